From an optimization exercise on the open Yosys and OpenROAD flow, aimed at a short achievable clock period and few clock cycles; shortcuts taken in it are not production practice.
Where RTL was checked, it was by simulation tests only, not by an equivalence proof against the original.
The runs stand in the order in which they began. Some may have run side by side, so a run need not build on the results above it, and the first need not be the original design.
Not every run is shown, and edits may drop behaviour that the tests do not exercise.
Only the layout flow was run in runs 1 and 2; the RTL was not checked for function there.
Power and IR drop assume default switching activity.

## flow/config.mk

```make
export PLATFORM = sky130hd
export DESIGN_NAME = lc3b_cpu
export DESIGN_NICKNAME = lc3b_cpu
export VERILOG_FILES = /design/flow/design.v
export SDC_FILE = /design/flow/constraint.sdc
export NUM_CORES = 4
export LEC_CHECK = 0
export ABC_CLOCK_PERIOD_IN_PS = 2500
export CAP_MARGIN = 20
export CORE_MARGIN = 2
export CORE_UTILIZATION = 40
export SETUP_SLACK_MARGIN = 2.5
export SLEW_MARGIN = 20
```

## flow/constraint.sdc

```tcl
create_clock -name core_clock -period 5.5 [get_ports {clk}]
set_input_delay 1.1000 -clock core_clock [delete_from_list [all_inputs] [get_ports {clk}]]
set_output_delay 1.1000 -clock core_clock [all_outputs]
set_load 0.01 [all_outputs]
```

## flow/design.v

```verilog
package lc3b_pkg;
	typedef logic [15:0] lc3b_word;	 
	typedef logic [2:0] lc3b_reg;	 
	typedef logic [2:0] lc3b_cc;	 
	typedef logic [15:0] lc3b_ctrl;	 
	typedef enum logic [3:0] {
		op_br = 4'b0000,
		op_add = 4'b0001,
		op_ldb = 4'b0010,
		op_stb = 4'b0011,
		op_jsr = 4'b0100,	 
		op_and = 4'b0101,
		op_ldr = 4'b0110,
		op_str = 4'b0111,
		op_rti = 4'b1000,
		op_not = 4'b1001,
		op_ldi = 4'b1010,
		op_sti = 4'b1011,
		op_jmp = 4'b1100,
		op_shf = 4'b1101,
		op_lea = 4'b1110,
		op_trap = 4'b1111
	} lc3b_opcode;
	localparam int ctrl_ld_reg = 0;	 
	localparam int ctrl_ld_cc = 1;	 
	localparam int ctrl_sr2_needed = 2;
	localparam int ctrl_sr1_needed = 3;
	localparam int ctrl_alu_op = 4;	 
	localparam int ctrl_use_imm5 = 6;
	localparam int ctrl_addr_sel = 7;	 
	localparam int ctrl_mem_read = 8;
	localparam int ctrl_mem_write = 9;
	localparam int ctrl_byte_op = 10;
	localparam int ctrl_br_op = 11;
	localparam int ctrl_jmp_op = 12;
	localparam int ctrl_jsr_op = 13;
	localparam int ctrl_wb_sel = 14;	 
	localparam logic [1:0] alu_add = 2'b00;
	localparam logic [1:0] alu_and = 2'b01;
	localparam logic [1:0] alu_not = 2'b10;
	localparam logic [1:0] alu_shift = 2'b11;	 
	localparam logic [1:0] wb_alu = 2'b00;
	localparam logic [1:0] wb_addr = 2'b01;	 
	localparam logic [1:0] wb_load = 2'b10;
	localparam logic [1:0] wb_pc = 2'b11;	 
endpackage
`timescale 1ns/1ps
module lc3b_regfile (
	input logic clk,
	input logic rst_n,
	input logic load,
	input lc3b_pkg::lc3b_reg dest,
	input lc3b_pkg::lc3b_word in,
	input lc3b_pkg::lc3b_reg src_a,
	input lc3b_pkg::lc3b_reg src_b,
	output lc3b_pkg::lc3b_word reg_a,
	output lc3b_pkg::lc3b_word reg_b
);
	lc3b_pkg::lc3b_word regs [8];	 
	always_ff @(posedge clk) begin
		if (!rst_n) begin
			for (int i = 0; i < 8; i++)
				regs[i] <= '0;
		end else if (load) begin
			regs[dest] <= in;
		end
	end
	assign reg_a = regs[src_a];
	assign reg_b = regs[src_b];
endmodule
`timescale 1ns/1ps
module lc3b_cpu #(
	parameter lc3b_pkg::lc3b_word reset_pc = 16'h0000	 
) (
	input logic clk,
	input logic rst_n,
	input lc3b_pkg::lc3b_word imem_rdata,
	input logic imem_resp,
	input lc3b_pkg::lc3b_word dmem_rdata,
	input logic dmem_resp,
	output logic imem_read,
	output lc3b_pkg::lc3b_word imem_address,
	output logic dmem_read,
	output logic dmem_write,
	output lc3b_pkg::lc3b_word dmem_address,
	output lc3b_pkg::lc3b_word dmem_wdata,
	output logic [1:0] dmem_byte_enable
);
	localparam logic [7:0] fwd_taken = 8'b1010_1000;	 
	logic [15:0] pc;
	logic d_valid;
	logic [15:0] d_ir, d_pc2, d_tgt, d_npc;
	logic d_pred_t;
	logic e_valid;
	logic [15:0] e_a, e_b, e_sd, e_pass, e_pc2, e_tgt, e_npc;
	logic e_fwd_a, e_fwd_b, e_fwd_sd;
	logic e_wr, e_setcc, e_load, e_store, e_byte, e_br, e_jmp;
	logic [2:0] e_dr, e_nzp;
	logic [4:0] e_sel;	 
	logic [3:0] e_shamt;
	logic [1:0] e_shtype;
	logic e_mis_t, e_mis_nt;	 
	logic m_valid, m_wr, m_setcc, m_load, m_byte;
	logic [2:0] m_dr;
	logic [15:0] m_result;
	logic [2:0] cc;
	logic mem_stall, ld_use, redirect, full_redirect;
	logic [15:0] redirect_pc;
	logic [15:0] rdata_sel, m_val;
	logic [2:0] m_cc;
	assign mem_stall = (dmem_read | dmem_write) & ~dmem_resp;
	assign rdata_sel = m_byte ? {8'h00, dmem_address[0] ? dmem_rdata[15:8] : dmem_rdata[7:0]}
		: dmem_rdata;	 
	assign m_val = m_load ? rdata_sel : m_result;
	assign m_cc = {m_val[15], m_val == 16'h0000, ~m_val[15] & (m_val != 16'h0000)};
	logic [15:0] pc2_f, f_off9, f_off11, f_tgt9, f_tgt11, f_npc;
	logic [3:0] f_op;
	logic f_br, f_jsr, f_jsrr, f_jmp, f_lea, f_pred_t, f_accept;
	logic [2:0] f_base;
	logic [15:0] trk_val [8];	 
	logic [7:0] trk_v;
	assign imem_address = pc;
	assign pc2_f = pc + 16'd2;
	assign f_op = imem_rdata[15:12];
	assign f_br = (f_op == 4'b0000) & (imem_rdata[11:9] != 3'b000);
	assign f_jsr = (f_op == 4'b0100) & imem_rdata[11];
	assign f_jsrr = (f_op == 4'b0100) & ~imem_rdata[11];
	assign f_jmp = (f_op == 4'b1100);
	assign f_lea = (f_op == 4'b1110);
	assign f_base = imem_rdata[8:6];
	assign f_off9 = {{6{imem_rdata[8]}}, imem_rdata[8:0], 1'b0};
	assign f_off11 = {{4{imem_rdata[10]}}, imem_rdata[10:0], 1'b0};
	assign f_tgt9 = pc2_f + f_off9;
	assign f_tgt11 = pc2_f + f_off11;
	assign f_pred_t = f_br & (imem_rdata[8] | fwd_taken[imem_rdata[11:9]]);
	always_comb begin
		if (f_jsr)
			f_npc = f_tgt11;
		else if (f_pred_t)
			f_npc = f_tgt9;
		else if ((f_jmp | f_jsrr) & trk_v[f_base])
			f_npc = trk_val[f_base];
		else
			f_npc = pc2_f;
	end
	assign f_accept = imem_read & imem_resp & ~mem_stall & ~ld_use & ~full_redirect;
	always_ff @(posedge clk) begin
		if (!rst_n) begin
			imem_read <= 1'b0;
			pc <= reset_pc;
			trk_v <= 8'hff;
			for (int i = 0; i < 8; i++)
				trk_val[i] <= 16'h0000;
		end else begin
			imem_read <= 1'b1;
			if (!mem_stall && full_redirect)
				pc <= redirect_pc;
			else if (f_accept)
				pc <= f_npc;
			if (f_accept) begin
				if (f_lea) begin
					trk_val[imem_rdata[11:9]] <= f_tgt9;
					trk_v[imem_rdata[11:9]] <= 1'b1;
				end else if (f_jsr | f_jsrr) begin
					trk_val[7] <= pc2_f;
					trk_v[7] <= 1'b1;
				end else if (f_op == 4'b0001 || f_op == 4'b0101 || f_op == 4'b1001
					|| f_op == 4'b1101 || f_op == 4'b0110 || f_op == 4'b0010) begin
					trk_v[imem_rdata[11:9]] <= 1'b0;
				end
			end
		end
	end
	always_ff @(posedge clk) begin
		if (!rst_n)
			d_valid <= 1'b0;
		else if (!mem_stall && !ld_use)
			d_valid <= f_accept;
		if (!mem_stall && !ld_use) begin
			d_ir <= imem_rdata;
			d_pc2 <= pc2_f;
			d_tgt <= f_lea | f_br ? f_tgt9 : f_tgt11;
			d_npc <= f_npc;
			d_pred_t <= f_pred_t;
		end
	end
	logic [3:0] d_op;
	logic [2:0] d_sr1, d_sr2, d_dr;
	logic d_store, d_load, d_byte, d_wr, d_setcc, d_use_a, d_use_b, d_br, d_jmp;
	logic [15:0] rf_a, rf_b, d_a, d_b, d_sd;
	logic [4:0] d_sel;
	assign d_op = d_ir[15:12];
	assign d_store = (d_op == 4'b0111) | (d_op == 4'b0011);
	assign d_load = (d_op == 4'b0110) | (d_op == 4'b0010);
	assign d_byte = (d_op == 4'b0010) | (d_op == 4'b0011);
	assign d_sr1 = d_ir[8:6];
	assign d_sr2 = d_store ? d_ir[11:9] : d_ir[2:0];
	assign d_dr = (d_op == 4'b0100) ? 3'b111 : d_ir[11:9];
	assign d_setcc = (d_op == 4'b0001) | (d_op == 4'b0101) | (d_op == 4'b1001)
		| (d_op == 4'b1101) | d_load;
	assign d_wr = d_setcc | (d_op == 4'b1110) | (d_op == 4'b0100);
	assign d_use_a = d_setcc | d_store | (d_op == 4'b1100) | ((d_op == 4'b0100) & ~d_ir[11]);
	assign d_use_b = ((d_op == 4'b0001) | (d_op == 4'b0101)) & ~d_ir[5];
	assign d_br = (d_op == 4'b0000) & (d_ir[11:9] != 3'b000);
	assign d_jmp = (d_op == 4'b1100) | ((d_op == 4'b0100) & ~d_ir[11]);
	assign d_sel[0] = (d_op == 4'b0001) | d_load | d_store;
	assign d_sel[1] = (d_op == 4'b0101);
	assign d_sel[2] = (d_op == 4'b1001);
	assign d_sel[3] = (d_op == 4'b1101);
	assign d_sel[4] = (d_op == 4'b1110) | (d_op == 4'b0100);
	lc3b_regfile regfile0 (
		.clk, .rst_n, .load(~mem_stall & m_valid & m_wr), .dest(m_dr), .in(m_val),
		.src_a(d_sr1), .src_b(d_sr2), .reg_a(rf_a), .reg_b(rf_b)
	);
	assign d_a = (m_valid & m_wr & (m_dr == d_sr1)) ? m_val : rf_a;
	assign d_sd = (m_valid & m_wr & (m_dr == d_sr2)) ? m_val : rf_b;
	always_comb begin
		if (d_load | d_store)
			d_b = d_byte ? {{10{d_ir[5]}}, d_ir[5:0]} : {{9{d_ir[5]}}, d_ir[5:0], 1'b0};
		else if (d_ir[5])
			d_b = {{11{d_ir[4]}}, d_ir[4:0]};
		else
			d_b = d_sd;
	end
	logic hit_a, hit_b;
	assign hit_a = e_valid & e_wr & (e_dr == d_sr1);
	assign hit_b = e_valid & e_wr & (e_dr == d_sr2);
	assign ld_use = d_valid & e_valid & e_load & ((d_use_a & hit_a) | (d_use_b & hit_b));
	always_ff @(posedge clk) begin
		if (!rst_n)
			e_valid <= 1'b0;
		else if (!mem_stall)
			e_valid <= d_valid & ~ld_use & ~redirect;
		if (!mem_stall) begin
			e_a <= d_a;
			e_b <= d_b;
			e_sd <= d_sd;
			e_pass <= (d_op == 4'b1110) ? d_tgt : d_pc2;
			e_pc2 <= d_pc2;
			e_tgt <= d_tgt;
			e_npc <= d_npc;
			e_fwd_a <= hit_a;
			e_fwd_b <= hit_b & d_use_b;
			e_fwd_sd <= hit_b;
			e_wr <= d_wr;
			e_setcc <= d_setcc;
			e_load <= d_load;
			e_store <= d_store;
			e_byte <= d_byte;
			e_br <= d_br;
			e_jmp <= d_jmp;
			e_dr <= d_dr;
			e_nzp <= d_ir[11:9];
			e_sel <= d_sel;
			e_shamt <= d_ir[3:0];
			e_shtype <= d_ir[5:4];
			e_mis_t <= ~d_pred_t & (d_ir[8:0] != 9'd0);
			e_mis_nt <= d_pred_t & (d_ir[8:0] != 9'd0);
		end
	end
	logic [15:0] a, b, sd, sum, shf, result;
	logic [2:0] cc_cur;
	logic taken, mis, skip;
	assign a = e_fwd_a ? m_result : e_a;
	assign b = e_fwd_b ? m_result : e_b;
	assign sd = e_fwd_sd ? m_val : e_sd;	 
	assign sum = a + b;
	always_comb begin
		if (!e_shtype[0])
			shf = a << e_shamt;
		else if (!e_shtype[1])
			shf = a >> e_shamt;
		else
			shf = lc3b_pkg::lc3b_word'($signed(a) >>> e_shamt);
	end
	assign result = ({16{e_sel[0]}} & sum) | ({16{e_sel[1]}} & (a & b))
		| ({16{e_sel[2]}} & ~a) | ({16{e_sel[3]}} & shf) | ({16{e_sel[4]}} & e_pass);
	assign cc_cur = (m_valid & m_setcc) ? m_cc : cc;
	assign taken = |(e_nzp & cc_cur);
	assign mis = e_br ? (taken ? e_mis_t : e_mis_nt) : (e_jmp & (a != e_npc));
	assign redirect = e_valid & mis;
	assign redirect_pc = e_jmp ? a : (taken ? e_tgt : e_pc2);
	assign skip = e_br & (taken ? (pc == e_tgt) : (pc == e_pc2));
	assign full_redirect = redirect & ~skip;
	always_ff @(posedge clk) begin
		if (!rst_n) begin
			m_valid <= 1'b0;
			dmem_read <= 1'b0;
			dmem_write <= 1'b0;
			dmem_byte_enable <= 2'b00;
		end else if (!mem_stall) begin
			m_valid <= e_valid;
			dmem_read <= e_valid & e_load;
			dmem_write <= e_valid & e_store;
			if (e_valid & (e_load | e_store))
				dmem_byte_enable <= e_byte ? (sum[0] ? 2'b10 : 2'b01) : 2'b11;
			else
				dmem_byte_enable <= 2'b00;
		end
		if (!mem_stall) begin
			m_wr <= e_wr;
			m_setcc <= e_setcc;
			m_load <= e_load;
			m_byte <= e_byte;
			m_dr <= e_dr;
			m_result <= result;
			dmem_address <= sum;
			dmem_wdata <= e_byte ? {sd[7:0], sd[7:0]} : sd;
		end
	end
	always_ff @(posedge clk) begin
		if (!rst_n)
			cc <= 3'b010;	 
		else if (!mem_stall && m_valid && m_setcc)
			cc <= m_cc;
	end
endmodule
```

## flow/run.sh

```bash
#!/bin/bash
# synth_recipe.tcl (not shown) runs the flow's synth.tcl, then flattens the netlist and writes it again
# the make line also repeats each setting of config.mk as NAME=value (left out here)
make -C /OpenROAD-flow-scripts/flow DESIGN_CONFIG=/design/flow/config.mk WORK_HOME=/design/flow/orfs CLKGATE_MAP_FILE= SYNTH_SCRIPT=/design/flow/synth_recipe.tcl finish
```

==> impl_results.md, run 1 <==
* Detailed Place HPWL at 61500 um
* Final cell area excluding filler cells at 36790 um2
* Final count of hold timing violations at 0
* Worst path cell trace: buf_6 > or4_4 > a22oi_2 > and4_4 > nand4_1 > a22oi_4 > mux2_4 > a31oi_4 > buf_6 > nand3_4 > buf_6 > o21ai_4 > clkbuf_16
* Worst slew margin relative to its limit at 26.27%
* Worst Tran Pin Value at 1106 ps
* Highest cell delay on the worst timing path at 530 ps
* GRT Residual Overflow at 0
* Number of hold buffers added after CTS at 0
* Via count of the first global-routing pass at 21530
* Global-route wire length before repair at 136800 um
* Number of synthesized flops with an enable pin at 515
* Number of antenna violations at the first check in global routing at 0
* Sw Pwr at 3.220 mW
* Fmax at 259.7 MHz
* Power density cells at 307.5 nW/um2
* Clock tree root driver cell: sky130_fd_sc_hd__clkbuf_16
* Cell area after synthesis at 28830 um2
* Maximum number of pins on one net before global-route repair at 193
* Number of unique standard cell types used by synthesis at 80
* Port bufs at 88
* Dominant cell type by count on the critical path: sky130_fd_sc_hd__buf_6
* Fraction of synthesized cell area taken by the top area cell type at 53.64%
* Initial core utilization at 40.40%
* Largest cells by area after synthesis: sky130_fd_sc_hd__edfxtp_1 (54%), sky130_fd_sc_hd__mux4_2 (5.3%), sky130_fd_sc_hd__nand2_1 (4.4%), sky130_fd_sc_hd__nor2_1 (4.0%), sky130_fd_sc_hd__mux2i_1 (2.8%)
* TritonCTS Sinks at 553
* Cell internal power dissipation at 8.091 mW
* Critical path arrival at 4200 ps
* Count of yosys warnings during synthesis at 2
* Status: complete, no violations
* Horizontal die dimension at 272.5 um
* Clock-pin transition on the worst setup and hold timing paths at 60 ps
* Final-stage net count at 2850
* Routed Wire Length at 94240 um
* Row cnt at 98
* Type of the setup path with the least slack: primary input to flip-flop
* Maximum capacitance violations at 0
* Number of synthesized register bits at 553
* Total track usage at 24.49%
* Total design power at 11.31 mW
* Min Tclk post-route at 3851 ps
* Placer's final routability congestion estimate at 0.9209
* Number of levels the H-tree was split into at 2
* Core Box Area at 71360 um2
* Setup repair after global routing missed its margin: yes
* Period utilisation layout at 70.01%
* Reg power frac at 45.9%
* Share of power burned in the clock network at 33.8%
* Final routed DRC violation total at 0
* Maximum root-to-sink buffer count at 3
* Critical path buffer and inverter count at 4
* Combinational share of power at 20.3%
* Async set-or-reset flop fraction in the synthesized netlist at 0%
* Via-per-instance ratio at 5.894
* Sort of element at the end of the critical path: flip-flop
* Synthesized netlist cell count at 2527
* Synthesized area divided by synthesized cell count at 11.41 um2
* Leading cell types in the layout, fill and taps excluded: sky130_fd_sc_hd__edfxtp_1 (515), sky130_fd_sc_hd__nand2_1 (312), sky130_fd_sc_hd__nor2_1 (269), sky130_fd_sc_hd__buf_4 (176), sky130_fd_sc_hd__o21ai_0 (106)
* Switching power as a share of total power at 28.47%
* Critical path required time at 5850 ps
* Antenna viol nets, final at 0
* Most common cell after layout, fill and taps aside: sky130_fd_sc_hd__edfxtp_1
* Highest ir drop seen on vdd at 262.5 uV
* Area of the die at 74240 um2
* Synth-to-layout area growth at 27.61%
* Clock insertion delay at the later pin of the skew report at 640 ps
* Finish-stage setup viols at 0
* Largest registers ranked by flip-flop count: regfile0.regs x128, trk_val x128
* Cell with the largest stage delay on the worst path: sky130_fd_sc_hd__or4_4
* Worst Clk Skew at 29.09 ps
* Final routed wire length divided by cell count at 25.00 um
* Main flop type after synthesis: sky130_fd_sc_hd__edfxtp_1
* Top delay family on crit path: simple AND/OR/NAND/NOR gates
* Number of buffers created by CTS at 59
* Height of the die at 272.5 um
* Number of placed I/O pins at 89
* Fraction of layout instances using a drive strength above 1 at 27.74%
* Type of element launching the critical path: primary input
* Clock tree from TritonCTS: done
* Leakage dissipation at 13.74 nW
* Fill cells at 6129
* Class of the tightest hold or removal check: flip-flop to flip-flop
* DRC violation total after the first TritonRoute iteration at 2411
* Library cell occupying the most area in the post-synthesis netlist: sky130_fd_sc_hd__edfxtp_1
* Total cell area at the placement stage at 31310 um2
* First-pass iteration count of the detailed router at 8
* DR vias at 22221
* Total count of max-transition violations in the final report at 0
* Seq/Total Area, Yosys at 56.28%
* Crit Path Max Fanout at 8
==> Yosys cell counts (all sizes together), types with 42 or more instances <==
| cell type | n |
|---|---|
| nand2 | 335 |
| mux4 | 68 |
| edfxtp | 515 |
| a21oi | 73 |
| clkbuf | 132 |
| o21ai | 125 |
| mux2 | 56 |
| nand3 | 77 |
| nor2 | 307 |
| inv | 78 |
| ha | 42 |
| xnor2 | 69 |
| mux2i | 80 |
==> logic make-up after synthesis <==
group,synth area share (%)
flip-flops,56.28
XOR/XNOR,3.159
AO/OA/AOI/OAI,10.97
adder cells (fa/ha/maj),1.962
AND/OR/NAND/NOR,13.95
buffers and inverters,3.407
multiplexers,10.28
==> path summary, 6_finish.rpt <==
check,cells past startpoint,startpoint,slack [ps],endpoint
min reg2reg,0,d_npc[4],410,e_npc[4]
min,0,d_npc[4],410,e_npc[4]
max reg2reg,12,m_result[9],1670,trk_val[5][5]
max,13,dmem_rdata[12],1650,trk_val[5][5]
==> power by group through the flow <==
stage	Combinational [mW]	Clock (mW)	Sequential, mW
6_report	2.29	3.83	5.19
2_1_floorplan	1.06	0	5.19
3_3_place_gp	1.74	0	5.28
5_1_grt	2.42	4.06	5.22
3_5_place_dp	1.76	0	5.29
4_1_cts	2.04	3.89	5.20
==> per-layer routing <==
layer	routed length, um	vias to the layer above	GRT usage [%]	share of wire (%)
li1	-	9901	-	-
met1	38780	11068	33.35	41
met2	44970	1051	40.00	48
met3	6754	201	3.200	7.2
met4	3737	0	9.297	4.0
met5	0	-	0	0
==> stage by stage <==
step	TNS [ps]	hold slack (ps)	util (%)	setup WS [ps]	cells
floorplan	-45180	400.3	-	-669.9	2527
global placement	0	401.9	43.86	536.2	3473
detailed placement	0	405.4	43.88	468.5	3473
CTS	0	411.7	49.54	1797	3704
global route	0	408.1	51.55	1647	3769
finish	0	406.7	51.55	1649	3770
==> layout make-up <==
type                       instances  area, um2  area share [%]
antenna                            1      2.502        0.006802
clock buffer                      73       1550           4.214
clock inverter                    37      287.8          0.7822
inverter                          80      321.6          0.8741
multi-input combinational       1728      13790           37.49
sequential                       553      16270           44.23
tap                              950       1189           3.231
timing repair buffer             348       3373           9.169
==> what timing repair did <==
item / in CTS / in global routing
hold endpoints to repair: 0 / 0
gates cloned: 8 / 5
setup buffers: 113 / 57
gates resized for setup: 298 / 205
endpoints found under the setup margin: 450 / 444
pin swaps: 71 / 48
==> inputs of run 2 (changes only) <==
--- a/flow/design.v
+++ b/flow/design.v
@@ -225,7 +225,7 @@
 	logic hit_a, hit_b;
 	assign hit_a = e_valid & e_wr & (e_dr == d_sr1);
 	assign hit_b = e_valid & e_wr & (e_dr == d_sr2);
-	assign ld_use = d_valid & e_valid & e_load & ((d_use_a & hit_a) | (d_use_b & hit_b));
+	assign ld_use = d_valid & e_valid & e_load & d_jmp & hit_a;
 	always_ff @(posedge clk) begin
 		if (!rst_n)
 			e_valid <= 1'b0;
@@ -261,8 +261,8 @@
 	logic [15:0] a, b, sd, sum, shf, result;
 	logic [2:0] cc_cur;
 	logic taken, mis, skip;
-	assign a = e_fwd_a ? m_result : e_a;
-	assign b = e_fwd_b ? m_result : e_b;
+	assign a = e_fwd_a ? m_val : e_a;
+	assign b = e_fwd_b ? m_val : e_b;
 	assign sd = e_fwd_sd ? m_val : e_sd;	 
 	assign sum = a + b;
 	always_comb begin
==> impl_results.md, run 2 <==
* Launch point of the worst path: dmem_address[0]
* Class of the tightest hold or removal check: flip-flop to flip-flop
* Post-Place Cells at 3436 (-1.1%)
* Main combinational cell family by area after synthesis: multiplexers
* Antenna viol nets, final at 0 (unchanged)
* Routed Wire Length at 105200 um (+12%)
* Critical path required time at 5870 ps (+20 ps)
* Largest registers ranked by flip-flop count: regfile0.regs x128, trk_val x128
* CP endpoint: trk_val[6][13]
* Row cnt at 99 (+1.0%)
* Most common cell after layout, fill and taps aside: sky130_fd_sc_hd__edfxtp_1
* GRT Residual Overflow at 0 (unchanged)
* Fmax at 230.6 MHz (-11%)
* Synthesized area divided by synthesized cell count at 12.12 um2 (+6.2%)
* Cell with the most instances after synthesis: sky130_fd_sc_hd__edfxtp_1
* Seq/Total Area, Yosys at 54.82% (-1.5 points)
* Power density cells at 307.1 nW/um2 (-0.11%)
* Worst path cell trace: buf_12 > and3_4 > o31a_1 > or4_4 > or4_4 > a211o_4 > mux2i_1 > or3b_4 > buf_4 > nand3_4 > buf_12 > o31ai_4 > clkbuf_16
* Placer's final routability congestion estimate at 0.9640 (+4.7%)
* Number of synthesized flops with an enable pin at 515 (unchanged)
* Synth-to-layout area growth at 33.59%
* Maximum capacitance violations at 0 (unchanged)
* Setup slack on the worst flop-to-flop path at 1160 ps (-510 ps)
* Number of placed I/O pins at 89 (unchanged)
* Cell area after synthesis at 29600 um2 (+2.7%)
* Worst Clk Skew at 39.77 ps (+10.68 ps)
* Initial core utilization at 40.50% (+0.099 points)
* Period utilisation layout at 78.85% (+8.8 points)
* Number of synthesized register bits at 553 (unchanged)
* Highest ir drop seen on vdd at 302.2 uV (+15%)
* Count of yosys warnings during synthesis at 2 (unchanged)
* Detailed Place HPWL at 68890 um (+12%)
* Type of element launching the critical path: flip-flop
* Number of antenna cells inserted at 0 (-1)
* Total cell area at the placement stage at 32630 um2 (+4.2%)
* Synthesized netlist cell count at 2443 (-3.3%)
* Leakage dissipation at 14.68 nW (+6.8%)
* Origin of the critical flop-to-flop path: dmem_address[0]
* TritonCTS Sinks at 553 (unchanged)
* Synthesized-area fraction occupied by and/or/nand/nor cells at 12.18% (-1.8 points)
* Clock tree root driver cell: sky130_fd_sc_hd__clkbuf_16
* Via count of the first global-routing pass at 22866 (+6.2%)
* Number of hold buffers added after CTS at 0 (unchanged)
* Final cell area excluding filler cells at 39540 um2 (+7.5%)
* Final routed wire length divided by cell count at 27.82 um (+11%)
* Worst hold start: d_pc2[15]
* Final routed DRC violation total at 0 (unchanged)
* Critical path buffer and inverter count at 4 (unchanged)
* Total track usage at 26.45% (+2.0 points)
* Via-per-instance ratio at 6.139 (+4.2%)
* Sort of element at the end of the critical path: flip-flop
* Maximum number of pins on one net before global-route repair at 126 (-35%)
* Area of the die at 76180 um2 (+2.6%)
* Main flop type after synthesis: sky130_fd_sc_hd__edfxtp_1
* Setup repair after global routing missed its margin: yes
* Clock tree from TritonCTS: done
* Cell with the largest stage delay on the worst path: sky130_fd_sc_hd__or4_4
* Global-route wire length before repair at 151900 um (+11%)
* Crit Path Max Fanout at 8 (unchanged)
* Share of cell area taken by muxes after synthesis at 14.10% (+3.8 points)
* Total count of max-transition violations in the final report at 0 (unchanged)
* First-pass iteration count of the detailed router at 19 (+11)
* Worst reg2reg path depth at 13 (+1)
* Worst slew margin relative to its limit at 26.16% (-0.10 points)
* Final-stage net count at 2853 (+0.11%)
* Setup Total Neg Slack at 0 ps (unchanged)
* Post-synthesis share of cell area spent on xor and xnor gates at 3.124% (-0.035 points)
* Fraction of layout instances using a drive strength above 1 at 35.41% (+7.7 points)
* Critical path arrival at 4700 ps (+500 ps)
* Horizontal die dimension at 276.0 um (+1.3%)
* Highest cell delay on the worst timing path at 600 ps (+70 ps)
* DR vias at 23205 (+4.4%)
* Number of levels the H-tree was split into at 2 (unchanged)
* Async set-or-reset flop fraction in the synthesized netlist at 0% (unchanged)
* Fraction of synthesized cell area taken by the top area cell type at 52.25% (-1.4 points)
* Clock-pin transition on the worst setup and hold timing paths at 60 ps (about the same)
* Largest cells by area after synthesis: sky130_fd_sc_hd__edfxtp_1 (52%), sky130_fd_sc_hd__mux4_2 (8.2%), sky130_fd_sc_hd__mux2i_1 (4.2%), sky130_fd_sc_hd__nor2_1 (2.9%), sky130_fd_sc_hd__nor3_1 (2.9%)
* Finish-stage setup viols at 0 (unchanged)
* Number of antenna violations at the first check in global routing at 2 (+2)
* Core Box Area at 73080 um2 (+2.4%)
* Final cell count without fillers at 3780 (+0.27%)
* Library cell occupying the most area in the post-synthesis netlist: sky130_fd_sc_hd__edfxtp_1
* Leading cell types in the layout, fill and taps excluded: sky130_fd_sc_hd__edfxtp_1 (515), sky130_fd_sc_hd__buf_4 (215), sky130_fd_sc_hd__nor2_1 (213), sky130_fd_sc_hd__nand2_1 (157), sky130_fd_sc_hd__mux4_2 (108)
* Type of the setup path with the least slack: flip-flop to flip-flop
* Worst Tran Pin Value at 1108 ps (+1.576 ps)
* Number of buffers created by CTS at 59 (unchanged)
* Most frequent cells after synthesis: sky130_fd_sc_hd__edfxtp_1 (515), sky130_fd_sc_hd__nor2_1 (231), sky130_fd_sc_hd__nor3_1 (171)
* Port bufs at 88 (unchanged)
* Clock insertion delay at the later pin of the skew report at 650 ps (about the same)
* Final count of hold timing violations at 0 (unchanged)
* Crit path depth at 13 (unchanged)
* Maximum root-to-sink buffer count at 3 (unchanged)
* Height of the die at 276.0 um (+1.3%)
* Top delay family on crit path: simple AND/OR/NAND/NOR gates
* Complex-gate fraction of the synthesized area at 10.15% (-0.82 points)
* Capturing point of the worst reg2reg path: trk_val[6][13]
* Adder-cell area share of the yosys netlist at 1.911% (-0.051 points)
* Number of unique standard cell types used by synthesis at 85 (+6.3%)
* DRC violation total after the first TritonRoute iteration at 2637 (+9.4%)
* Status: complete, no violations
* Min Tclk post-route at 4337 ps (+486.0 ps)
## run 2: through the flow
stage          total power, mW  util (%)  worst slack (ps)  hold slack (ps)
2_1_floorplan            6.513         -             725.1            400.3
3_3_place_gp             7.485     44.63             13.97            403.8
3_5_place_dp             7.508     44.65            -1.853            405.6
4_1_cts                  11.89     52.04              1261            421.5
5_1_grt                  12.50     54.10              1103            424.9
6_report                 12.14     54.10              1163            415.4
## run 2: layout make-up
class / count / area [um2]
Multi-Input combinational cell: 1619 / 15110
Fill cell: 5986 / 33540
Tap cell: 959 / 1200
Inverter: 99 / 399.1
Sequential cell: 553 / 16260
Clock buffer: 83 / 1658
Clock inverter: 26 / 241.5
Timing Repair Buffer: 441 / 4671
## run 2: what timing repair did
action | in CTS | in global routing
cloned | 16 | 7
gates resized for setup | 385 | 194
endpoints found under the hold margin | 0 | 0
setup buffers | 160 | 51
pin swaps | 90 | 93
setup endpoints to repair | 505 | 525
## run 2: logic make-up after synthesis
group / after synthesis
DFF: 553
xor gates and xnor gates: 104
muxes: 276
AOI/OAI and AO/OA: 429
and+or+nand+nor: 766
adders and majority gates: 44
buffers and inverters: 271
## run 2: metal layers
metal  track usage (%)  wire [um]  vias up
met5                 0         30        -
met4             9.822       4229        4
met3             3.591       7439      216
met2             43.28      50510     1147
met1             36.03      42940    11814
li1                  -          -    10024
## run 2: worst register-to-register path, stage by stage (launching register included)
cell,delay [ps]
sky130_fd_sc_hd__edfxtp_1,430
sky130_fd_sc_hd__buf_12,170
sky130_fd_sc_hd__and3_4,180
sky130_fd_sc_hd__o31a_1,310
sky130_fd_sc_hd__or4_4,600
sky130_fd_sc_hd__or4_4,510
sky130_fd_sc_hd__a211o_4,380
sky130_fd_sc_hd__mux2i_1,140
sky130_fd_sc_hd__or3b_4,290
sky130_fd_sc_hd__buf_4,140
sky130_fd_sc_hd__nand3_4,110
sky130_fd_sc_hd__buf_12,190
sky130_fd_sc_hd__o31ai_4,400
sky130_fd_sc_hd__clkbuf_16,240
## run 2: worst min path at each step
stage               depth (start not counted)         to
floorplan                                   0   e_npc[0]
global placement                            0  e_npc[10]
detailed placement                          0  e_npc[14]
CTS                                         0   e_npc[3]
global route                                0   e_npc[9]
finish                                      0  e_pc2[15]
## run 2: power by group
| group | internal, mW | leakage (nW) | total [mW] | switching, mW |
|---|---|---|---|---|
| registers | 5.00 | 5.87 | 5.30 | 0.296 |
| logic | 1.27 | 7.89 | 2.89 | 1.61 |
| clock network | 2.24 | 0.925 | 3.96 | 1.72 |
| total | 8.52 | 14.7 | 12.1 | 3.63 |
==> inputs of run 3 (changes only) <==
--- a/flow/design.v
+++ b/flow/design.v
@@ -45,28 +45,72 @@
 	localparam logic [1:0] wb_pc = 2'b11;	 
 endpackage
 `timescale 1ns/1ps
-module lc3b_regfile (
-	input logic clk,
-	input logic rst_n,
-	input logic load,
-	input lc3b_pkg::lc3b_reg dest,
-	input lc3b_pkg::lc3b_word in,
-	input lc3b_pkg::lc3b_reg src_a,
-	input lc3b_pkg::lc3b_reg src_b,
-	output lc3b_pkg::lc3b_word reg_a,
-	output lc3b_pkg::lc3b_word reg_b
+module lc3b_adder #(
+	parameter int W = 16
+) (
+	input logic [W-1:0] a,
+	input logic [W-1:0] b,
+	input logic cin,
+	output logic [W-1:0] sum,
+	output logic cout
 );
-	lc3b_pkg::lc3b_word regs [8];	 
-	always_ff @(posedge clk) begin
-		if (!rst_n) begin
-			for (int i = 0; i < 8; i++)
-				regs[i] <= '0;
-		end else if (load) begin
-			regs[dest] <= in;
+	localparam int L = (W > 8) ? 4 : (W > 4) ? 3 : (W > 2) ? 2 : 1;	 
+	logic [(L+1)*W-1:0] g, p;
+	assign g[W-1:0] = (a & b) | {{(W-1){1'b0}}, (a[0] ^ b[0]) & cin};
+	assign p[W-1:0] = a ^ b;
+	for (genvar l = 1; l <= L; l++) begin : gl
+		for (genvar i = 0; i < W; i++) begin : gb
+			if (i >= 2**(l-1)) begin : gc
+				assign g[l*W+i] = g[(l-1)*W+i] | (p[(l-1)*W+i] & g[(l-1)*W+i-2**(l-1)]);
+				assign p[l*W+i] = p[(l-1)*W+i] & p[(l-1)*W+i-2**(l-1)];
+			end else begin : gp
+				assign g[l*W+i] = g[(l-1)*W+i];
+				assign p[l*W+i] = p[(l-1)*W+i];
+			end
 		end
 	end
-	assign reg_a = regs[src_a];
-	assign reg_b = regs[src_b];
+	if (W > 1) begin : gs
+		assign sum = p[W-1:0] ^ {g[L*W +: W-1], cin};
+	end else begin : gs1
+		assign sum = p[0] ^ cin;
+	end
+	assign cout = g[L*W+W-1];
+endmodule
+module lc3b_alu (
+	input logic [15:0] e_a,	 
+	input logic [15:0] e_b,
+	input logic [15:0] m_sum,	 
+	input logic [15:0] m_lgc,
+	input logic [15:0] m_shf,
+	input logic [15:0] rdata,	 
+	input logic [6:0] a_sel,
+	input logic [6:0] b_sel,
+	input logic [2:0] lsel,	 
+	input logic [3:0] shamt,
+	input logic [1:0] shtype,
+	input logic [15:0] pass,
+	output logic [15:0] sum,
+	output logic [15:0] lgc,
+	output logic [15:0] shf
+);
+	logic [15:0] a, b;
+	logic unused_cout;
+	assign a = ({16{a_sel[0]}} & e_a) | ({16{a_sel[1]}} & m_sum) | ({16{a_sel[2]}} & m_lgc)
+		| ({16{a_sel[3]}} & m_shf) | ({16{a_sel[4]}} & rdata)
+		| ({16{a_sel[5]}} & {8'h00, rdata[7:0]}) | ({16{a_sel[6]}} & {8'h00, rdata[15:8]});
+	assign b = ({16{b_sel[0]}} & e_b) | ({16{b_sel[1]}} & m_sum) | ({16{b_sel[2]}} & m_lgc)
+		| ({16{b_sel[3]}} & m_shf) | ({16{b_sel[4]}} & rdata)
+		| ({16{b_sel[5]}} & {8'h00, rdata[7:0]}) | ({16{b_sel[6]}} & {8'h00, rdata[15:8]});
+	lc3b_adder #(.W(16)) add0 (.a, .b, .cin(1'b0), .sum, .cout(unused_cout));
+	always_comb begin
+		if (!shtype[0])
+			shf = a << shamt;
+		else if (!shtype[1])
+			shf = a >> shamt;
+		else
+			shf = 16'($signed(a) >>> shamt);
+	end
+	assign lgc = ({16{lsel[0]}} & (a & b)) | ({16{lsel[1]}} & ~a) | ({16{lsel[2]}} & pass);
 endmodule
 `timescale 1ns/1ps
 module lc3b_cpu #(
@@ -87,40 +131,62 @@
 	output logic [1:0] dmem_byte_enable
 );
 	localparam logic [7:0] fwd_taken = 8'b1010_1000;	 
+	localparam int bht_bits = 7;
 	logic [15:0] pc;
 	logic d_valid;
 	logic [15:0] d_ir, d_pc2, d_tgt, d_npc;
 	logic d_pred_t;
+	logic [bht_bits-1:0] d_idx;
+	logic [2:0] d_bht;	 
 	logic e_valid;
 	logic [15:0] e_a, e_b, e_sd, e_pass, e_pc2, e_tgt, e_npc;
-	logic e_fwd_a, e_fwd_b, e_fwd_sd;
+	logic [6:0] e_a_sel, e_b_sel;
+	logic e_fwd_sd;
+	logic e_neq;	 
 	logic e_wr, e_setcc, e_load, e_store, e_byte, e_br, e_jmp;
 	logic [2:0] e_dr, e_nzp;
 	logic [4:0] e_sel;	 
 	logic [3:0] e_shamt;
 	logic [1:0] e_shtype;
 	logic e_mis_t, e_mis_nt;	 
+	logic [bht_bits-1:0] e_idx;
+	logic [1:0] e_cnt_t, e_cnt_nt;	 
 	logic m_valid, m_wr, m_setcc, m_load, m_byte;
 	logic [2:0] m_dr;
-	logic [15:0] m_result;
+	logic [15:0] m_sum, m_lgc, m_shf, m_result;
+	logic [2:0] m_rsel;	 
 	logic [2:0] cc;
-	logic mem_stall, ld_use, redirect, full_redirect;
-	logic [15:0] redirect_pc;
+	logic mem_stall, ld_use, redirect, full_redirect, taken;
+	logic [15:0] redirect_pc, sum;
 	logic [15:0] rdata_sel, m_val;
 	logic [2:0] m_cc;
 	assign mem_stall = (dmem_read | dmem_write) & ~dmem_resp;
+	assign m_result = ({16{m_rsel[0]}} & m_sum) | ({16{m_rsel[1]}} & m_lgc)
+		| ({16{m_rsel[2]}} & m_shf);
 	assign rdata_sel = m_byte ? {8'h00, dmem_address[0] ? dmem_rdata[15:8] : dmem_rdata[7:0]}
 		: dmem_rdata;	 
 	assign m_val = m_load ? rdata_sel : m_result;
 	assign m_cc = {m_val[15], m_val == 16'h0000, ~m_val[15] & (m_val != 16'h0000)};
-	logic [15:0] pc2_f, f_off9, f_off11, f_tgt9, f_tgt11, f_npc;
+	logic [15:0] pc2_f, f_tgt9, f_tgt11, f_npc;
+	logic [8:0] f_lo9;
+	logic [10:0] f_lo11;
+	logic f_c9, f_c11;
+	logic [5:0] pc_hi6_p1, pc_hi6_m1, f_hi6;
+	logic [3:0] pc_hi4_p1, pc_hi4_m1, f_hi4;
 	logic [3:0] f_op;
 	logic f_br, f_jsr, f_jsrr, f_jmp, f_lea, f_pred_t, f_accept;
 	logic [2:0] f_base;
 	logic [15:0] trk_val [8];	 
 	logic [7:0] trk_v;
+	logic [1:0] bht_c [2**bht_bits];	 
+	logic [2**bht_bits-1:0] bht_v;
+	logic [bht_bits-1:0] f_idx;
 	assign imem_address = pc;
-	assign pc2_f = pc + 16'd2;
+	logic unused_c15;
+	lc3b_adder #(.W(15)) add_pc2 (
+		.a(pc[15:1]), .b(15'd0), .cin(1'b1), .sum(pc2_f[15:1]), .cout(unused_c15)
+	);
+	assign pc2_f[0] = pc[0];
 	assign f_op = imem_rdata[15:12];
 	assign f_br = (f_op == 4'b0000) & (imem_rdata[11:9] != 3'b000);
 	assign f_jsr = (f_op == 4'b0100) & imem_rdata[11];
@@ -128,22 +194,59 @@
 	assign f_jmp = (f_op == 4'b1100);
 	assign f_lea = (f_op == 4'b1110);
 	assign f_base = imem_rdata[8:6];
-	assign f_off9 = {{6{imem_rdata[8]}}, imem_rdata[8:0], 1'b0};
-	assign f_off11 = {{4{imem_rdata[10]}}, imem_rdata[10:0], 1'b0};
-	assign f_tgt9 = pc2_f + f_off9;
-	assign f_tgt11 = pc2_f + f_off11;
-	assign f_pred_t = f_br & (imem_rdata[8] | fwd_taken[imem_rdata[11:9]]);
+	logic [3:0] unused_c;
+	lc3b_adder #(.W(6)) add_hi6_p1 (
+		.a(pc[15:10]), .b(6'd0), .cin(1'b1), .sum(pc_hi6_p1), .cout(unused_c[0])
+	);
+	lc3b_adder #(.W(6)) add_hi6_m1 (
+		.a(pc[15:10]), .b(6'h3f), .cin(1'b0), .sum(pc_hi6_m1), .cout(unused_c[1])
+	);
+	lc3b_adder #(.W(4)) add_hi4_p1 (
+		.a(pc[15:12]), .b(4'd0), .cin(1'b1), .sum(pc_hi4_p1), .cout(unused_c[2])
+	);
+	lc3b_adder #(.W(4)) add_hi4_m1 (
+		.a(pc[15:12]), .b(4'hf), .cin(1'b0), .sum(pc_hi4_m1), .cout(unused_c[3])
+	);
+	lc3b_adder #(.W(9)) add_off9 (
+		.a(pc[9:1]), .b(imem_rdata[8:0]), .cin(1'b1), .sum(f_lo9), .cout(f_c9)
+	);
+	lc3b_adder #(.W(11)) add_off11 (
+		.a(pc[11:1]), .b(imem_rdata[10:0]), .cin(1'b1), .sum(f_lo11), .cout(f_c11)
+	);
+	always_comb begin
+		case ({imem_rdata[8], f_c9})
+			2'b01: f_hi6 = pc_hi6_p1;
+			2'b10: f_hi6 = pc_hi6_m1;
+			default: f_hi6 = pc[15:10];
+		endcase
+		case ({imem_rdata[10], f_c11})
+			2'b01: f_hi4 = pc_hi4_p1;
+			2'b10: f_hi4 = pc_hi4_m1;
+			default: f_hi4 = pc[15:12];
+		endcase
+	end
+	assign f_tgt9 = {f_hi6, f_lo9, pc[0]};
+	assign f_tgt11 = {f_hi4, f_lo11, pc[0]};
+	logic f_static_t, f_flip;
+	logic [15:0] f_npc_static, f_npc_flip;
+	assign f_idx = pc[bht_bits:1];
+	assign f_static_t = f_br & (imem_rdata[8] | fwd_taken[imem_rdata[11:9]]);
+	assign f_flip = f_br & ~imem_rdata[8] & bht_v[f_idx]
+		& (bht_c[f_idx][1] != fwd_taken[imem_rdata[11:9]]);
+	assign f_pred_t = f_static_t ^ f_flip;
 	always_comb begin
 		if (f_jsr)
-			f_npc = f_tgt11;
-		else if (f_pred_t)
-			f_npc = f_tgt9;
+			f_npc_static = f_tgt11;
+		else if (f_static_t)
+			f_npc_static = f_tgt9;
 		else if ((f_jmp | f_jsrr) & trk_v[f_base])
-			f_npc = trk_val[f_base];
+			f_npc_static = trk_val[f_base];
 		else
-			f_npc = pc2_f;
+			f_npc_static = pc2_f;
 	end
-	assign f_accept = imem_read & imem_resp & ~mem_stall & ~ld_use & ~full_redirect;
+	assign f_npc_flip = f_static_t ? pc2_f : f_tgt9;
+	assign f_npc = f_flip ? f_npc_flip : f_npc_static;
+	assign f_accept = imem_read & imem_resp & ~mem_stall & ~ld_use;
 	always_ff @(posedge clk) begin
 		if (!rst_n) begin
 			imem_read <= 1'b0;
@@ -175,13 +278,15 @@
 		if (!rst_n)
 			d_valid <= 1'b0;
 		else if (!mem_stall && !ld_use)
-			d_valid <= f_accept;
+			d_valid <= imem_read & imem_resp & ~full_redirect;
 		if (!mem_stall && !ld_use) begin
 			d_ir <= imem_rdata;
 			d_pc2 <= pc2_f;
 			d_tgt <= f_lea | f_br ? f_tgt9 : f_tgt11;
 			d_npc <= f_npc;
 			d_pred_t <= f_pred_t;
+			d_idx <= f_idx;
+			d_bht <= {bht_v[f_idx], bht_c[f_idx]};
 		end
 	end
 	logic [3:0] d_op;
@@ -208,10 +313,17 @@
 	assign d_sel[2] = (d_op == 4'b1001);
 	assign d_sel[3] = (d_op == 4'b1101);
 	assign d_sel[4] = (d_op == 4'b1110) | (d_op == 4'b0100);
-	lc3b_regfile regfile0 (
-		.clk, .rst_n, .load(~mem_stall & m_valid & m_wr), .dest(m_dr), .in(m_val),
-		.src_a(d_sr1), .src_b(d_sr2), .reg_a(rf_a), .reg_b(rf_b)
-	);
+	logic [15:0] regs [8];
+	always_ff @(posedge clk) begin
+		if (!rst_n) begin
+			for (int i = 0; i < 8; i++)
+				regs[i] <= 16'h0000;
+		end else if (!mem_stall && m_valid && m_wr) begin
+			regs[m_dr] <= m_val;
+		end
+	end
+	assign rf_a = regs[d_sr1];
+	assign rf_b = regs[d_sr2];
 	assign d_a = (m_valid & m_wr & (m_dr == d_sr1)) ? m_val : rf_a;
 	assign d_sd = (m_valid & m_wr & (m_dr == d_sr2)) ? m_val : rf_b;
 	always_comb begin
@@ -222,10 +334,14 @@
 		else
 			d_b = d_sd;
 	end
-	logic hit_a, hit_b;
+	logic hit_a, hit_b, fwd_b;
+	logic [1:0] d_cnt_inc, d_cnt_dec;
 	assign hit_a = e_valid & e_wr & (e_dr == d_sr1);
 	assign hit_b = e_valid & e_wr & (e_dr == d_sr2);
+	assign fwd_b = hit_b & d_use_b;
 	assign ld_use = d_valid & e_valid & e_load & d_jmp & hit_a;
+	assign d_cnt_inc = (d_bht[1:0] == 2'b11) ? 2'b11 : d_bht[1:0] + 2'b01;
+	assign d_cnt_dec = (d_bht[1:0] == 2'b00) ? 2'b00 : d_bht[1:0] - 2'b01;
 	always_ff @(posedge clk) begin
 		if (!rst_n)
 			e_valid <= 1'b0;
@@ -239,8 +355,15 @@
 			e_pc2 <= d_pc2;
 			e_tgt <= d_tgt;
 			e_npc <= d_npc;
-			e_fwd_a <= hit_a;
-			e_fwd_b <= hit_b & d_use_b;
+			e_neq <= d_a != d_npc;
+			e_a_sel <= {hit_a & e_load & e_byte & sum[0], hit_a & e_load & e_byte & ~sum[0],
+				hit_a & e_load & ~e_byte, hit_a & ~e_load & e_sel[3],
+				hit_a & ~e_load & (e_sel[1] | e_sel[2] | e_sel[4]), hit_a & ~e_load & e_sel[0],
+				~hit_a};
+			e_b_sel <= {fwd_b & e_load & e_byte & sum[0], fwd_b & e_load & e_byte & ~sum[0],
+				fwd_b & e_load & ~e_byte, fwd_b & ~e_load & e_sel[3],
+				fwd_b & ~e_load & (e_sel[1] | e_sel[2] | e_sel[4]), fwd_b & ~e_load & e_sel[0],
+				~fwd_b};
 			e_fwd_sd <= hit_b;
 			e_wr <= d_wr;
 			e_setcc <= d_setcc;
@@ -256,32 +379,48 @@
 			e_shtype <= d_ir[5:4];
 			e_mis_t <= ~d_pred_t & (d_ir[8:0] != 9'd0);
 			e_mis_nt <= d_pred_t & (d_ir[8:0] != 9'd0);
+			e_idx <= d_idx;
+			e_cnt_t <= d_bht[2] ? d_cnt_inc : 2'b10;
+			e_cnt_nt <= d_bht[2] ? d_cnt_dec : 2'b01;
 		end
 	end
-	logic [15:0] a, b, sd, sum, shf, result;
-	logic [2:0] cc_cur;
-	logic taken, mis, skip;
-	assign a = e_fwd_a ? m_val : e_a;
-	assign b = e_fwd_b ? m_val : e_b;
+	logic [15:0] a_reg, sd, lgc, shf;
+	assign a_reg = e_a_sel[0] ? e_a : m_result;
 	assign sd = e_fwd_sd ? m_val : e_sd;	 
-	assign sum = a + b;
-	always_comb begin
-		if (!e_shtype[0])
-			shf = a << e_shamt;
-		else if (!e_shtype[1])
-			shf = a >> e_shamt;
-		else
-			shf = lc3b_pkg::lc3b_word'($signed(a) >>> e_shamt);
+	lc3b_alu alu0 (
+		.e_a, .e_b, .m_sum, .m_lgc, .m_shf, .rdata(dmem_rdata), .a_sel(e_a_sel), .b_sel(e_b_sel),
+		.lsel({e_sel[4], e_sel[2], e_sel[1]}), .shamt(e_shamt), .shtype(e_shtype), .pass(e_pass),
+		.sum, .lgc, .shf
+	);
+	logic [2:0] cc_reg, cc_ld;
+	logic taken_reg, taken_ld;
+	logic m_n, m_z;
+	assign m_n = (m_rsel[0] & m_sum[15]) | (m_rsel[1] & m_lgc[15]) | (m_rsel[2] & m_shf[15]);
+	assign m_z = (m_rsel[0] & (m_sum == 16'h0000)) | (m_rsel[1] & (m_lgc == 16'h0000))
+		| (m_rsel[2] & (m_shf == 16'h0000));
+	assign cc_reg = (m_valid & m_setcc & ~m_load) ? {m_n, m_z, ~m_n & ~m_z} : cc;
+	assign cc_ld = {rdata_sel[15], rdata_sel == 16'h0000, ~rdata_sel[15] & (rdata_sel != 16'h0000)};
+	assign taken_reg = |(e_nzp & cc_reg);
+	assign taken_ld = |(e_nzp & cc_ld);
+	assign taken = (m_valid & m_setcc & m_load) ? taken_ld : taken_reg;
+	logic jmp_mis, red_t, red_nt, fred_t, fred_nt;
+	assign jmp_mis = e_jmp & (e_a_sel[0] ? e_neq : (m_rsel[0] ? (m_sum != e_npc)
+		: m_rsel[1] ? (m_lgc != e_npc) : (m_shf != e_npc)));
+	assign red_t = e_valid & ((e_br & e_mis_t) | jmp_mis);
+	assign red_nt = e_valid & ((e_br & e_mis_nt) | jmp_mis);
+	assign fred_t = e_valid & ((e_br & e_mis_t & (pc != e_tgt)) | jmp_mis);
+	assign fred_nt = e_valid & ((e_br & e_mis_nt & (pc != e_pc2)) | jmp_mis);
+	assign redirect = taken ? red_t : red_nt;
+	assign full_redirect = taken ? fred_t : fred_nt;
+	assign redirect_pc = e_jmp ? a_reg : (taken ? e_tgt : e_pc2);
+	always_ff @(posedge clk) begin
+		if (!rst_n)
+			bht_v <= '0;
+		else if (!mem_stall && e_valid && e_br) begin
+			bht_v[e_idx] <= 1'b1;
+			bht_c[e_idx] <= taken ? e_cnt_t : e_cnt_nt;
+		end
 	end
-	assign result = ({16{e_sel[0]}} & sum) | ({16{e_sel[1]}} & (a & b))
-		| ({16{e_sel[2]}} & ~a) | ({16{e_sel[3]}} & shf) | ({16{e_sel[4]}} & e_pass);
-	assign cc_cur = (m_valid & m_setcc) ? m_cc : cc;
-	assign taken = |(e_nzp & cc_cur);
-	assign mis = e_br ? (taken ? e_mis_t : e_mis_nt) : (e_jmp & (a != e_npc));
-	assign redirect = e_valid & mis;
-	assign redirect_pc = e_jmp ? a : (taken ? e_tgt : e_pc2);
-	assign skip = e_br & (taken ? (pc == e_tgt) : (pc == e_pc2));
-	assign full_redirect = redirect & ~skip;
 	always_ff @(posedge clk) begin
 		if (!rst_n) begin
 			m_valid <= 1'b0;
@@ -303,7 +442,10 @@
 			m_load <= e_load;
 			m_byte <= e_byte;
 			m_dr <= e_dr;
-			m_result <= result;
+			m_sum <= sum;
+			m_lgc <= lgc;
+			m_shf <= shf;
+			m_rsel <= {e_sel[3], e_sel[1] | e_sel[2] | e_sel[4], e_sel[0]};
 			dmem_address <= sum;
 			dmem_wdata <= e_byte ? {sd[7:0], sd[7:0]} : sd;
 		end
--- a/flow/config.mk
+++ b/flow/config.mk
@@ -5,9 +5,9 @@
 export SDC_FILE = /design/flow/constraint.sdc
 export NUM_CORES = 4
 export LEC_CHECK = 0
-export ABC_CLOCK_PERIOD_IN_PS = 2500
 export CAP_MARGIN = 20
 export CORE_MARGIN = 2
 export CORE_UTILIZATION = 40
 export SETUP_SLACK_MARGIN = 2.5
 export SLEW_MARGIN = 20
+export SYNTH_HIERARCHICAL = 1
==> impl_results.md, run 3 <==
* Status: complete, no violations
* Worst Clk Skew at 62.58 ps (+22.81 ps)
* Number of placed I/O pins at 89 (unchanged)
* Dominant cell type by count on the critical path: sky130_fd_sc_hd__buf_12
* Clock-pin transition on the worst setup and hold timing paths at 60 ps (about the same)
* Critical path arrival at 4160 ps (-540 ps)
* Total design power at 23.19 mW (+91%)
* Highest cell delay on the worst timing path at 550 ps (-50 ps)
* Most common cell after layout, fill and taps aside: sky130_fd_sc_hd__edfxtp_1
* Maximum capacitance violations at 0 (unchanged)
* Height of the die at 359.9 um (+30%)
* Initial core utilization at 40.29% (-0.21 points)
* Setup slack on the worst flop-to-flop path at 1950 ps (+790 ps)
* Type of the setup path with the least slack: flip-flop to flip-flop
* Port bufs at 88 (unchanged)
* Via count of the first global-routing pass at 36077 (+58%)
* Row cnt at 130 (+31%)
* Cell with the largest stage delay on the worst path: sky130_fd_sc_hd__or4b_4
* Maximum root-to-sink buffer count at 3 (unchanged)
* Worst path cell trace: buf_12 > buf_12 > buf_12 > mux4_2 > mux4_2 > a22o_1 > or4b_4 > and4_4 > buf_12 > and4_4 > o311a_1
* Launch point of the worst path: pc[1]
* Worst Tran Pin Value at 1118 ps (+10.64 ps)
* Min Tclk post-route at 3548 ps (-789.0 ps)
* Number of levels the H-tree was split into at 3 (+1)
* Leakage dissipation at 22.44 nW (+53%)
* Finish-stage setup viols at 0 (unchanged)
* Placer's final routability congestion estimate at 0.9807 (+1.7%)
* Cell area after synthesis at 50660 um2 (+71%)
* GRT Residual Overflow at 0 (unchanged)
* DR vias at 38205 (+65%)
* DRC violation total after the first TritonRoute iteration at 5744 (+120%)
* Final routed wire length divided by cell count at 26.81 um (-3.6%)
* CP endpoint: pc[10]
* Synthesized netlist cell count at 4179 (+71%)
* Leading cell types in the layout, fill and taps excluded: sky130_fd_sc_hd__edfxtp_1 (824), sky130_fd_sc_hd__nor2_1 (452), sky130_fd_sc_hd__nand2_1 (359), sky130_fd_sc_hd__buf_4 (271), sky130_fd_sc_hd__mux4_2 (203)
* Type of element launching the critical path: flip-flop
* Register ranked first by flip-flop count: bht_c
* Number of buffers created by CTS at 106 (+80%)
* Horizontal die dimension at 359.9 um (+30%)
* Synthesized area divided by synthesized cell count at 12.12 um2 (about the same)
* Top delay family on crit path: multiplexers
* Clock tree root driver cell: sky130_fd_sc_hd__clkbuf_16
* Global-route wire length before repair at 242100 um (+59%)
* Clock insertion delay at the later pin of the skew report at 750 ps (+100 ps)
* Total count of max-transition violations in the final report at 0 (unchanged)
* Final-stage net count at 4677 (+64%)
* Critical path buffer and inverter count at 4 (unchanged)
* Fmax at 281.9 MHz (+22%)
* Fraction of layout instances using a drive strength above 1 at 25.23% (-10 points)
* TritonCTS Sinks at 997 (+80%)
* Crit Path Max Fanout at 6 (-2)
* Final count of hold timing violations at 0 (unchanged)
* Via-per-instance ratio at 6.078 (-1.0%)
* Worst hold slack at 424.6 ps (+9.111 ps)
* Worst slew margin relative to its limit at 25.45% (-0.71 points)
* Total track usage at 24.86% (-1.6 points)
* Largest register FFs at 256
* Sort of element at the end of the critical path: flip-flop
* Period utilisation layout at 64.50% (-14 points)
* Crit path depth at 11 (-2)
* Capturing point of the worst reg2reg path: pc[10]
* Setup Total Neg Slack at 0 ps (unchanged)
* Detailed Place HPWL at 106200 um (+54%)
* Highest ir drop seen on vdd at 286.0 uV (-5.4%)
* Origin of the critical flop-to-flop path: pc[1]
* Setup repair after global routing missed its margin: yes
* Antenna viol nets, final at 0 (unchanged)
* Class of the tightest hold or removal check: flip-flop to flip-flop
* Final routed DRC violation total at 0 (unchanged)
* Synth-to-layout area growth at 22.13%
* First-pass iteration count of the detailed router at 22 (+3)
* Power density cells at 374.8 nW/um2 (+22%)
* Number of antenna violations at the first check in global routing at 6 (+4)
* Critical path required time at 6110 ps (+240 ps)
* Routed Wire Length at 168500 um (+60%)
* Worst reg2reg path depth at 11 (-2)
* Maximum number of pins on one net before global-route repair at 129 (+2.4%)
* Area of the die at 129500 um2 (+70%)
* Clock tree from TritonCTS: done
* Core Box Area at 125700 um2 (+72%)
* Count of yosys warnings during synthesis at 8 (+6)
==> run 3: changes by cell type in the layout (fill, tap and decap cells not counted), sizes merged, moves of 49 or more <==
cell	before	now
a21oi	70	190
a22oi	4	53
and3	11	63
clkbuf	94	166
dfxtp	38	173
edfxtp	515	824
mux2	44	102
mux4	108	203
nand2	170	388
nor2	231	485
nor2b	28	136
nor3	171	38
o21ai	92	189
==> run 3: final cells by class <==
class                      instances  area, um2
fill                           11016      63860
sequential                       997      28270
multi-input combinational       2894      23200
timing repair buffer             459       4462
clock buffer                     150       2908
tap                             1650       2064
clock inverter                    47      589.3
inverter                          85      360.3
timing repair inverter             1      16.27
antenna                            3      7.507
==> run 3: metrics by stage <==
step / utilization [%] / cell area, um2 / instances / setup WS (ps)
after floorplan: - / 51330 / 4224 / 1891
after global placement: 42.87 / 53910 / 5803 / 772.9
after detailed placement: 42.87 / 53910 / 5803 / 791.1
after CTS: 47.70 / 59980 / 6175 / 1943
after global routing: 49.20 / 61870 / 6284 / 1791
final: 49.21 / 61870 / 6286 / 1952
==> run 3: worst min-delay path by stage <==
stage,start,endpoint,slack (ps),cells after the start
after floorplan,d_idx[0],e_idx[0],400,0
after global placement,d_idx[1],e_idx[1],400,0
after detailed placement,d_idx[3],e_idx[3],410,0
after CTS,d_tgt[8],e_tgt[8],430,0
after global routing,d_idx[2],e_idx[2],440,0
final,d_tgt[0],e_pass[0],420,0
==> run 3: layer usage <==
metal | routed length (um) | up-vias | track usage, % | part of all wire, %
li1 | - | 16574 | - | -
met1 | 69390 | 19050 | 35.22 | 41
met2 | 76310 | 2162 | 38.43 | 45
met3 | 16790 | 417 | 4.647 | 10
met4 | 5999 | 2 | 8.362 | 3.6
met5 | 12 | - | 0 | 0.0071
==> run 3: power breakdown <==
part           switching [mW]  total [mW]  internal, mW
Clock                    3.12        7.32          4.21
Sequential              0.775        9.90          9.12
Combinational            3.45        5.97          2.51
Total                    7.34        23.2          15.8
==> run 3: timing repair <==
action                                  in CTS  in global routing
setup buffers                              147                 83
cloned                                      28                 24
endpoints found under the setup margin     998                557
pin swaps                                   77                 72
hold buffers                                 0                  0
gates resized for setup                    284                237
Testbench counts for the RTL of run 3, summed over its fixed seeds: cycles 45,958.
==> inputs of run 4 (changes only) <==
--- a/flow/design.v
+++ b/flow/design.v
@@ -91,7 +91,10 @@
 	input logic [15:0] pass,
 	output logic [15:0] sum,
 	output logic [15:0] lgc,
-	output logic [15:0] shf
+	output logic [15:0] shf,
+	output logic z_sum,	 
+	output logic z_lgc,
+	output logic z_shf
 );
 	logic [15:0] a, b;
 	logic unused_cout;
@@ -111,6 +114,106 @@
 			shf = 16'($signed(a) >>> shamt);
 	end
 	assign lgc = ({16{lsel[0]}} & (a & b)) | ({16{lsel[1]}} & ~a) | ({16{lsel[2]}} & pass);
+	assign z_lgc = (lgc == 16'h0000);
+	assign z_sum = ((a ^ b) == {a[14:0] | b[14:0], 1'b0});
+	logic [15:0] low_z, high_z;
+	for (genvar j = 0; j < 16; j++) begin : gz
+		assign low_z[j] = (a[j:0] == '0);
+		assign high_z[j] = (a[15:j] == '0);
+	end
+	assign z_shf = shtype[0] ? high_z[shamt] : low_z[4'd15 - shamt];
+endmodule
+`timescale 1ns/1ps
+module lc3b_fetch_npc (
+	input logic [15:0] pc,
+	input logic [15:0] rdata,	 
+	input logic [127:0] trk_val,	 
+	input logic [7:0] trk_v,
+	input logic [2:0] bht,	 
+	input logic [7:0] fwd_taken,	 
+	input logic accept,	 
+	input logic redirect,	 
+	input logic [15:0] redirect_pc,
+	output logic [15:0] pc2,	 
+	output logic [15:0] tgt9,	 
+	output logic [15:0] tgt11,	 
+	output logic [15:0] npc,	 
+	output logic pred_t,	 
+	output logic [15:0] pc_next
+);
+	logic [8:0] lo9;
+	logic [10:0] lo11;
+	logic c9, c11;
+	logic [5:0] hi6_p1, hi6_m1, hi6;
+	logic [3:0] hi4_p1, hi4_m1, hi4;
+	logic [3:0] op;
+	logic br, jsr, jmp, static_t, flip;
+	logic [15:0] npc_static, npc_flip, trk;
+	logic [4:0] unused_c;
+	lc3b_adder #(.W(15)) add_pc2 (
+		.a(pc[15:1]), .b(15'd0), .cin(1'b1), .sum(pc2[15:1]), .cout(unused_c[0])
+	);
+	assign pc2[0] = pc[0];
+	lc3b_adder #(.W(6)) add_hi6_p1 (
+		.a(pc[15:10]), .b(6'd0), .cin(1'b1), .sum(hi6_p1), .cout(unused_c[1])
+	);
+	lc3b_adder #(.W(6)) add_hi6_m1 (
+		.a(pc[15:10]), .b(6'h3f), .cin(1'b0), .sum(hi6_m1), .cout(unused_c[2])
+	);
+	lc3b_adder #(.W(4)) add_hi4_p1 (
+		.a(pc[15:12]), .b(4'd0), .cin(1'b1), .sum(hi4_p1), .cout(unused_c[3])
+	);
+	lc3b_adder #(.W(4)) add_hi4_m1 (
+		.a(pc[15:12]), .b(4'hf), .cin(1'b0), .sum(hi4_m1), .cout(unused_c[4])
+	);
+	lc3b_adder #(.W(9)) add_off9 (
+		.a(pc[9:1]), .b(rdata[8:0]), .cin(1'b1), .sum(lo9), .cout(c9)
+	);
+	lc3b_adder #(.W(11)) add_off11 (
+		.a(pc[11:1]), .b(rdata[10:0]), .cin(1'b1), .sum(lo11), .cout(c11)
+	);
+	always_comb begin
+		case ({rdata[8], c9})
+			2'b01: hi6 = hi6_p1;
+			2'b10: hi6 = hi6_m1;
+			default: hi6 = pc[15:10];
+		endcase
+		case ({rdata[10], c11})
+			2'b01: hi4 = hi4_p1;
+			2'b10: hi4 = hi4_m1;
+			default: hi4 = pc[15:12];
+		endcase
+	end
+	assign tgt9 = {hi6, lo9, pc[0]};
+	assign tgt11 = {hi4, lo11, pc[0]};
+	assign op = rdata[15:12];
+	assign br = (op == 4'b0000) & (rdata[11:9] != 3'b000);
+	assign jsr = (op == 4'b0100) & rdata[11];
+	assign jmp = ((op == 4'b1100) | ((op == 4'b0100) & ~rdata[11])) & trk_v[rdata[8:6]];
+	assign trk = trk_val[16*rdata[8:6] +: 16];
+	assign static_t = br & (rdata[8] | fwd_taken[rdata[11:9]]);
+	assign flip = br & ~rdata[8] & bht[2] & (bht[1] != fwd_taken[rdata[11:9]]);
+	assign pred_t = static_t ^ flip;
+	always_comb begin
+		if (jsr)
+			npc_static = tgt11;
+		else if (static_t)
+			npc_static = tgt9;
+		else if (jmp)
+			npc_static = trk;
+		else
+			npc_static = pc2;
+	end
+	assign npc_flip = static_t ? pc2 : tgt9;
+	assign npc = flip ? npc_flip : npc_static;
+	always_comb begin
+		if (redirect)
+			pc_next = redirect_pc;
+		else if (accept)
+			pc_next = npc;
+		else
+			pc_next = pc;
+	end
 endmodule
 `timescale 1ns/1ps
 module lc3b_cpu #(
@@ -155,6 +258,7 @@
 	logic [2:0] m_dr;
 	logic [15:0] m_sum, m_lgc, m_shf, m_result;
 	logic [2:0] m_rsel;	 
+	logic m_z;	 
 	logic [2:0] cc;
 	logic mem_stall, ld_use, redirect, full_redirect, taken;
 	logic [15:0] redirect_pc, sum;
@@ -168,99 +272,50 @@
 	assign m_val = m_load ? rdata_sel : m_result;
 	assign m_cc = {m_val[15], m_val == 16'h0000, ~m_val[15] & (m_val != 16'h0000)};
 	logic [15:0] pc2_f, f_tgt9, f_tgt11, f_npc;
-	logic [8:0] f_lo9;
-	logic [10:0] f_lo11;
-	logic f_c9, f_c11;
-	logic [5:0] pc_hi6_p1, pc_hi6_m1, f_hi6;
-	logic [3:0] pc_hi4_p1, pc_hi4_m1, f_hi4;
 	logic [3:0] f_op;
-	logic f_br, f_jsr, f_jsrr, f_jmp, f_lea, f_pred_t, f_accept;
-	logic [2:0] f_base;
+	logic f_br, f_jsr, f_jsrr, f_lea, f_pred_t, f_accept;
 	logic [15:0] trk_val [8];	 
 	logic [7:0] trk_v;
 	logic [1:0] bht_c [2**bht_bits];	 
 	logic [2**bht_bits-1:0] bht_v;
-	logic [bht_bits-1:0] f_idx;
 	assign imem_address = pc;
-	logic unused_c15;
-	lc3b_adder #(.W(15)) add_pc2 (
-		.a(pc[15:1]), .b(15'd0), .cin(1'b1), .sum(pc2_f[15:1]), .cout(unused_c15)
-	);
-	assign pc2_f[0] = pc[0];
 	assign f_op = imem_rdata[15:12];
 	assign f_br = (f_op == 4'b0000) & (imem_rdata[11:9] != 3'b000);
 	assign f_jsr = (f_op == 4'b0100) & imem_rdata[11];
 	assign f_jsrr = (f_op == 4'b0100) & ~imem_rdata[11];
-	assign f_jmp = (f_op == 4'b1100);
 	assign f_lea = (f_op == 4'b1110);
-	assign f_base = imem_rdata[8:6];
-	logic [3:0] unused_c;
-	lc3b_adder #(.W(6)) add_hi6_p1 (
-		.a(pc[15:10]), .b(6'd0), .cin(1'b1), .sum(pc_hi6_p1), .cout(unused_c[0])
-	);
-	lc3b_adder #(.W(6)) add_hi6_m1 (
-		.a(pc[15:10]), .b(6'h3f), .cin(1'b0), .sum(pc_hi6_m1), .cout(unused_c[1])
-	);
-	lc3b_adder #(.W(4)) add_hi4_p1 (
-		.a(pc[15:12]), .b(4'd0), .cin(1'b1), .sum(pc_hi4_p1), .cout(unused_c[2])
-	);
-	lc3b_adder #(.W(4)) add_hi4_m1 (
-		.a(pc[15:12]), .b(4'hf), .cin(1'b0), .sum(pc_hi4_m1), .cout(unused_c[3])
-	);
-	lc3b_adder #(.W(9)) add_off9 (
-		.a(pc[9:1]), .b(imem_rdata[8:0]), .cin(1'b1), .sum(f_lo9), .cout(f_c9)
-	);
-	lc3b_adder #(.W(11)) add_off11 (
-		.a(pc[11:1]), .b(imem_rdata[10:0]), .cin(1'b1), .sum(f_lo11), .cout(f_c11)
-	);
-	always_comb begin
-		case ({imem_rdata[8], f_c9})
-			2'b01: f_hi6 = pc_hi6_p1;
-			2'b10: f_hi6 = pc_hi6_m1;
-			default: f_hi6 = pc[15:10];
-		endcase
-		case ({imem_rdata[10], f_c11})
-			2'b01: f_hi4 = pc_hi4_p1;
-			2'b10: f_hi4 = pc_hi4_m1;
-			default: f_hi4 = pc[15:12];
-		endcase
+	logic [127:0] trk_flat;
+	logic [15:0] pc_next;
+	logic [2:0] bht_rd;	 
+	logic [bht_bits-1:0] bht_key;	 
+	for (genvar i = 0; i < 8; i++) begin : gtrk
+		assign trk_flat[16*i +: 16] = trk_val[i];
 	end
-	assign f_tgt9 = {f_hi6, f_lo9, pc[0]};
-	assign f_tgt11 = {f_hi4, f_lo11, pc[0]};
-	logic f_static_t, f_flip;
-	logic [15:0] f_npc_static, f_npc_flip;
-	assign f_idx = pc[bht_bits:1];
-	assign f_static_t = f_br & (imem_rdata[8] | fwd_taken[imem_rdata[11:9]]);
-	assign f_flip = f_br & ~imem_rdata[8] & bht_v[f_idx]
-		& (bht_c[f_idx][1] != fwd_taken[imem_rdata[11:9]]);
-	assign f_pred_t = f_static_t ^ f_flip;
-	always_comb begin
-		if (f_jsr)
-			f_npc_static = f_tgt11;
-		else if (f_static_t)
-			f_npc_static = f_tgt9;
-		else if ((f_jmp | f_jsrr) & trk_v[f_base])
-			f_npc_static = trk_val[f_base];
-		else
-			f_npc_static = pc2_f;
+	logic [2:0] bht_next [2**bht_bits];
+	for (genvar i = 0; i < 2**bht_bits; i++) begin : gbht
+		assign bht_next[i] = {bht_v[(i + 1) % (2**bht_bits)], bht_c[(i + 1) % (2**bht_bits)]};
 	end
-	assign f_npc_flip = f_static_t ? pc2_f : f_tgt9;
-	assign f_npc = f_flip ? f_npc_flip : f_npc_static;
+	lc3b_fetch_npc fetch_npc0 (
+		.pc, .rdata(imem_rdata), .trk_val(trk_flat), .trk_v, .bht(bht_rd), .fwd_taken,
+		.accept(f_accept), .redirect(~mem_stall & full_redirect), .redirect_pc,
+		.pc2(pc2_f), .tgt9(f_tgt9), .tgt11(f_tgt11), .npc(f_npc), .pred_t(f_pred_t), .pc_next
+	);
 	assign f_accept = imem_read & imem_resp & ~mem_stall & ~ld_use;
 	always_ff @(posedge clk) begin
 		if (!rst_n) begin
 			imem_read <= 1'b0;
 			pc <= reset_pc;
+			bht_key <= '0;
+			bht_rd <= 3'b000;
 			trk_v <= 8'hff;
 			for (int i = 0; i < 8; i++)
 				trk_val[i] <= 16'h0000;
 		end else begin
 			imem_read <= 1'b1;
-			if (!mem_stall && full_redirect)
-				pc <= redirect_pc;
-			else if (f_accept)
-				pc <= f_npc;
+			pc <= pc_next;
 			if (f_accept) begin
+				bht_key <= pc2_f[bht_bits:1];
+				bht_rd <= bht_next[pc[bht_bits:1]];
 				if (f_lea) begin
 					trk_val[imem_rdata[11:9]] <= f_tgt9;
 					trk_v[imem_rdata[11:9]] <= 1'b1;
@@ -285,8 +340,8 @@
 			d_tgt <= f_lea | f_br ? f_tgt9 : f_tgt11;
 			d_npc <= f_npc;
 			d_pred_t <= f_pred_t;
-			d_idx <= f_idx;
-			d_bht <= {bht_v[f_idx], bht_c[f_idx]};
+			d_idx <= bht_key;
+			d_bht <= bht_rd;
 		end
 	end
 	logic [3:0] d_op;
@@ -339,7 +394,7 @@
 	assign hit_a = e_valid & e_wr & (e_dr == d_sr1);
 	assign hit_b = e_valid & e_wr & (e_dr == d_sr2);
 	assign fwd_b = hit_b & d_use_b;
-	assign ld_use = d_valid & e_valid & e_load & d_jmp & hit_a;
+	assign ld_use = d_valid & e_valid & ((e_load & d_br) | (d_jmp & hit_a & ~e_sel[4]));
 	assign d_cnt_inc = (d_bht[1:0] == 2'b11) ? 2'b11 : d_bht[1:0] + 2'b01;
 	assign d_cnt_dec = (d_bht[1:0] == 2'b00) ? 2'b00 : d_bht[1:0] - 2'b01;
 	always_ff @(posedge clk) begin
@@ -355,7 +410,7 @@
 			e_pc2 <= d_pc2;
 			e_tgt <= d_tgt;
 			e_npc <= d_npc;
-			e_neq <= d_a != d_npc;
+			e_neq <= hit_a ? (e_pass != d_npc) : (d_a != d_npc);
 			e_a_sel <= {hit_a & e_load & e_byte & sum[0], hit_a & e_load & e_byte & ~sum[0],
 				hit_a & e_load & ~e_byte, hit_a & ~e_load & e_sel[3],
 				hit_a & ~e_load & (e_sel[1] | e_sel[2] | e_sel[4]), hit_a & ~e_load & e_sel[0],
@@ -385,27 +440,21 @@
 		end
 	end
 	logic [15:0] a_reg, sd, lgc, shf;
+	logic z_sum, z_lgc, z_shf;
 	assign a_reg = e_a_sel[0] ? e_a : m_result;
 	assign sd = e_fwd_sd ? m_val : e_sd;	 
 	lc3b_alu alu0 (
 		.e_a, .e_b, .m_sum, .m_lgc, .m_shf, .rdata(dmem_rdata), .a_sel(e_a_sel), .b_sel(e_b_sel),
 		.lsel({e_sel[4], e_sel[2], e_sel[1]}), .shamt(e_shamt), .shtype(e_shtype), .pass(e_pass),
-		.sum, .lgc, .shf
+		.sum, .lgc, .shf, .z_sum, .z_lgc, .z_shf
 	);
-	logic [2:0] cc_reg, cc_ld;
-	logic taken_reg, taken_ld;
-	logic m_n, m_z;
+	logic [2:0] cc_reg;
+	logic m_n;
 	assign m_n = (m_rsel[0] & m_sum[15]) | (m_rsel[1] & m_lgc[15]) | (m_rsel[2] & m_shf[15]);
-	assign m_z = (m_rsel[0] & (m_sum == 16'h0000)) | (m_rsel[1] & (m_lgc == 16'h0000))
-		| (m_rsel[2] & (m_shf == 16'h0000));
 	assign cc_reg = (m_valid & m_setcc & ~m_load) ? {m_n, m_z, ~m_n & ~m_z} : cc;
-	assign cc_ld = {rdata_sel[15], rdata_sel == 16'h0000, ~rdata_sel[15] & (rdata_sel != 16'h0000)};
-	assign taken_reg = |(e_nzp & cc_reg);
-	assign taken_ld = |(e_nzp & cc_ld);
-	assign taken = (m_valid & m_setcc & m_load) ? taken_ld : taken_reg;
+	assign taken = |(e_nzp & cc_reg);
 	logic jmp_mis, red_t, red_nt, fred_t, fred_nt;
-	assign jmp_mis = e_jmp & (e_a_sel[0] ? e_neq : (m_rsel[0] ? (m_sum != e_npc)
-		: m_rsel[1] ? (m_lgc != e_npc) : (m_shf != e_npc)));
+	assign jmp_mis = e_jmp & e_neq;
 	assign red_t = e_valid & ((e_br & e_mis_t) | jmp_mis);
 	assign red_nt = e_valid & ((e_br & e_mis_nt) | jmp_mis);
 	assign fred_t = e_valid & ((e_br & e_mis_t & (pc != e_tgt)) | jmp_mis);
@@ -446,6 +495,7 @@
 			m_lgc <= lgc;
 			m_shf <= shf;
 			m_rsel <= {e_sel[3], e_sel[1] | e_sel[2] | e_sel[4], e_sel[0]};
+			m_z <= (e_sel[0] & z_sum) | ((e_sel[1] | e_sel[2] | e_sel[4]) & z_lgc) | (e_sel[3] & z_shf);
 			dmem_address <= sum;
 			dmem_wdata <= e_byte ? {sd[7:0], sd[7:0]} : sd;
 		end
==> impl_results.md, run 4 <==
* Placer's final routability congestion estimate at 0.9706 (-1.0%)
* Routed Wire Length at 183600 um (+9.0%)
* Synthesized area divided by synthesized cell count at 11.56 um2 (-4.6%)
* Port bufs at 88 (unchanged)
* Maximum capacitance violations at 0 (unchanged)
* Origin of the critical flop-to-flop path: e_a_sel[3]
* Worst slack at placement at 787.8 ps (-3.217 ps)
* Type of the setup path with the least slack: flip-flop to flip-flop
* Area of the die at 131100 um2 (+1.2%)
* Clock-pin transition on the worst setup and hold timing paths at 60 ps (about the same)
* Type of element launching the critical path: flip-flop
* DR vias at 40695 (+6.5%)
* Setup repair after global routing missed its margin: yes
* Critical path required time at 5960 ps (-150 ps)
* Initial core utilization at 40.27% (about the same)
* Min Tclk post-route at 3158 ps (-389.8 ps)
* Number of hold buffers added after CTS at 0 (unchanged)
* Setup Total Neg Slack at 0 ps (unchanged)
* Via count of the first global-routing pass at 38454 (+6.6%)
* Launch point of the worst path: e_a_sel[3]
* Slack of the critical path at 2342 ps (+389.8 ps)
* Synthesized netlist cell count at 4435 (+6.1%)
* Final count of hold timing violations at 0 (unchanged)
* Maximum number of pins on one net before global-route repair at 132 (+2.3%)
* Worst slew margin relative to its limit at 27.12% (+1.7 points)
* Sort of element at the end of the critical path: flip-flop
* Final-stage net count at 4981 (+6.5%)
* Met3 WL post-DR at 19460 um (+16%)
* Count of yosys warnings during synthesis at 10 (+2)
* Height of the die at 362.1 um (+0.61%)
* Clock tree root driver cell: sky130_fd_sc_hd__clkbuf_16
* Detailed Place HPWL at 118300 um (+11%)
* Worst reg2reg path depth at 11 (unchanged)
* Highest signal layer in the routed design: met5
* DRC violation total after the first TritonRoute iteration at 5863 (+2.1%)
* TritonCTS Sinks at 987 (-1.0%)
* Leakage dissipation at 22.88 nW (+1.9%)
* Final routed wire length divided by cell count at 27.93 um (+4.2%)
* Worst hold start: d_idx[1]
* Core Box Area at 127400 um2 (+1.3%)
* Largest register FFs at 256 (unchanged)
* Via-per-instance ratio at 6.189 (+1.8%)
* Maximum root-to-sink buffer count at 3 (unchanged)
* Synth-to-layout area growth at 22.75%
* Total track usage at 26.93% (+2.1 points)
* Number of antenna violations at the first check in global routing at 6 (unchanged)
* Number of buffers created by CTS at 108 (+1.9%)
* Highest ir drop seen on vdd at 252.4 uV (-12%)
* Antenna viol nets, final at 0 (unchanged)
* Period utilisation layout at 57.41% (-7.1 points)
* Routed length on met1 at 74370 um (+7.2%)
* Global-route wire length before repair at 262900 um (+8.6%)
* Status: complete, no violations
* First-pass iteration count of the detailed router at 9 (-59%)
* Register ranked first by flip-flop count: bht_c
* Leading cell types in the layout, fill and taps excluded: sky130_fd_sc_hd__edfxtp_1 (811), sky130_fd_sc_hd__nor2_1 (399), sky130_fd_sc_hd__nand2_1 (342), sky130_fd_sc_hd__buf_4 (337), sky130_fd_sc_hd__a21oi_1 (198)
* Row cnt at 131 (+0.77%)
* Worst hold stages at 0 (unchanged)
* Power density cells at 325.5 nW/um2 (-13%)
* Clock tree from TritonCTS: done
* Clock insertion delay at the later pin of the skew report at 760 ps (about the same)
* Met2 Wirelength at 80670 um (+5.7%)
* Finish-stage setup viols at 0 (unchanged)
* Worst Clk Skew at 41.33 ps (-21.26 ps)
* Class of the tightest hold or removal check: flip-flop to flip-flop
* Final routed DRC violation total at 0 (unchanged)
* Critical path arrival at 3620 ps (-540 ps)
* Crit Path Max Fanout at 7 (+1)
* Cell area after synthesis at 51290 um2 (+1.2%)
* Number of levels the H-tree was split into at 3 (unchanged)
* Most common cell after layout, fill and taps aside: sky130_fd_sc_hd__edfxtp_1
* Number of placed I/O pins at 89 (unchanged)
* Fmax at 316.7 MHz (+12%)
* Fraction of layout instances using a drive strength above 1 at 24.46% (-0.77 points)
* Horizontal die dimension at 362.1 um (+0.61%)
* Worst Tran Pin Value at 1092 ps (-26.16 ps)
* GRT Residual Overflow at 0 (unchanged)
* Total count of max-transition violations in the final report at 0 (unchanged)
## run 4: path summary, 6_finish.rpt
check	endpoint	slack [ps]
setup / recovery	m_shf[10]	2340
hold / removal	e_idx[1]	420
setup reg to reg	m_shf[10]	2340
hold reg to reg	e_idx[1]	420
## run 4: per-layer routing
layer	vias up	global-route usage, %
li1	17435	-
met1	20149	37.67
met2	2572	40.26
met3	531	5.814
met4	8	11.69
met5	-	0
## run 4: stage by stage
stage / hold slack (ps) / util, % / instance area, um2 / cells / power [mW]
2_1_floorplan: 400.3 / - / 51670 / 4486 / 11.07
3_5_place_dp: 404.5 / 42.82 / 54540 / 6071 / 12.54
3_3_place_gp: 407.3 / 42.81 / 54530 / 6070 / 12.53
4_1_cts: 410.0 / 48.09 / 61240 / 6482 / 20.13
6_report: 419.4 / 49.43 / 62950 / 6575 / 20.49
5_1_grt: 423.0 / 49.43 / 62950 / 6573 / 21.08
## run 4: area by class of cell
type / count / area [um2]
Multi-Input combinational cell: 3064 / 23920
Sequential cell: 987 / 27940
Tap cell: 1662 / 2079
Inverter: 131 / 545.5
Timing Repair inverter: 2 / 21.27
Timing Repair Buffer: 530 / 4967
Clock buffer: 151 / 3018
Fill cell: 11227 / 64400
Clock inverter: 45 / 454.2
Antenna cell: 3 / 7.507
## run 4: what timing repair did
item	4_1_cts	5_1_grt
endpoints found under the setup margin	934	477
pin swaps	81	109
resized for setup	374	228
setup buffers	210	77
endpoints found under the hold margin	0	0
cloned	5	12
## run 4: report_power, final
part           leakage, nW  total [mW]  internal, mW  switching [mW]
clock network         1.69        7.21          4.07            3.15
registers             9.70        9.14          8.65           0.487
logic                 11.5        4.14          1.72            2.42
## run 4: worst max-delay path, cell delays in order, from the launching register on
cell and delay, ps:
sky130_fd_sc_hd__edfxtp_1 470, sky130_fd_sc_hd__buf_4 220, sky130_fd_sc_hd__a222oi_1 350, sky130_fd_sc_hd__and3_4 290, sky130_fd_sc_hd__clkinvlp_4 150, sky130_fd_sc_hd__buf_4 170, sky130_fd_sc_hd__buf_4 130, sky130_fd_sc_hd__buf_4 130
sky130_fd_sc_hd__mux4_1 550, sky130_fd_sc_hd__and2_1 180, sky130_fd_sc_hd__o21ai_1 140, sky130_fd_sc_hd__a31oi_1 100
Testbench counts for the RTL of run 4, summed over its fixed seeds: cycles 46,383.
==> inputs of run 5 (changes only) <==
--- a/flow/design.v
+++ b/flow/design.v
@@ -123,6 +123,20 @@
 	end
 	assign z_shf = shtype[0] ? high_z[shamt] : low_z[4'd15 - shamt];
 endmodule
+module lc3b_inc #(
+	parameter int W = 16,
+	parameter bit DEC = 1'b0
+) (
+	input logic [W-1:0] a,
+	output logic [W-1:0] y
+);
+	logic [W-1:0] x;
+	assign x = DEC ? ~a : a;
+	assign y[0] = ~a[0];
+	for (genvar i = 1; i < W; i++) begin : gi
+		assign y[i] = a[i] ^ (&x[i-1:0]);
+	end
+endmodule
 `timescale 1ns/1ps
 module lc3b_fetch_npc (
 	input logic [15:0] pc,
@@ -134,6 +148,8 @@
 	input logic accept,	 
 	input logic redirect,	 
 	input logic [15:0] redirect_pc,
+	input logic d_redirect,	 
+	input logic [15:0] d_redirect_pc,
 	output logic [15:0] pc2,	 
 	output logic [15:0] tgt9,	 
 	output logic [15:0] tgt11,	 
@@ -209,6 +225,8 @@
 	always_comb begin
 		if (redirect)
 			pc_next = redirect_pc;
+		else if (d_redirect)
+			pc_next = d_redirect_pc;
 		else if (accept)
 			pc_next = npc;
 		else
@@ -236,6 +254,7 @@
 	localparam logic [7:0] fwd_taken = 8'b1010_1000;	 
 	localparam int bht_bits = 7;
 	logic [15:0] pc;
+	logic [15:0] regs [8];	 
 	logic d_valid;
 	logic [15:0] d_ir, d_pc2, d_tgt, d_npc;
 	logic d_pred_t;
@@ -261,6 +280,8 @@
 	logic m_z;	 
 	logic [2:0] cc;
 	logic mem_stall, ld_use, redirect, full_redirect, taken;
+	logic d_red;	 
+	logic [15:0] d_rpc;
 	logic [15:0] redirect_pc, sum;
 	logic [15:0] rdata_sel, m_val;
 	logic [2:0] m_cc;
@@ -276,6 +297,14 @@
 	logic f_br, f_jsr, f_jsrr, f_lea, f_pred_t, f_accept;
 	logic [15:0] trk_val [8];	 
 	logic [7:0] trk_v;
+	logic [2:0] trk_cc;
+	logic trk_cc_v;
+	logic trk_fix;	 
+	logic s2_wr, s2_and, s2_setcc, s2_cc_v;	 
+	logic [2:0] s2_dr;
+	logic [15:0] s2_x, s2_imm, s2_sum, s2_res;
+	logic unused_s2c, s2_z;
+	logic [5:0] s2_nimm;	 
 	logic [1:0] bht_c [2**bht_bits];	 
 	logic [2**bht_bits-1:0] bht_v;
 	assign imem_address = pc;
@@ -298,8 +327,22 @@
 	lc3b_fetch_npc fetch_npc0 (
 		.pc, .rdata(imem_rdata), .trk_val(trk_flat), .trk_v, .bht(bht_rd), .fwd_taken,
 		.accept(f_accept), .redirect(~mem_stall & full_redirect), .redirect_pc,
+		.d_redirect(d_red), .d_redirect_pc(d_rpc),
 		.pc2(pc2_f), .tgt9(f_tgt9), .tgt11(f_tgt11), .npc(f_npc), .pred_t(f_pred_t), .pc_next
 	);
+	lc3b_adder #(.W(16)) add_s2 (.a(s2_x), .b(s2_imm), .cin(1'b0), .sum(s2_sum), .cout(unused_s2c));
+	assign s2_res = s2_and ? (s2_x & s2_imm) : s2_sum;
+	assign s2_z = s2_and ? ((s2_x & s2_imm) == 16'h0000) : (s2_x == {{10{s2_nimm[5]}}, s2_nimm});
+	logic [15:0] f_x;
+	logic f_xv, f_wr, f_setcc, f_known;
+	assign f_x = trk_val[imem_rdata[8:6]];
+	assign f_xv = trk_v[imem_rdata[8:6]] & ~trk_fix;
+	assign f_wr = (f_op == 4'b0001) | (f_op == 4'b0101) | (f_op == 4'b1001) | (f_op == 4'b1101)
+		| (f_op == 4'b0110) | (f_op == 4'b0010) | f_lea | f_jsr | f_jsrr;
+	assign f_setcc = (f_op == 4'b0001) | (f_op == 4'b0101) | (f_op == 4'b1001) | (f_op == 4'b1101)
+		| (f_op == 4'b0110) | (f_op == 4'b0010);
+	assign f_known = imem_rdata[5] & ~trk_fix & (((f_op == 4'b0001) & f_xv)
+		| ((f_op == 4'b0101) & (f_xv | (imem_rdata[4:0] == 5'd0))));
 	assign f_accept = imem_read & imem_resp & ~mem_stall & ~ld_use;
 	always_ff @(posedge clk) begin
 		if (!rst_n) begin
@@ -310,30 +353,71 @@
 			trk_v <= 8'hff;
 			for (int i = 0; i < 8; i++)
 				trk_val[i] <= 16'h0000;
+			trk_cc <= 3'b010;
+			trk_cc_v <= 1'b1;
+			trk_fix <= 1'b0;
+			s2_wr <= 1'b0;
+			s2_setcc <= 1'b0;
 		end else begin
 			imem_read <= 1'b1;
 			pc <= pc_next;
 			if (f_accept) begin
 				bht_key <= pc2_f[bht_bits:1];
 				bht_rd <= bht_next[pc[bht_bits:1]];
+			end
+			trk_fix <= ~mem_stall & full_redirect;
+			if (trk_fix) begin
+				for (int i = 0; i < 7; i++)
+					trk_val[i] <= regs[i];
+				trk_val[7] <= (m_valid && m_wr) ? m_lgc : regs[7];
+				trk_v <= 8'hff;
+				trk_cc <= cc;
+				trk_cc_v <= 1'b1;
+				if (d_valid && d_wr)
+					trk_v[d_dr] <= 1'b0;
+				if (d_valid && d_setcc)
+					trk_cc_v <= 1'b0;
+			end else if (s2_wr || s2_setcc) begin
+				if (s2_wr) begin
+					trk_val[s2_dr] <= s2_res;
+					trk_v[s2_dr] <= 1'b1;
+				end
+				trk_cc <= {s2_res[15], s2_z, ~s2_res[15] & ~s2_z};
+				trk_cc_v <= s2_cc_v;
+			end
+			s2_wr <= 1'b0;
+			s2_setcc <= 1'b0;
+			if (f_accept && f_wr) begin
 				if (f_lea) begin
 					trk_val[imem_rdata[11:9]] <= f_tgt9;
-					trk_v[imem_rdata[11:9]] <= 1'b1;
-				end else if (f_jsr | f_jsrr) begin
+					trk_v[imem_rdata[11:9]] <= ~trk_fix;
+				end else if (f_jsr || f_jsrr) begin
 					trk_val[7] <= pc2_f;
-					trk_v[7] <= 1'b1;
-				end else if (f_op == 4'b0001 || f_op == 4'b0101 || f_op == 4'b1001
-					|| f_op == 4'b1101 || f_op == 4'b0110 || f_op == 4'b0010) begin
-					trk_v[imem_rdata[11:9]] <= 1'b0;
+					trk_v[7] <= ~trk_fix;
+				end else if (f_op == 4'b0101 && imem_rdata[5] && imem_rdata[4:0] == 5'd0) begin
+					trk_val[imem_rdata[11:9]] <= 16'h0000;	 
+					trk_v[imem_rdata[11:9]] <= ~trk_fix;
+				end else begin
+					trk_v[imem_rdata[11:9]] <= 1'b0;	 
 				end
 			end
+			if (f_accept && f_setcc) begin
+				s2_setcc <= 1'b1;
+				s2_wr <= f_known;
+				s2_cc_v <= f_known;
+			end
+			s2_and <= f_op[2];
+			s2_dr <= imem_rdata[11:9];
+			s2_x <= (f_op[2] & ~f_xv) ? 16'h0000 : f_x;	 
+			s2_imm <= {{11{imem_rdata[4]}}, imem_rdata[4:0]};
+			s2_nimm <= 6'd0 - {imem_rdata[4], imem_rdata[4:0]};
 		end
 	end
 	always_ff @(posedge clk) begin
 		if (!rst_n)
 			d_valid <= 1'b0;
 		else if (!mem_stall && !ld_use)
-			d_valid <= imem_read & imem_resp & ~full_redirect;
+			d_valid <= imem_read & imem_resp & ~full_redirect & ~d_red;
 		if (!mem_stall && !ld_use) begin
 			d_ir <= imem_rdata;
 			d_pc2 <= pc2_f;
@@ -368,7 +452,6 @@
 	assign d_sel[2] = (d_op == 4'b1001);
 	assign d_sel[3] = (d_op == 4'b1101);
 	assign d_sel[4] = (d_op == 4'b1110) | (d_op == 4'b0100);
-	logic [15:0] regs [8];
 	always_ff @(posedge clk) begin
 		if (!rst_n) begin
 			for (int i = 0; i < 8; i++)
@@ -389,6 +472,13 @@
 		else
 			d_b = d_sd;
 	end
+	logic d_taken, d_mis, d_pred_fix;
+	assign d_taken = |(d_ir[11:9] & trk_cc);
+	assign d_mis = d_valid & d_br & trk_cc_v & ~trk_fix & (d_taken != d_pred_t)
+		& (d_ir[8:0] != 9'd0);
+	assign d_red = d_mis & ~mem_stall & ~ld_use & ~redirect;
+	assign d_rpc = d_taken ? d_tgt : d_pc2;
+	assign d_pred_fix = d_mis ? d_taken : d_pred_t;
 	logic hit_a, hit_b, fwd_b;
 	logic [1:0] d_cnt_inc, d_cnt_dec;
 	assign hit_a = e_valid & e_wr & (e_dr == d_sr1);
@@ -432,8 +522,8 @@
 			e_sel <= d_sel;
 			e_shamt <= d_ir[3:0];
 			e_shtype <= d_ir[5:4];
-			e_mis_t <= ~d_pred_t & (d_ir[8:0] != 9'd0);
-			e_mis_nt <= d_pred_t & (d_ir[8:0] != 9'd0);
+			e_mis_t <= ~d_pred_fix & (d_ir[8:0] != 9'd0);
+			e_mis_nt <= d_pred_fix & (d_ir[8:0] != 9'd0);
 			e_idx <= d_idx;
 			e_cnt_t <= d_bht[2] ? d_cnt_inc : 2'b10;
 			e_cnt_nt <= d_bht[2] ? d_cnt_dec : 2'b01;
==> impl_results.md, run 5 <==
* DR vias at 51971 (+28%)
* Dominant cell type by count on the critical path: sky130_fd_sc_hd__buf_4
* Number of buffers created by CTS at 114 (+5.6%)
* Clock tree root driver cell: sky130_fd_sc_hd__clkbuf_16
* Final count of hold timing violations at 0 (unchanged)
* Number of levels the H-tree was split into at 3 (unchanged)
* Register ranked first by flip-flop count: bht_c
* Highest cell delay on the worst timing path at 510 ps (-40 ps)
* Total count of max-transition violations in the final report at 0 (unchanged)
* Detailed Place HPWL at 167200 um (+41%)
* Clock tree from TritonCTS: done
* Area of the die at 147100 um2 (+12%)
* Largest register FFs at 256 (unchanged)
* Via count of the first global-routing pass at 46547 (+21%)
* Leading cell types in the layout, fill and taps excluded: sky130_fd_sc_hd__edfxtp_1 (826), sky130_fd_sc_hd__nand2_1 (490), sky130_fd_sc_hd__nor2_1 (466), sky130_fd_sc_hd__buf_4 (362), sky130_fd_sc_hd__a21oi_1 (234)
* Height of the die at 383.6 um (+5.9%)
* Worst Clk Skew at 86.71 ps (+45.39 ps)
* Final-stage net count at 6028 (+21%)
* Fraction of layout instances using a drive strength above 1 at 26.75% (+2.3 points)
* Initial core utilization at 40.22% (-0.052 points)
* Total design power at 22.61 mW (+10%)
* Finish-stage setup viols at 0 (unchanged)
* Final routed wire length divided by cell count at 32.07 um (+15%)
* DRC violation total after the first TritonRoute iteration at 8950 (+53%)
* Power density cells at 310.2 nW/um2 (-4.7%)
* Final routed DRC violation total at 0 (unchanged)
* Critical path arrival at 4130 ps (+510 ps)
* Total track usage at 32.14% (+5.2 points)
* Placer's final routability congestion estimate at 1.015 (+4.5%)
* Maximum root-to-sink buffer count at 3 (unchanged)
* Critical path buffer and inverter count at 6 (+1)
* Sort of element at the end of the critical path: flip-flop
* Synthesized area divided by synthesized cell count at 10.62 um2 (-8.2%)
* Cell with the largest stage delay on the worst path: sky130_fd_sc_hd__edfxtp_1
* First-pass iteration count of the detailed router at 12 (+3)
* Routed Wire Length at 251700 um (+37%)
* Port bufs at 88 (unchanged)
* Count of yosys warnings during synthesis at 10 (unchanged)
* Clock-pin transition on the worst setup and hold timing paths at 70 ps (about the same)
* TritonCTS Sinks at 1025 (+3.9%)
* Crit Path Max Fanout at 8 (+1)
* Critical path required time at 6190 ps (+230 ps)
* Top delay family on crit path: buffers and inverters
* Clock insertion delay at the later pin of the skew report at 800 ps (+40 ps)
* Most common cell after layout, fill and taps aside: sky130_fd_sc_hd__edfxtp_1
* Fmax at 291.4 MHz (-8.0%)
* Synth-to-layout area growth at 26.48%
* Worst slew margin relative to its limit at 22.73% (-4.4 points)
* Antenna viol nets, final at 0 (unchanged)
* Worst Tran Pin Value at 1147 ps (+54.94 ps)
* Setup repair after global routing missed its margin: yes
* Period utilisation layout at 62.40% (+5.0 points)
* Status: complete, no violations
* Core Box Area at 143300 um2 (+13%)
* Leakage dissipation at 26.20 nW (+14%)
* Class of the tightest hold or removal check: flip-flop to flip-flop
* GRT Residual Overflow at 0 (unchanged)
* Type of the setup path with the least slack: flip-flop to flip-flop
* Synthesized netlist cell count at 5427 (+22%)
* Worst path cell trace: a222oi_1 > buf_4 > mux2i_1 > a222oi_1 > buf_4 > mux2i_1 > nor2_1 > nor3b_2 > buf_6 > buf_12 > buf_16 > nor2b_4 > buf_4 > and2_4 > o21a_1 > a21oi_1 > and2_1
* Highest ir drop seen on vdd at 291.0 uV (+15%)
* Fill cells at 12588 (+12%)
* Horizontal die dimension at 383.6 um (+5.9%)
* Maximum capacitance violations at 0 (unchanged)
* Number of placed I/O pins at 89 (unchanged)
* Min Tclk post-route at 3432 ps (+274.4 ps)
* Cell area after synthesis at 57630 um2 (+12%)
* Number of antenna violations at the first check in global routing at 16 (+10)
* Worst hold slack at 419.3 ps (-0.1700 ps)
* Via-per-instance ratio at 6.623 (+7.0%)
* Global-route wire length before repair at 343900 um (+31%)
* Maximum number of pins on one net before global-route repair at 148 (+12%)
* Row cnt at 139 (+6.1%)
* Type of element launching the critical path: flip-flop
[run 5: through the flow]
| step | setup WS (ps) | instance area (um2) | utilization, % | std cells | setup TNS (ps) |
|---|---|---|---|---|---|
| global placement | 732.5 | 61080 | 42.62 | 7235 | 0 |
| global route | 1994 | 72890 | 50.86 | 7846 | 0 |
| CTS | 2250 | 68990 | 48.14 | 7685 | 0 |
| finish | 2068 | 72890 | 50.87 | 7847 | 0 |
| detailed placement | 676.2 | 61080 | 42.62 | 7235 | 0 |
| floorplan | -310.2 | 58120 | - | 5479 | -82330 |
[run 5: layout make-up]
cell class | count | area (um2) | area share [%]
Clock inverter | 64 | 747.0 | 1.025
Sequential cell | 1025 | 28840 | 39.57
Antenna cell | 1 | 2.502 | 0.003433
Inverter | 168 | 669.4 | 0.9183
Tap cell | 1903 | 2381 | 3.266
Multi-Input combinational cell | 3900 | 30620 | 42.00
Clock buffer | 149 | 3054 | 4.190
Timing Repair Buffer | 637 | 6583 | 9.030
[run 5: worst paths after layout]
path	endpoint	cells past startpoint	slack (ps)	from
min	e_idx[3]	0	420	d_idx[3]
max reg2reg	pc[3]	17	2070	m_sum[15]
min reg2reg	e_idx[3]	0	420	d_idx[3]
max	pc[3]	17	2070	m_sum[15]
[run 5: layer usage]
metal | GRT usage [%] | wire length, um
met1 | 44.15 | 93740
met2 | 46.85 | 106500
met3 | 8.498 | 35260
met4 | 15.64 | 15910
met5 | 0.5848 | 245
[run 5: repair_timing]
action | CTS | global route
gates cloned | 24 | 26
setup buffers | 213 | 135
pin swaps | 102 | 200
hold buffers | 0 | 0
resized for setup | 523 | 493
endpoints found under the hold margin | 0 | 0
endpoints found under the setup margin | 1096 | 586
[run 5: power by group]
group	internal (mW)	switching (mW)
clock network	4.41	3.48
registers	8.97	0.665
logic	1.93	3.14
Testbench counts for the RTL of run 5, summed over its fixed seeds: cycles 45,774.
==> inputs of run 6 (changes only) <==
--- a/flow/design.v
+++ b/flow/design.v
@@ -123,20 +123,6 @@
 	end
 	assign z_shf = shtype[0] ? high_z[shamt] : low_z[4'd15 - shamt];
 endmodule
-module lc3b_inc #(
-	parameter int W = 16,
-	parameter bit DEC = 1'b0
-) (
-	input logic [W-1:0] a,
-	output logic [W-1:0] y
-);
-	logic [W-1:0] x;
-	assign x = DEC ? ~a : a;
-	assign y[0] = ~a[0];
-	for (genvar i = 1; i < W; i++) begin : gi
-		assign y[i] = a[i] ^ (&x[i-1:0]);
-	end
-endmodule
 `timescale 1ns/1ps
 module lc3b_fetch_npc (
 	input logic [15:0] pc,
@@ -148,8 +134,6 @@
 	input logic accept,	 
 	input logic redirect,	 
 	input logic [15:0] redirect_pc,
-	input logic d_redirect,	 
-	input logic [15:0] d_redirect_pc,
 	output logic [15:0] pc2,	 
 	output logic [15:0] tgt9,	 
 	output logic [15:0] tgt11,	 
@@ -225,8 +209,6 @@
 	always_comb begin
 		if (redirect)
 			pc_next = redirect_pc;
-		else if (d_redirect)
-			pc_next = d_redirect_pc;
 		else if (accept)
 			pc_next = npc;
 		else
@@ -254,7 +236,6 @@
 	localparam logic [7:0] fwd_taken = 8'b1010_1000;	 
 	localparam int bht_bits = 7;
 	logic [15:0] pc;
-	logic [15:0] regs [8];	 
 	logic d_valid;
 	logic [15:0] d_ir, d_pc2, d_tgt, d_npc;
 	logic d_pred_t;
@@ -280,8 +261,6 @@
 	logic m_z;	 
 	logic [2:0] cc;
 	logic mem_stall, ld_use, redirect, full_redirect, taken;
-	logic d_red;	 
-	logic [15:0] d_rpc;
 	logic [15:0] redirect_pc, sum;
 	logic [15:0] rdata_sel, m_val;
 	logic [2:0] m_cc;
@@ -297,14 +276,6 @@
 	logic f_br, f_jsr, f_jsrr, f_lea, f_pred_t, f_accept;
 	logic [15:0] trk_val [8];	 
 	logic [7:0] trk_v;
-	logic [2:0] trk_cc;
-	logic trk_cc_v;
-	logic trk_fix;	 
-	logic s2_wr, s2_and, s2_setcc, s2_cc_v;	 
-	logic [2:0] s2_dr;
-	logic [15:0] s2_x, s2_imm, s2_sum, s2_res;
-	logic unused_s2c, s2_z;
-	logic [5:0] s2_nimm;	 
 	logic [1:0] bht_c [2**bht_bits];	 
 	logic [2**bht_bits-1:0] bht_v;
 	assign imem_address = pc;
@@ -327,22 +298,8 @@
 	lc3b_fetch_npc fetch_npc0 (
 		.pc, .rdata(imem_rdata), .trk_val(trk_flat), .trk_v, .bht(bht_rd), .fwd_taken,
 		.accept(f_accept), .redirect(~mem_stall & full_redirect), .redirect_pc,
-		.d_redirect(d_red), .d_redirect_pc(d_rpc),
 		.pc2(pc2_f), .tgt9(f_tgt9), .tgt11(f_tgt11), .npc(f_npc), .pred_t(f_pred_t), .pc_next
 	);
-	lc3b_adder #(.W(16)) add_s2 (.a(s2_x), .b(s2_imm), .cin(1'b0), .sum(s2_sum), .cout(unused_s2c));
-	assign s2_res = s2_and ? (s2_x & s2_imm) : s2_sum;
-	assign s2_z = s2_and ? ((s2_x & s2_imm) == 16'h0000) : (s2_x == {{10{s2_nimm[5]}}, s2_nimm});
-	logic [15:0] f_x;
-	logic f_xv, f_wr, f_setcc, f_known;
-	assign f_x = trk_val[imem_rdata[8:6]];
-	assign f_xv = trk_v[imem_rdata[8:6]] & ~trk_fix;
-	assign f_wr = (f_op == 4'b0001) | (f_op == 4'b0101) | (f_op == 4'b1001) | (f_op == 4'b1101)
-		| (f_op == 4'b0110) | (f_op == 4'b0010) | f_lea | f_jsr | f_jsrr;
-	assign f_setcc = (f_op == 4'b0001) | (f_op == 4'b0101) | (f_op == 4'b1001) | (f_op == 4'b1101)
-		| (f_op == 4'b0110) | (f_op == 4'b0010);
-	assign f_known = imem_rdata[5] & ~trk_fix & (((f_op == 4'b0001) & f_xv)
-		| ((f_op == 4'b0101) & (f_xv | (imem_rdata[4:0] == 5'd0))));
 	assign f_accept = imem_read & imem_resp & ~mem_stall & ~ld_use;
 	always_ff @(posedge clk) begin
 		if (!rst_n) begin
@@ -353,71 +310,30 @@
 			trk_v <= 8'hff;
 			for (int i = 0; i < 8; i++)
 				trk_val[i] <= 16'h0000;
-			trk_cc <= 3'b010;
-			trk_cc_v <= 1'b1;
-			trk_fix <= 1'b0;
-			s2_wr <= 1'b0;
-			s2_setcc <= 1'b0;
 		end else begin
 			imem_read <= 1'b1;
 			pc <= pc_next;
 			if (f_accept) begin
 				bht_key <= pc2_f[bht_bits:1];
 				bht_rd <= bht_next[pc[bht_bits:1]];
-			end
-			trk_fix <= ~mem_stall & full_redirect;
-			if (trk_fix) begin
-				for (int i = 0; i < 7; i++)
-					trk_val[i] <= regs[i];
-				trk_val[7] <= (m_valid && m_wr) ? m_lgc : regs[7];
-				trk_v <= 8'hff;
-				trk_cc <= cc;
-				trk_cc_v <= 1'b1;
-				if (d_valid && d_wr)
-					trk_v[d_dr] <= 1'b0;
-				if (d_valid && d_setcc)
-					trk_cc_v <= 1'b0;
-			end else if (s2_wr || s2_setcc) begin
-				if (s2_wr) begin
-					trk_val[s2_dr] <= s2_res;
-					trk_v[s2_dr] <= 1'b1;
-				end
-				trk_cc <= {s2_res[15], s2_z, ~s2_res[15] & ~s2_z};
-				trk_cc_v <= s2_cc_v;
-			end
-			s2_wr <= 1'b0;
-			s2_setcc <= 1'b0;
-			if (f_accept && f_wr) begin
 				if (f_lea) begin
 					trk_val[imem_rdata[11:9]] <= f_tgt9;
-					trk_v[imem_rdata[11:9]] <= ~trk_fix;
-				end else if (f_jsr || f_jsrr) begin
+					trk_v[imem_rdata[11:9]] <= 1'b1;
+				end else if (f_jsr | f_jsrr) begin
 					trk_val[7] <= pc2_f;
-					trk_v[7] <= ~trk_fix;
-				end else if (f_op == 4'b0101 && imem_rdata[5] && imem_rdata[4:0] == 5'd0) begin
-					trk_val[imem_rdata[11:9]] <= 16'h0000;	 
-					trk_v[imem_rdata[11:9]] <= ~trk_fix;
-				end else begin
-					trk_v[imem_rdata[11:9]] <= 1'b0;	 
+					trk_v[7] <= 1'b1;
+				end else if (f_op == 4'b0001 || f_op == 4'b0101 || f_op == 4'b1001
+					|| f_op == 4'b1101 || f_op == 4'b0110 || f_op == 4'b0010) begin
+					trk_v[imem_rdata[11:9]] <= 1'b0;
 				end
 			end
-			if (f_accept && f_setcc) begin
-				s2_setcc <= 1'b1;
-				s2_wr <= f_known;
-				s2_cc_v <= f_known;
-			end
-			s2_and <= f_op[2];
-			s2_dr <= imem_rdata[11:9];
-			s2_x <= (f_op[2] & ~f_xv) ? 16'h0000 : f_x;	 
-			s2_imm <= {{11{imem_rdata[4]}}, imem_rdata[4:0]};
-			s2_nimm <= 6'd0 - {imem_rdata[4], imem_rdata[4:0]};
 		end
 	end
 	always_ff @(posedge clk) begin
 		if (!rst_n)
 			d_valid <= 1'b0;
 		else if (!mem_stall && !ld_use)
-			d_valid <= imem_read & imem_resp & ~full_redirect & ~d_red;
+			d_valid <= imem_read & imem_resp & ~full_redirect;
 		if (!mem_stall && !ld_use) begin
 			d_ir <= imem_rdata;
 			d_pc2 <= pc2_f;
@@ -452,6 +368,7 @@
 	assign d_sel[2] = (d_op == 4'b1001);
 	assign d_sel[3] = (d_op == 4'b1101);
 	assign d_sel[4] = (d_op == 4'b1110) | (d_op == 4'b0100);
+	logic [15:0] regs [8];
 	always_ff @(posedge clk) begin
 		if (!rst_n) begin
 			for (int i = 0; i < 8; i++)
@@ -472,13 +389,6 @@
 		else
 			d_b = d_sd;
 	end
-	logic d_taken, d_mis, d_pred_fix;
-	assign d_taken = |(d_ir[11:9] & trk_cc);
-	assign d_mis = d_valid & d_br & trk_cc_v & ~trk_fix & (d_taken != d_pred_t)
-		& (d_ir[8:0] != 9'd0);
-	assign d_red = d_mis & ~mem_stall & ~ld_use & ~redirect;
-	assign d_rpc = d_taken ? d_tgt : d_pc2;
-	assign d_pred_fix = d_mis ? d_taken : d_pred_t;
 	logic hit_a, hit_b, fwd_b;
 	logic [1:0] d_cnt_inc, d_cnt_dec;
 	assign hit_a = e_valid & e_wr & (e_dr == d_sr1);
@@ -522,8 +432,8 @@
 			e_sel <= d_sel;
 			e_shamt <= d_ir[3:0];
 			e_shtype <= d_ir[5:4];
-			e_mis_t <= ~d_pred_fix & (d_ir[8:0] != 9'd0);
-			e_mis_nt <= d_pred_fix & (d_ir[8:0] != 9'd0);
+			e_mis_t <= ~d_pred_t & (d_ir[8:0] != 9'd0);
+			e_mis_nt <= d_pred_t & (d_ir[8:0] != 9'd0);
 			e_idx <= d_idx;
 			e_cnt_t <= d_bht[2] ? d_cnt_inc : 2'b10;
 			e_cnt_nt <= d_bht[2] ? d_cnt_dec : 2'b01;
@@ -581,14 +491,14 @@
 			m_load <= e_load;
 			m_byte <= e_byte;
 			m_dr <= e_dr;
-			m_sum <= sum;
-			m_lgc <= lgc;
-			m_shf <= shf;
-			m_rsel <= {e_sel[3], e_sel[1] | e_sel[2] | e_sel[4], e_sel[0]};
-			m_z <= (e_sel[0] & z_sum) | ((e_sel[1] | e_sel[2] | e_sel[4]) & z_lgc) | (e_sel[3] & z_shf);
 			dmem_address <= sum;
 			dmem_wdata <= e_byte ? {sd[7:0], sd[7:0]} : sd;
 		end
+		m_sum <= sum;
+		m_lgc <= lgc;
+		m_shf <= shf;
+		m_rsel <= {e_sel[3], e_sel[1] | e_sel[2] | e_sel[4], e_sel[0]};
+		m_z <= (e_sel[0] & z_sum) | ((e_sel[1] | e_sel[2] | e_sel[4]) & z_lgc) | (e_sel[3] & z_shf);
 	end
 	always_ff @(posedge clk) begin
 		if (!rst_n)
==> impl_results.md, run 6 <==
* Status: complete, no violations
* Switching power as a share of total power at 29.61% (-2.6 points)
* Initial core utilization at 40.44% (+0.22 points)
* Area of the die at 132200 um2 (-10%)
* Placer's final routability congestion estimate at 0.9816 (-3.3%)
* Via-per-instance ratio at 6.215 (-6.2%)
* Critical path buffer and inverter count at 3 (-3)
* Worst slew margin relative to its limit at 24.60% (+1.9 points)
* Critical path required time at 5940 ps (-250 ps)
* Detailed Place HPWL at 126200 um (-25%)
* Cell area after synthesis at 51700 um2 (-10%)
* GRT Residual Overflow at 0 (unchanged)
* Cell with the largest stage delay on the worst path: sky130_fd_sc_hd__edfxtp_1
* Final count of hold timing violations at 0 (unchanged)
* Maximum root-to-sink buffer count at 3 (unchanged)
* Worst hold start: e_setcc
* Global-route wire length before repair at 273000 um (-21%)
* Total count of max-transition violations in the final report at 0 (unchanged)
* Class of the tightest hold or removal check: flip-flop to flip-flop
* Final routed DRC violation total at 0 (unchanged)
* Leakage dissipation at 23.24 nW (-11%)
* Clock tree from TritonCTS: done
* Horizontal die dimension at 363.5 um (-5.2%)
* Number of placed I/O pins at 89 (unchanged)
* Leading cell types in the layout, fill and taps excluded: sky130_fd_sc_hd__edfxtp_1 (775), sky130_fd_sc_hd__nor2_1 (406), sky130_fd_sc_hd__nand2_1 (366), sky130_fd_sc_hd__buf_4 (346), sky130_fd_sc_hd__a21oi_1 (258)
* Reg power frac at 43.8% (+1.2 points)
* Port bufs at 88 (unchanged)
* Antenna viol nets, final at 0 (unchanged)
* Highest ir drop seen on vdd at 296.5 uV (+1.9%)
* TritonCTS Sinks at 1003 (-2.1%)
* Synthesized area divided by synthesized cell count at 11.37 um2 (+7.0%)
* Origin of the critical flop-to-flop path: e_a_sel[1]
* Worst hold slack at 419.6 ps (+0.3770 ps)
* Synthesized netlist cell count at 4548 (-16%)
* Clock tree root driver cell: sky130_fd_sc_hd__clkbuf_16
* Synth-to-layout area growth at 23.18%
* DR vias at 41705 (-20%)
* Number of buffers created by CTS at 108 (-5.3%)
* Type of element launching the critical path: flip-flop
* Highest cell delay on the worst timing path at 540 ps (+30 ps)
* Min Tclk post-route at 3186 ps (-245.9 ps)
* Core Box Area at 127800 um2 (-11%)
* Total cell area at the placement stage at 55090 um2 (-9.8%)
* Type of the setup path with the least slack: flip-flop to flip-flop
* Power density cells at 332.4 nW/um2 (+7.2%)
* Total design power at 21.17 mW (-6.4%)
* Fmax at 313.9 MHz (+7.7%)
* Sw Pwr at 6.267 mW (-14%)
* Period utilisation layout at 57.93% (-4.5 points)
* Fraction of layout instances using a drive strength above 1 at 24.37% (-2.4 points)
* Routed Wire Length at 192600 um (-23%)
* Total track usage at 28.07% (-4.1 points)
* Most common cell after layout, fill and taps aside: sky130_fd_sc_hd__edfxtp_1
* Register ranked first by flip-flop count: bht_c
* Launch point of the worst path: e_a_sel[1]
* DRC violation total after the first TritonRoute iteration at 6342 (-29%)
* Clock insertion delay at the later pin of the skew report at 750 ps (-50 ps)
* Critical path arrival at 3620 ps (-510 ps)
* Sort of element at the end of the critical path: flip-flop
* Maximum number of pins on one net before global-route repair at 129 (-13%)
* Worst Tran Pin Value at 1131 ps (-15.96 ps)
* Count of yosys warnings during synthesis at 10 (unchanged)
* Worst path cell trace: buf_4 > a222oi_1 > and3_4 > inv_4 > inv_4 > fa_2 > fa_2 > nor2b_4 > o2111ai_4 > a21oi_4 > or2_0 > o311a_1
* Cell internal power dissipation at 14.90 mW (-2.7%)
* First-pass iteration count of the detailed router at 9 (-3)
* Top delay family on crit path: compound AO/OA/AOI/OAI gates
* Number of levels the H-tree was split into at 3 (unchanged)
* Final-stage net count at 5109 (-15%)
* Maximum capacitance violations at 0 (unchanged)
* Setup repair after global routing missed its margin: yes
* Combinational share of power at 19.8% (-2.6 points)
* Final routed wire length divided by cell count at 28.70 um (-11%)
* Number of antenna violations at the first check in global routing at 5 (-11)
* Share of power burned in the clock network at 36.4% (+1.5 points)
* Height of the die at 363.5 um (-5.2%)
* Finish-stage setup viols at 0 (unchanged)
* Setup Total Neg Slack at 0 ps (unchanged)
* Clock-pin transition on the worst setup and hold timing paths at 60 ps (about the same)
* Final cell area excluding filler cells at 63690 um2 (-13%)
* Crit Path Max Fanout at 5 (-3)
* Number of hold buffers added after CTS at 0 (unchanged)
* Worst Clk Skew at 58.46 ps (-28.25 ps)
* Via count of the first global-routing pass at 39344 (-15%)
* Row cnt at 131 (-5.8%)
* Largest register FFs at 256 (unchanged)
* Core occupancy in the finished layout at 49.82% (-1.1 points)
## run 6: final cells by class
cell class / instances / area, um2
Fill cell: 11243 / 64160
Sequential cell: 1003 / 27900
Multi-Input combinational cell: 3160 / 24250
Timing Repair Buffer: 539 / 5115
Clock buffer: 130 / 2858
Tap cell: 1662 / 2079
Clock inverter: 75 / 863.3
Inverter: 136 / 573.1
Timing Repair inverter: 4 / 43.79
Antenna cell: 1 / 2.502
## run 6: power groups by stage
stage          Clock, mW  Sequential [mW]  Combinational [mW]
2_1_floorplan          0             9.13                2.07
3_3_place_gp           0             9.43                3.28
3_5_place_dp           0             9.44                3.30
4_1_cts             7.74             9.25                3.77
5_1_grt             8.03             9.29                4.40
6_report            7.69             9.27                4.20
## run 6: worst paths after layout
| check | depth (start not counted) | slack (ps) | to |
|---|---|---|---|
| max | 12 | 2310 | dmem_address[12] |
| min | 0 | 420 | m_setcc |
| max reg2reg | 12 | 2310 | dmem_address[12] |
| min reg2reg | 0 | 420 | m_setcc |
## run 6: repair_timing
item	CTS	global route
setup endpoints to repair	973	513
hold endpoints to repair	0	0
resized for setup	379	218
setup buffers	178	100
pin swaps	103	96
cloned	11	9
## run 6: metrics by stage
stage | cells | setup slack, ps
after floorplan | 4599 | 356.4
after global placement | 6206 | 506.2
after detailed placement | 6206 | 427.6
after CTS | 6600 | 2380
after global routing | 6710 | 2271
final | 6710 | 2314
## run 6: routing by layer
metal	GRT usage, %	part of all wire (%)	vias up
li1	-	-	17858
met1	39.28	40	20647
met2	42.83	44	2619
met3	5.131	11	579
met4	11.80	4.9	2
met5	0	0.0036	-
Testbench counts for the RTL of run 6, summed over its fixed seeds: cycles 46,383.

[re-timing with driven ports]
The results above use ideal ports. As a check the final layouts listed here were re-extracted and re-timed, cells and wires unchanged.
Step 1 assumes that a clkbuf_16 drives the clock port and a buf_2 every other input.
Step 2 also shifts input and output timing later by t, the mid clock arrival at the registers, as if the neighbouring blocks saw the same clock.
a / b / c = no drivers / after step 1 / after step 2; a / b = the first two.
run | t (ns) | setup WS [ns] | hold slack, ns | worst setup path at the end | worst slew at a driven data input, ns
run 1 | 0.695 | 1.649 / 1.673 / 0.987 | 0.407 / 0.407 / 0.407 | input to register | 0.06
run 2 | 0.693 | 1.163 / 1.163 / 0.514 | 0.415 / 0.415 / 0.415 | input to register | 0.07
run 3 | 0.800 | 1.952 / 1.952 / 1.190 | 0.425 / 0.425 / 0.425 | input to register | 0.12
run 4 | 0.802 | 2.342 / 2.342 / 1.586 | 0.419 / 0.419 / 0.419 | input to register | 0.12
run 5 | 0.848 | 2.068 / 2.068 / 1.383 | 0.419 / 0.419 / 0.419 | input to register | 0.14
run 6 | 0.794 | 2.314 / 2.314 / 1.583 | 0.420 / 0.420 / 0.420 | input to register | 0.11
After both steps setup and hold are still met in every run listed. For run 3, which loses most, drivers alone change the setup slack by 0.000 ns; drivers and shift together by -0.762 ns.
